Source: an optimization exercise on an open RTL-to-GDS flow (aim: small area and a short achievable clock period). Production flows keep margins and buffers that such runs may drop. At most, simulation tests tie the RTL to the original design; equivalence was not proved. Runs are listed by start time; runs that overlapped did not see each other's results, and the first one shown may already differ from the original design. The series may have gaps, and a smaller design here may also do less where the tests do not look. Function not checked in run 3: the RTL went through the layout flow alone. Power is estimated from default activity; no workload was simulated.

==> flow/design.v <==
package mem_pkg;
   localparam int WORD_SIZE = 16;
   typedef enum logic {
      IDLE,
      BUSY
   } mem_state_t;
   typedef enum logic {
      OP_READ,
      OP_WRITE
   } mem_op_t;
   typedef struct packed {
      logic [WORD_SIZE-1:0] addr;
      logic [WORD_SIZE-1:0] wrdata;
      mem_op_t              op;
   } mem_req_t;
   function automatic mem_op_t req_op(input logic wr);
      req_op = wr ? OP_WRITE : OP_READ;
   endfunction
endpackage
module sp_ram #(
   parameter int WORD_SIZE = 16,
   parameter int DEPTH     = 256
) (
   input  logic                     clk,
   input  logic                     we,
   input  logic [$clog2(DEPTH)-1:0] addr,
   input  logic [WORD_SIZE-1:0]     wdata,
   output logic [WORD_SIZE-1:0]     rdata
);
   logic [WORD_SIZE-1:0] mem [DEPTH];
   always_ff @(posedge clk) begin
      if (we) mem[addr] <= wdata;
      rdata <= mem[addr];
   end
endmodule
import mem_pkg::*;
module data_mem_responder #(
   parameter int DEPTH       = 256,
   parameter int WAIT_STATES = 2
) (
   input  logic                 Clock,
   input  logic                 Reset,
   input  logic [WORD_SIZE-1:0] Addr,
   input  logic [WORD_SIZE-1:0] WrData,
   input  logic                 Write,
   input  logic                 Read,
   output logic [WORD_SIZE-1:0] RdData,
   output logic                 Waitreq,
   output logic                 ProtoErr
   ,
   output logic [WORD_SIZE-1:0] ReadCount,
   output logic [WORD_SIZE-1:0] WriteCount
);
   localparam int AW = $clog2(DEPTH);
   localparam int WS = (WAIT_STATES < 1) ? 1 : WAIT_STATES;
   localparam int CW = (WS > 1) ? $clog2(WS) : 1;
   mem_pkg::mem_state_t state;
   mem_pkg::mem_state_t state_nxt;
   logic [CW-1:0]        cnt;
   mem_pkg::mem_req_t req_l;
   logic [WORD_SIZE-1:0] rd_hold;
   logic [WORD_SIZE-1:0] ram_rdata;
   logic [AW-1:0]        ram_addr;
   logic                 req;
   logic                 last;
   logic                 done;
   logic                 ram_we;
   logic                 proto_hit;
   mem_pkg::mem_op_t cur_op;
   assign req    = Read | Write;
   assign cur_op = mem_pkg::req_op(Write);
   assign last   = (state == BUSY) && (cnt == '0);
   always_ff @(posedge Clock) begin
      if (Reset) state <= IDLE;
      else       state <= state_nxt;
   end
   always_comb begin
      state_nxt = state;
      unique case (state)
         IDLE: if (req) state_nxt = BUSY;
         BUSY: if (!req || cnt == '0) state_nxt = IDLE;
         default: state_nxt = IDLE;
      endcase
   end
   always_comb begin
      Waitreq  = 1'b0;
      done     = 1'b0;
      ram_we   = 1'b0;
      ram_addr = Addr[AW-1:0];
      RdData   = rd_hold;
      if (state == BUSY) ram_addr = req_l.addr[AW-1:0];
      if (!Reset) begin
         Waitreq = req & ~last;
         done    = req & last;
         ram_we  = done & (req_l.op == OP_WRITE);
         if (done && req_l.op == OP_READ) RdData = ram_rdata;
      end
   end
   always_comb begin
      proto_hit = Read & Write;
      if (state == BUSY) begin
         if (!req) begin
            proto_hit = 1'b1;
         end else if (Waitreq &&
                      (Addr != req_l.addr ||
                       WrData != req_l.wrdata ||
                       cur_op != req_l.op)) begin
            proto_hit = 1'b1;
         end
      end
   end
   always_ff @(posedge Clock) begin
      if (Reset) begin
         cnt      <= '0;
         req_l    <= '0;
         rd_hold  <= '0;
         ProtoErr <= 1'b0;
      end else begin
         if (state == IDLE && req) begin
            req_l.addr   <= Addr;
            req_l.wrdata <= WrData;
            req_l.op     <= cur_op;
            cnt          <= CW'(WS - 1);
         end else if (state == BUSY && req && cnt != '0) begin
            cnt <= cnt - CW'(1);
         end
         if (done && req_l.op == OP_READ) rd_hold <= ram_rdata;
         if (proto_hit) ProtoErr <= 1'b1;
      end
   end
   always_ff @(posedge Clock) begin
      if (Reset) begin
         ReadCount  <= '0;
         WriteCount <= '0;
      end else if (done) begin
         if (req_l.op == OP_READ) begin
            if (ReadCount != '1)
               ReadCount <= ReadCount + WORD_SIZE'(1);
         end else if (WriteCount != '1) begin
            WriteCount <= WriteCount + WORD_SIZE'(1);
         end
      end
   end
   sp_ram #(
      .WORD_SIZE(WORD_SIZE),
      .DEPTH    (DEPTH)
   ) u_ram (
      .clk  (Clock),
      .we   (ram_we),
      .addr (ram_addr),
      .wdata(req_l.wrdata),
      .rdata(ram_rdata)
   );
endmodule
==> flow/run.sh <==
#!/bin/bash
# synth_recipe.tcl (not shown) runs the flow's synth.tcl, then flattens the netlist and writes it again
# the make line also repeats each setting of config.mk as NAME=value (left out here)
make -C /OpenROAD-flow-scripts/flow DESIGN_CONFIG=/design/flow/config.mk WORK_HOME=/design/flow/orfs CLKGATE_MAP_FILE= SYNTH_SCRIPT=/design/flow/synth_recipe.tcl finish
==> flow/config.mk <==
export PLATFORM = sky130hd
export DESIGN_NAME = data_mem_responder
export DESIGN_NICKNAME = data_mem_responder
export VERILOG_FILES = /design/flow/design.v
export SDC_FILE = /design/flow/constraint.sdc
export NUM_CORES = 4
export LEC_CHECK = 0
export CAP_MARGIN = 20
export CORE_MARGIN = 2
export CORE_UTILIZATION = 40
export SLEW_MARGIN = 20
==> flow/constraint.sdc <==
create_clock -name core_clock -period 5.2 [get_ports {Clock}]
set_input_delay 1.0400 -clock core_clock [delete_from_list [all_inputs] [get_ports {Clock}]]
set_output_delay 1.0400 -clock core_clock [all_outputs]
set_load 0.01 [all_outputs]
==> flow_summary.yaml, run 1 <==
status:
  status: "no timing/DRC/antenna violations"
clocking:
  htree_levels: 5
  clock_sinks: 4196
  ctsHoldBuffers: 0
  cts_tree: "done"
  cts_buffer_depth: 4
  cts_setup_buffers: 0
  cts_root_buf: "clkbuf_16"
  cts.clk_slew.worst_paths_ns: 0.06
  cts_resized: 0
  cts_made_buffers: 418
  clk-insertion-delay-late_ns: 0.98
detailed_routing:
  ant_nets: 0
  routed_wirelength_um: 444000
  wl_met3_um: 34900
  wl_per_cell_um: 28.9
  drt-pass1-iter-count: 6
  drc_errors: 0
  wl_met1_um: 190000
  routed_via_density: 5.71
  met2_length_um: 207000
  vias: 87832
  routed.top_layer: "met5"
  drt-initial-drc-count: 10504
worst_setup_path:
  crit_slowest_cell: "o41ai_1"
  regToRegSetupSlack_ns: 0.47
  ff2ff_path_depth: 9
  rr_endpoint: "u_ram.rdata[0]"
  path_common_cell: "buf_4"
  crit_path_start_kind: "register"
  critPathCaptureType: "register"
  crit_chain: "mux2_8 > buf_12 > buf_4 > buf_4 > mux2i_1 > o22ai_1 > o41ai_1 > a41oi_1 > a2111o_1"
  path_max_fanout: 33
  crit_required_ns: 6.04
  worstSetupPathType: "reg2reg"
  slowest_delay_ns: 0.93
  r2r_start: "state"
  arrival_ns: 5.57
yosys:
  syn_inst: 8835
  yosysSeqAreaShare_pct: 77.8
  synth_top_cell_by_area: "edfxtp_1"
  syn_avg_cell_area_um2: 18.2
  netlist.area_leader.share_pct: 76.6
  yosys_warnings: 2
  synthDistinctLibCells: 41
  synth_area_um2: 161000
  ys_top_cells_by_area: "edfxtp_1 (77%), mux2i_1 (13%), o22ai_1 (4.0%), o41ai_1 (1.4%), dfxtp_1 (1.2%)"
  ys_seq_elements: 4196
  synthesis.nets: 8873
die:
  core_um2: 399000
  rows: 232
  ios: 86
  start_util_pct: 40.2
  die_h_um: 638
  fp.dieW_um: 638
  die_area_um2: 407000
power_and_ir_drop:
  power_density_nw_per_um2: 389
  cellLeakagePower_nw: 64.8
  ir_drop_uv: 297
global_routing:
  grt_pass1_vias: 85232
  grt_usage_pct: 21.1
  grt_pass1_wl_um: 624000
  grt_max_degree: 193
  antenna_found_initial: 23
  grt_overflow: 0
cells_and_area:
  syn2layout_area_growth_pct: 17.3
  seq_area_um2: 125000
  drive_above_1_share_pct: 16.2
  fin_util_pct: 47.2
  nNetsFinal: 9785
  final_area_um2: 188000
  stdcell_count: 15375
  n_fill_cell: 33107
  multi_input_area_um2: 33500
sta:
  rsz0062_at_grt: "no"
  report.final.slew_viol_count: 0
  setup_violations: 0
  slew_headroom_pct: 11.7
  max_freq_ghz: 0.211
  final.period_utilization_pct: 91.0
  tightest_slew_ns: 1.32
  skew_ns: 0.0539
  holdWs_ns: 0.457
  min_period_ns: 4.73
  hold_violations: 0
place:
  io_buffers: 85
  placed_cells: 14590
  dpl_cell_area_um2: 175000
  dp_hpwl_um: 277000
  gp_congestion: 0.872
min_path:
  hold_depth: 2
  min_from: "rd_hold[8]"
  hold_path.class: "reg2reg"
  whs_endpoint: "rd_hold[8]"
flow_run:
  max-cap-violations: 0
## how the worst max path moves through the flow
stage,slack (ns),start,cells past startpoint,to
2_1_floorplan,0.39,req_l[14],7,ProtoErr
3_3_place_gp,-0.28,Addr[0],9,u_ram.rdata[1]
3_5_place_dp,-0.17,Addr[0],10,u_ram.rdata[0]
4_1_cts,0.58,state,10,u_ram.rdata[11]
5_1_grt,0.43,state,11,u_ram.rdata[15]
6_report,0.47,state,9,u_ram.rdata[0]
## routing by layer
metal  vias to the layer above  track usage (%)
met3                       546             2.77
met4                         2             5.80
met2                      3651             33.7
met5                         -                0
li1                      37880                -
met1                     45753             30.5
## layout make-up
type                    instances  area share [%]
repair buffers               1038            5.06
clock buffers                 519            5.95
multi-input cells            4093            17.8
diodes                          5         0.00664
well taps                    5265            3.50
clock inverters               259            1.36
flip-flops and latches       4196            66.4
## critical path: cells and delay by family, from the launching register on
| kind | cells | cell delay [ns] |
|---|---|---|
| AO/OA/AOI/OAI | 4 | 2.09 |
| buffers and inverters | 3 | 0.95 |
| multiplexers | 2 | 0.84 |
| flip-flops | 1 | 0.63 |
## per-stage QoR
step	total power, mW	TNS (ns)	worst slack [ns]
finish	73.3	0	0.466
global route	75.2	0	0.426
CTS	73.6	0	0.576
detailed placement	43.7	-0.826	-0.174
global placement	43.6	-3.85	-0.283
floorplan	41.2	0	0.391
## flip-flops by register name, summed over array words and instances (netlist names)
name         flops
cnt              1
req_l           33
u_ram.mem     4096
WriteCount      16
u_ram.rdata     16
ProtoErr         1
rd_hold         16
ReadCount       16
state            1
## cells in the mapped netlist
| cell | number |
|---|---|
| buf_6 | 10 |
| clkbuf_1 | 292 |
| a2111o_1 | 16 |
| o22ai_1 | 1024 |
| and2_1 | 1 |
| and4_1 | 3 |
| nor3_1 | 10 |
| nand2_1 | 155 |
| o21ai_1 | 3 |
| a41oi_1 | 48 |
| nand3_1 | 8 |
| or2_2 | 1 |
| a21o_1 | 3 |
| buf_1 | 35 |
| a41oi_2 | 1 |
| nand4_1 | 32 |
| o21ai_0 | 14 |
| or4_1 | 1 |
| a21oi_1 | 59 |
| xor2_1 | 31 |
| o21a_1 | 2 |
| o41a_1 | 1 |
| nand3b_1 | 6 |
| nor2_1 | 289 |
| buf_2 | 200 |
| buf_4 | 9 |
| nor4_1 | 7 |
| or4b_1 | 1 |
| nand2b_1 | 8 |
| and3_1 | 4 |
| mux2_4 | 1 |
| xnor2_1 | 26 |
| ha_1 | 2 |
| mux2i_1 | 2052 |
| nor3b_1 | 2 |
| mux2_2 | 17 |
| o41ai_1 | 256 |
| or3_1 | 8 |
| edfxtp_1 | 4096 |
| dfxtp_1 | 100 |
| nor2b_1 | 1 |
## cells in the final DEF (no fill, tap or decap), drive strengths merged, types with 2 or more instances in the layout
cell type	Yosys	final
a21o	3	3
xor2	31	31
diode	0	5
or3	8	8
edfxtp	4096	4096
clkbuf	292	519
nand2b	8	8
clkinvlp	0	20
nor3b	2	2
buf	254	954
bufinv	0	46
dfxtp	100	100
a41oi	49	49
o21ai	17	17
o21a	2	2
and3	4	4
nor3	10	10
clkinv	0	177
a21oi	59	59
xnor2	26	26
nand3	8	8
o41ai	256	256
ha	2	2
nand2	155	155
nor4	7	7
a2111o	16	16
nand4	32	32
nand3b	6	6
clkdlybuf4s50	0	84
nor2	289	289
inv	0	16
o22ai	1024	1024
mux2	18	18
mux2i	2052	2052
and4	3	3
## cells by family (layout without fill, tap and decap cells)
kind of cell	count (synthesis)	after routing	share of synthesized area (%)
xor gates and xnor gates	57	57	0.311
other	0	5	0
DFF	4196	4196	77.8
AOI/OAI and AO/OA	1427	1427	6.04
muxes	2070	2070	12.9
adders and majority gates	2	2	0.0156
and+or+nand+nor	537	537	1.40
buffers and inverters	546	1816	1.50
## power by group
part | internal [mW] | total [mW] | switching [mW] | leakage (nW)
registers | 37.3 | 37.6 | 0.293 | 39.6
logic | 1.93 | 5.39 | 3.45 | 18.5
clock network | 17.6 | 30.2 | 12.7 | 6.72
==> inputs of run 2 (changes only) <==
==> flow/design.v (replaced) <==
package mem_pkg;
   localparam int WORD_SIZE = 16;
endpackage
module sp_ram #(
   parameter int WORD_SIZE = 16,
   parameter int DEPTH     = 256
) (
   input  logic                     clk,
   input  logic                     we,      
   input  logic [$clog2(DEPTH)-1:0] addr,
   input  logic [WORD_SIZE-1:0]     wdata,
   output logic [WORD_SIZE-1:0]     rdata
);
   logic                       ph;
   logic [DEPTH*WORD_SIZE-1:0] q;
   logic [WORD_SIZE-1:0]       col;
   logic [DEPTH-1:0]           wr, wr_n, sel_n;
   logic [WORD_SIZE-1:0]       rd_q;
   always_ff @(posedge clk) ph <= ~ph;
   assign col = wdata ^ {WORD_SIZE{ph}};
   ram_dec #(.DEPTH(DEPTH)) u_dec (
      .we   (we),
      .addr (addr),
      .wr   (wr),
      .wr_n (wr_n),
      .sel_n(sel_n)
   );
   for (genvar r = 0; r < DEPTH; r++) begin : g_row
      always_ff @(posedge clk)
         q[r*WORD_SIZE +: WORD_SIZE] <= ~((q[r*WORD_SIZE +: WORD_SIZE] | {WORD_SIZE{wr[r]}}) &
                                          ({WORD_SIZE{wr_n[r]}} | col));
   end
   for (genvar b = 0; b < WORD_SIZE; b++) begin : g_col
      logic [DEPTH/2-1:0] pr;
      for (genvar p = 0; p < DEPTH / 2; p++) begin : g_pair
         rd_pair u_pair (
            .q0 (q[(2*p)*WORD_SIZE + b]),
            .q1 (q[(2*p+1)*WORD_SIZE + b]),
            .s0n(sel_n[2*p]),
            .s1n(sel_n[2*p+1]),
            .y  (pr[p])
         );
      end
      rd_or #(.N(DEPTH / 2)) u_or (.a(pr), .y(rd_q[b]));
   end
   always_ff @(posedge clk) rdata <= ~rd_q ^ {WORD_SIZE{ph}};
endmodule
module ram_dec #(
   parameter int DEPTH = 256
) (
   input  logic                     we,
   input  logic [$clog2(DEPTH)-1:0] addr,
   output logic [DEPTH-1:0]         wr,
   output logic [DEPTH-1:0]         wr_n,
   output logic [DEPTH-1:0]         sel_n
);
   localparam int AW = $clog2(DEPTH);
   for (genvar r = 0; r < DEPTH; r++) begin : g_row
      assign sel_n[r] = (addr != AW'(r));
      assign wr[r]    = we & (addr == AW'(r));
      assign wr_n[r]  = ~(we & (addr == AW'(r)));
   end
endmodule
module rd_pair (
   input  logic q0,
   input  logic q1,
   input  logic s0n,
   input  logic s1n,
   output logic y
);
   assign y = ~((q0 | s0n) & (q1 | s1n));
endmodule
module rd_or #(
   parameter int N = 128
) (
   input  logic [N-1:0] a,
   output logic         y
);
   assign y = |a;
endmodule
import mem_pkg::*;
module data_mem_responder #(
   parameter int DEPTH       = 256,
   parameter int WAIT_STATES = 2
) (
   input  logic                 Clock,
   input  logic                 Reset,
   input  logic [WORD_SIZE-1:0] Addr,
   input  logic [WORD_SIZE-1:0] WrData,
   input  logic                 Write,
   input  logic                 Read,
   output logic [WORD_SIZE-1:0] RdData,
   output logic                 Waitreq,
   output logic                 ProtoErr
   ,
   output logic [WORD_SIZE-1:0] ReadCount,
   output logic [WORD_SIZE-1:0] WriteCount
);
   localparam int AW = $clog2(DEPTH);
   logic                 w1, w2;         
   logic                 w2rd;           
   logic [WORD_SIZE-1:0] a_l;            
   logic [WORD_SIZE-1:0] d_l;            
   logic                 op_l;           
   logic                 we_p;           
   logic [WORD_SIZE-1:0] ram_rdata;
   logic [WORD_SIZE-1:0] rd_hold;
   logic                 req;
   logic                 go;             
   logic                 done;
   logic                 proto_hit;
   assign req  = Read | Write;
   assign go   = req & ~Reset;
   assign done = go & w2;
   assign Waitreq = go & ~w2;
   assign RdData  = (go & w2rd) ? ram_rdata : rd_hold;
   always_comb begin
      proto_hit = Read & Write;
      if ((w1 | w2) & ~req) proto_hit = 1'b1;
      if (w1 & req & ((Addr != a_l) | (WrData != d_l) | (Write != op_l))) proto_hit = 1'b1;
   end
   always_ff @(posedge Clock) begin
      if (Reset) begin
         w1       <= 1'b0;
         w2       <= 1'b0;
         w2rd     <= 1'b0;
         rd_hold  <= '0;
         ProtoErr <= 1'b0;
      end else begin
         w1   <= ~w1 & ~w2 & req;
         w2   <= w1 & req;
         w2rd <= w1 & req & ~op_l;
         if (go & w2rd) rd_hold <= ram_rdata;
         if (proto_hit) ProtoErr <= 1'b1;
      end
   end
   always_ff @(posedge Clock) begin
      if (~w1 & ~w2) begin
         a_l  <= Addr;
         d_l  <= WrData;
         op_l <= Write;
      end
   end
   always_ff @(posedge Clock) we_p <= done & op_l;
   always_ff @(posedge Clock) begin
      if (Reset) begin
         ReadCount  <= '0;
         WriteCount <= '0;
      end else if (done) begin
         if (~op_l) begin
            if (ReadCount != '1)
               ReadCount <= ReadCount + WORD_SIZE'(1);
         end else if (WriteCount != '1) begin
            WriteCount <= WriteCount + WORD_SIZE'(1);
         end
      end
   end
   sp_ram #(
      .WORD_SIZE(WORD_SIZE),
      .DEPTH    (DEPTH)
   ) u_ram (
      .clk  (Clock),
      .we   (we_p),
      .addr (a_l[AW-1:0]),
      .wdata(d_l),
      .rdata(ram_rdata)
   );
endmodule
--- a/flow/config.mk
+++ b/flow/config.mk
@@ -11 +11,3 @@
 export SLEW_MARGIN = 20
+export SYNTH_HIERARCHICAL = 1
+export SYNTH_MINIMUM_KEEP_SIZE = 0
==> run 2 against run 1 <==
Effect of this change: setup slack lost 0.63 ns; clock-buffer cell count grew 110; the layout now fails its checks (setup timing); clock skew grew 0.021 ns; worst hold slack lost 0.015 ns; sequential share of layout area shrank 14 points; clock power grew 8.3%; total power shrank 6.4%; largest cell class unchanged; largest power group unchanged.
==> flow_summary.yaml, run 2 <==
status:
  status: "finished with violations"
  so_faults: "setup timing"
clocking:
  clk-insertion-delay-late_ns: 1.04
  cts_buffer_depth: 4
  cts_setup_buffers: 0
  cts.clk_slew.worst_paths_ns: 0.06
  cts_made_buffers: 424
  cts_resized: 0
  ctsHoldBuffers: 0
  clock_sinks: 4199
  cts_tree: "done"
  cts_root_buf: "clkbuf_16"
  htree_levels: 5
sta:
  report.final.slew_viol_count: 0
  hold_violations: 0
  rsz0062_at_grt: "no"
  setup_violations: 3
  max_freq_ghz: 0.186
  holdWs_ns: 0.442
  tightest_slew_ns: 1.31
  skew_ns: 0.0751
  final.period_utilization_pct: 103
  min_period_ns: 5.37
  slew_headroom_pct: 12.7
  fin_ws_ns: -0.166
  final.setup.tns_ns: -0.301
power_and_ir_drop:
  power_density_nw_per_um2: 423
  finalPower_mw: 68.6
  cellLeakagePower_nw: 57.5
  ir_drop_uv: 338
yosys:
  syn_avg_cell_area_um2: 10.2
  ys_top_cells_by_area: "dfxtp_1 (59%), o22ai_1 (27%), nor4_1 (2.4%), buf_2 (1.8%), clkbuf_1 (1.5%)"
  ys_async_sr_fraction_pct: 0
  synth_top_cell_by_area: "dfxtp_1"
  ys_seq_elements: 4199
  ys.flop_type: "dfxtp_1"
  yosys.cell_count.top_type: "o22ai_1"
  yosysSeqAreaShare_pct: 59.8
  synthDistinctLibCells: 58
  syn_inst: 13855
  yosys_warnings: 8
  netlist.area_leader.share_pct: 59.1
  synth-edff-count: 33
  synth_area_um2: 141000
  synth_commonest_cells: "o22ai_1 (6,145), dfxtp_1 (4,166), clkbuf_1 (571)"
  synthesis.nets: 13893
global_routing:
  grt_use_met2_pct: 43.4
  met1_usage_pct: 41.2
  busiest_layer: "met2"
  grt_usage_pct: 30.1
  antenna_found_initial: 23
  grt_max_degree: 141
  grt_pass1_vias: 114886
  grt_overflow: 0
  globalRouteMet3Util_pct: 6.80
  grt_pass1_wl_um: 814000
die:
  die_area_um2: 358000
  fp.dieW_um: 598
  die_h_um: 598
  ios: 86
  rows: 218
  core_um2: 352000
  start_util_pct: 40.1
worst_setup_path:
  arrival_ns: 6.20
  crit_slowest_cell: "nor4_1"
  worstSetupPathType: "reg2reg"
  cp_top_family: "simple AND/OR/NAND/NOR gates"
  cp_num_buf_inv: 2
  path_max_fanout: 16
  crit_chain: "and4b_1 > buf_4 > nand2_1 > o22ai_1 > nor4_1 > nand4_1 > nor4_1 > buf_4 > nand2_1 > xnor2_1"
  crit_path_start_kind: "register"
  crit_required_ns: 6.04
  critPathCaptureType: "register"
  slowest_delay_ns: 0.91
place:
  dpl_cell_area_um2: 147000
  gp_congestion: 0.971
  io_buffers: 85
  dp_hpwl_um: 356000
detailed_routing:
  drt-initial-drc-count: 17404
  drc_errors: 0
  routed_wirelength_um: 566000
  vias: 125223
  routed_via_density: 6.87
  wl_per_cell_um: 31.0
  ant_nets: 0
  drt-pass1-iter-count: 9
cells_and_area:
  regMostFlops: "u_ram.q"
  drive_above_1_share_pct: 11.7
  largest_reg_flops: 4096
  final_common_cell: "o22ai_1"
  final_area_um2: 162000
  final_cell_mix: "o22ai_1 (6,145), dfxtp_1 (4,165), buf_4 (546)"
  syn2layout_area_growth_pct: 14.7
  fin_util_pct: 46.0
  nNetsFinal: 13281
  n_fill_cell: 32838
flow_run:
  max-cap-violations: 0
min_path:
  hold_path.class: "reg2reg"
-- run 2: cell types whose count changed in the layout (fill, tap and decap cells not counted), sizes merged, moves of 133 or more --
cell,before,now
nand2,155,288
nand3,8,271
dfxtp,100,4166
nor2,289,31
nor4,7,564
o41ai,256,2
mux2i,2052,4
edfxtp,4096,33
buf,954,604
o22ai,1024,6145
nor3,10,265
-- run 2: layout make-up --
class                      instances  area (um2)  area share, %
antenna                            6        15.0        0.00927
clock buffer                     629       12700           7.84
clock inverter                   159        2320           1.43
inverter                           8        30.0         0.0185
multi-input combinational       7921       50600           31.3
sequential                      4199       84400           52.1
tap                             4620        5780           3.57
timing repair buffer             689        6070           3.75
-- run 2: worst reg2reg max path: stages, from the launching register on --
cell      delay (ns)
edfxtp_1        0.55
and4b_1         0.61
buf_4           0.38
nand2_1         0.51
o22ai_1         0.33
nor4_1          0.91
nand4_1         0.83
nor4_1          0.71
buf_4           0.21
nand2_1         0.06
xnor2_1         0.12
-- run 2: report_power, final --
group | internal (mW) | leakage, nW | switching [mW] | total, mW
clock | 19.3 | 7.41 | 13.4 | 32.7
combinational | 0.702 | 14.6 | 2.36 | 3.06
sequential | 32.5 | 35.4 | 0.360 | 32.9
-- run 2: Yosys stat by module (local to each module, per instance), a selection --
module              flip-flops and latches  cell area (um2)
data_mem_responder                      86             3680
rd_pair                                  0             6.26
-- run 2: path summary, 6_finish.rpt --
check	start	endpoint	slack [ns]	cells past startpoint
worst min register to register	u_ram.q[1216]	u_ram.q[1216]	0.44	1
worst min-delay path	u_ram.q[1216]	u_ram.q[1216]	0.44	1
worst max-delay path	a_l[6]	u_ram.rdata[8]	-0.17	10
worst max register to register	a_l[6]	u_ram.rdata[8]	-0.17	10
-- run 2: cells by family (layout without fill, tap and decap cells) --
logic type,Yosys count,in the layout,share of synthesized area [%]
AO/OA/AOI/OAI,6163,6163,27.3
multiplexers,22,22,0.172
adder cells (fa/ha/maj),2,2,0.0177
buffers and inverters,1735,1485,5.44
AND/OR/NAND/NOR,1649,1649,6.71
XOR/XNOR,85,85,0.580
flip-flops,4199,4199,59.8
other,0,6,0
-- run 2: through the flow --
step	setup slack (ns)	cells
6_report	-0.166	18231
5_1_grt	0.0341	18229
4_1_cts	0.163	18214
3_5_place_dp	0.212	17426
3_3_place_gp	-0.0404	17425
2_1_floorplan	2.09	13855
-- run 2: per-layer routing --
metal / routed length (um) / vias up
met5: 90 / -
met4: 36700 / 10
met3: 59200 / 1452
met2: 236000 / 7720
met1: 234000 / 61726
li1: - / 54315
==> inputs of run 3 (changes only) <==
--- a/flow/design.v
+++ b/flow/design.v
@@ -7,7 +7,9 @@
 ) (
-   input  logic                     clk,
-   input  logic                     we,      
-   input  logic [$clog2(DEPTH)-1:0] addr,
-   input  logic [WORD_SIZE-1:0]     wdata,
-   output logic [WORD_SIZE-1:0]     rdata
+   input  logic                 clk,
+   input  logic [15:0]          rlo,
+   input  logic [DEPTH/16-1:0]  rhi,
+   input  logic [15:0]          we_lo,
+   input  logic [DEPTH/16-1:0]  whi,
+   input  logic [WORD_SIZE-1:0] wdata,
+   output logic [WORD_SIZE-1:0] rdata
 );
@@ -20,10 +22,6 @@
    assign col = wdata ^ {WORD_SIZE{ph}};
-   ram_dec #(.DEPTH(DEPTH)) u_dec (
-      .we   (we),
-      .addr (addr),
-      .wr   (wr),
-      .wr_n (wr_n),
-      .sel_n(sel_n)
-   );
    for (genvar r = 0; r < DEPTH; r++) begin : g_row
+      g_nand2 u_sel (.a(rlo[r % 16]), .b(rhi[r / 16]), .y(sel_n[r]));
+      g_and2  u_wr  (.a(we_lo[r % 16]), .b(whi[r / 16]), .y(wr[r]));
+      g_nand2 u_wrn (.a(we_lo[r % 16]), .b(whi[r / 16]), .y(wr_n[r]));
       always_ff @(posedge clk)
@@ -43,21 +41,5 @@
       end
-      rd_or #(.N(DEPTH / 2)) u_or (.a(pr), .y(rd_q[b]));
-   end
-   always_ff @(posedge clk) rdata <= ~rd_q ^ {WORD_SIZE{ph}};
-endmodule
-module ram_dec #(
-   parameter int DEPTH = 256
-) (
-   input  logic                     we,
-   input  logic [$clog2(DEPTH)-1:0] addr,
-   output logic [DEPTH-1:0]         wr,
-   output logic [DEPTH-1:0]         wr_n,
-   output logic [DEPTH-1:0]         sel_n
-);
-   localparam int AW = $clog2(DEPTH);
-   for (genvar r = 0; r < DEPTH; r++) begin : g_row
-      assign sel_n[r] = (addr != AW'(r));
-      assign wr[r]    = we & (addr == AW'(r));
-      assign wr_n[r]  = ~(we & (addr == AW'(r)));
-   end
+      rd_tree u_tree (.a(pr), .y_n(rd_q[b]));
+   end
+   assign rdata = rd_q ^ {WORD_SIZE{ph}};
 endmodule
@@ -72,9 +54,52 @@
 endmodule
-module rd_or #(
-   parameter int N = 128
-) (
-   input  logic [N-1:0] a,
-   output logic         y
-);
-   assign y = |a;
+module rd_tree (
+   input  logic [127:0] a,
+   output logic         y_n
+);
+   logic [63:0] l1;    
+   logic [31:0] l2;    
+   logic [15:0] l3;    
+   logic [7:0]  l4;    
+   logic [3:0]  l5;    
+   logic [1:0]  l6;    
+   for (genvar i = 0; i < 64; i++) begin : g_l1
+      g_nor2 u (.a(a[2*i]), .b(a[2*i+1]), .y(l1[i]));
+   end
+   for (genvar i = 0; i < 32; i++) begin : g_l2
+      g_nand2 u (.a(l1[2*i]), .b(l1[2*i+1]), .y(l2[i]));
+   end
+   for (genvar i = 0; i < 16; i++) begin : g_l3
+      g_nor2 u (.a(l2[2*i]), .b(l2[2*i+1]), .y(l3[i]));
+   end
+   for (genvar i = 0; i < 8; i++) begin : g_l4
+      g_nand2 u (.a(l3[2*i]), .b(l3[2*i+1]), .y(l4[i]));
+   end
+   for (genvar i = 0; i < 4; i++) begin : g_l5
+      g_nor2 u (.a(l4[2*i]), .b(l4[2*i+1]), .y(l5[i]));
+   end
+   for (genvar i = 0; i < 2; i++) begin : g_l6
+      g_nand2 u (.a(l5[2*i]), .b(l5[2*i+1]), .y(l6[i]));
+   end
+   g_nor2 u_l7 (.a(l6[0]), .b(l6[1]), .y(y_n));
+endmodule
+module g_nor2 (
+   input  logic a,
+   input  logic b,
+   output logic y
+);
+   assign y = ~(a | b);
+endmodule
+module g_nand2 (
+   input  logic a,
+   input  logic b,
+   output logic y
+);
+   assign y = ~(a & b);
+endmodule
+module g_and2 (
+   input  logic a,
+   input  logic b,
+   output logic y
+);
+   assign y = a & b;
 endmodule
@@ -98,3 +123,2 @@
 );
-   localparam int AW = $clog2(DEPTH);
    logic                 w1, w2;         
@@ -104,5 +128,12 @@
    logic                 op_l;           
-   logic                 we_p;           
-   logic [WORD_SIZE-1:0] ram_rdata;
-   logic [WORD_SIZE-1:0] rd_hold;
+   logic [15:0]          rlo, rhi;       
+   logic [7:0]           wa_l;           
+   logic [15:0]          we_lo;          
+   logic [15:0]          whi;            
+   logic [WORD_SIZE-1:0] ram_rdata;      
+   logic [WORD_SIZE-1:0] rd_hold;        
+   logic [WORD_SIZE-1:0] rd_done;        
+   logic [WORD_SIZE-1:0] rd_hold_n;      
+   logic [WORD_SIZE-1:0] rd_done_n;
+   logic [WORD_SIZE-1:0] hold_nxt;
    logic                 req;
@@ -114,4 +145,11 @@
    assign done = go & w2;
-   assign Waitreq = go & ~w2;
-   assign RdData  = (go & w2rd) ? ram_rdata : rd_hold;
+   assign rd_hold = ~rd_hold_n;
+   assign rd_done = ~rd_done_n;
+   logic go_o, go_n_o;
+   g_go   u_go  (.rd(Read), .wr(Write), .rst(Reset), .go(go_o));
+   g_go_n u_gon (.rd(Read), .wr(Write), .rst(Reset), .go_n(go_n_o));
+   for (genvar i = 0; i < WORD_SIZE; i++) begin : g_out
+      g_ao22_n u_mux (.a(go_o), .b(rd_done_n[i]), .c(go_n_o), .d(rd_hold_n[i]), .y(RdData[i]));
+   end
+   g_wq u_wq (.rd(Read), .wr(Write), .rst(Reset), .w2(w2), .y(Waitreq));
    always_comb begin
@@ -121,2 +159,3 @@
    end
+   assign hold_nxt = (go & w2rd) ? rd_done : rd_hold;
    always_ff @(posedge Clock) begin
@@ -126,9 +165,11 @@
          w2rd     <= 1'b0;
-         rd_hold  <= '0;
+         rd_hold_n <= '1;
+         rd_done_n <= '1;
          ProtoErr <= 1'b0;
       end else begin
-         w1   <= ~w1 & ~w2 & req;
-         w2   <= w1 & req;
-         w2rd <= w1 & req & ~op_l;
-         if (go & w2rd) rd_hold <= ram_rdata;
+         w1      <= ~w1 & ~w2 & req;
+         w2      <= w1 & req;
+         w2rd    <= w1 & req & ~op_l;
+         rd_hold_n <= ~hold_nxt;
+         rd_done_n <= ~((w1 & req & ~op_l) ? ram_rdata : hold_nxt);
          if (proto_hit) ProtoErr <= 1'b1;
@@ -137,9 +178,15 @@
    always_ff @(posedge Clock) begin
+      a_l <= Addr;
+      rlo <= 16'(1) << Addr[3:0];
+      rhi <= 16'(1) << Addr[7:4];
+   end
+   always_ff @(posedge Clock) begin
       if (~w1 & ~w2) begin
-         a_l  <= Addr;
          d_l  <= WrData;
          op_l <= Write;
-      end
-   end
-   always_ff @(posedge Clock) we_p <= done & op_l;
+         wa_l <= Addr[7:0];
+      end
+   end
+   always_ff @(posedge Clock) we_lo <= {16{done & op_l}} & (16'(1) << wa_l[3:0]);
+   assign whi = 16'(1) << wa_l[7:4];
    always_ff @(posedge Clock) begin
@@ -162,4 +209,6 @@
       .clk  (Clock),
-      .we   (we_p),
-      .addr (a_l[AW-1:0]),
+      .rlo  (rlo),
+      .rhi  (rhi),
+      .we_lo(we_lo),
+      .whi  (whi),
       .wdata(d_l),
@@ -168 +217,35 @@
 endmodule
+module g_go (
+   input  logic rd,
+   input  logic wr,
+   input  logic rst,
+   output logic go
+);
+   assign go = (rd | wr) & ~rst;
+endmodule
+module g_go_n (
+   input  logic rd,
+   input  logic wr,
+   input  logic rst,
+   output logic go_n
+);
+   assign go_n = ~((rd | wr) & ~rst);
+endmodule
+module g_ao22_n (
+   input  logic a,
+   input  logic b,
+   input  logic c,
+   input  logic d,
+   output logic y
+);
+   assign y = ~((a & b) | (c & d));
+endmodule
+module g_wq (
+   input  logic rd,
+   input  logic wr,
+   input  logic rst,
+   input  logic w2,
+   output logic y
+);
+   assign y = (rd | wr) & ~rst & ~w2;
+endmodule
==> flow/flow/run.sh (new file) <==
#!/bin/bash
# Own layout flow: the standard layout (standard.sh) with the clock tree
# built without dummy loads. Each make run's full output goes to a log file
# of its own in this folder; ORFS's per-step logs are under orfs/logs.
set -euo pipefail
export CTS_ARGS="-sink_clustering_enable -repair_clock_nets -dont_use_dummy_load -sink_clustering_size 40 -sink_clustering_max_diameter 50"
bash standard.sh synth > log_synth.txt 2>&1
bash standard.sh floorplan > log_floorplan.txt 2>&1
bash standard.sh place > log_place.txt 2>&1
bash standard.sh cts > log_cts.txt 2>&1
bash standard.sh route > log_route.txt 2>&1
bash standard.sh finish > log_finish.txt 2>&1
==> flow/standard.sh (new file) <==
#!/bin/bash
# synth_recipe.tcl (not shown) runs the flow's synth.tcl, then flattens the netlist and writes it again
# the make line also repeats each setting of config.mk as NAME=value (left out here)
make -C /OpenROAD-flow-scripts/flow DESIGN_CONFIG=/design/flow/config.mk WORK_HOME=/design/flow/orfs CLKGATE_MAP_FILE= SYNTH_SCRIPT=/design/flow/synth_recipe.tcl "${@:-finish}"
--- a/flow/config.mk
+++ b/flow/config.mk
@@ -9,3 +9,6 @@
 export CORE_MARGIN = 2
-export CORE_UTILIZATION = 40
+export CORE_UTILIZATION = 50
+export CTS_CLUSTER_DIAMETER = 50
+export CTS_CLUSTER_SIZE = 40
+export SETUP_SLACK_MARGIN = 2.6
 export SLEW_MARGIN = 20
removed: flow/run.sh
==> run 3 against run 2 <==
Effect of this change: now clean on timing, DRC and antenna; clock skew is 0.011 ns higher; area after synthesis rose by 2.2%; global-route usage grew 5.3 points; critical path depth decreased by 4; sequential power hardly changed; routed wire length is 2.7% lower; core utilization is 11 points higher; clock power down 25%; total power decreased by 12%; clock-buffer cell count fell by 241; combinational power is 12% lower; final area is 1.0% higher; largest cell class unchanged.
==> flow_summary.yaml, run 3 <==
status:
  status: "no timing/DRC/antenna violations"
power_and_ir_drop:
  finalPower_mw: 60.3
  power_density_nw_per_um2: 368
  ir_drop_uv: 243
  cellLeakagePower_nw: 62.2
worst_setup_path:
  crit_slowest_cell: "o21bai_4"
  arrival_ns: 1.93
  crit_required_ns: 4.16
  path_max_fanout: 11
  critPathCaptureType: "primary output"
  slowest_delay_ns: 0.18
  worstSetupPathType: "in2out"
  path_common_cell: "buf_12"
  cp_top_family: "buffers and inverters"
  crit_path_start_kind: "primary input"
  crit_chain: "buf_16 > buf_12 > o21bai_4 > buf_12 > a22oi_2 > buf_2"
  cp_num_buf_inv: 4
sta:
  setup_violations: 0
  skew_ns: 0.0862
  hold_violations: 0
  tightest_slew_ns: 1.23
  min_period_ns: 2.97
  max_freq_ghz: 0.336
  final.setup.tns_ns: 0
  report.final.slew_viol_count: 0
  slew_headroom_pct: 18.2
  rsz0062_at_grt: "yes"
  final.period_utilization_pct: 57.2
yosys:
  synth_compound_area_share_pct: 27.1
  netlist.area_leader.share_pct: 58.6
  ys.flop_type: "dfxtp_1"
  ys_top_cells_by_area: "dfxtp_1 (59%), o22ai_1 (27%), nor2_1 (3.8%), nand2_1 (3.1%), clkbuf_1 (1.4%)"
  synthSimpleGateAreaFrac_pct: 8.64
  syn_avg_cell_area_um2: 9.55
  ys_seq_elements: 4254
  yosys.cell_count.top_type: "o22ai_1"
  yosys_warnings: 8
  synth-xor-area-share_pct: 0.592
  synthDistinctLibCells: 52
  synth_comb_area_leader: "compound AO/OA/AOI/OAI gates"
  yosysSeqAreaShare_pct: 59.2
  ys_async_sr_fraction_pct: 0
  syn_inst: 15124
  synthesis.nets: 15162
  synthAdderAreaFrac_pct: 0.0173
  synth_commonest_cells: "o22ai_1 (6,145), dfxtp_1 (4,229), nor2_1 (1,469)"
  synth_top_cell_by_area: "dfxtp_1"
  synth_area_um2: 144000
  synth_mux_area_share_pct: 0.00693
  synth-edff-count: 25
cells_and_area:
  final_common_cell: "o22ai_1"
  drive_above_1_share_pct: 12.3
  final_cell_mix: "o22ai_1 (6,133), dfxtp_1 (4,144), nor2_1 (1,146)"
  multi_input_area_um2: 57500
  n_fill_cell: 24607
  fin_util_pct: 56.9
  nNetsFinal: 14608
  regMostFlops: "u_ram.q"
  syn2layout_area_growth_pct: 13.4
  largest_reg_flops: 4096
  seq_area_um2: 85700
clocking:
  htree_levels: 5
  cts_tree: "done"
  cts_buffer_depth: 4
  clk-insertion-delay-late_ns: 1.00
  cts.clk_slew.worst_paths_ns: 0.06
  cts_root_buf: "clkbuf_16"
  clock_sinks: 4254
  cts_made_buffers: 388
detailed_routing:
  drt-initial-drc-count: 17955
  wl_per_cell_um: 30.0
  routed_wirelength_um: 550000
  vias: 129381
  drc_errors: 0
  routed_via_density: 7.05
  drt-pass1-iter-count: 8
  ant_nets: 0
die:
  ios: 86
  die_area_um2: 293000
  rows: 197
  die_h_um: 541
  core_um2: 288000
  start_util_pct: 50.2
  fp.dieW_um: 541
min_path:
  hold_path.class: "in2reg"
global_routing:
  grt_use_met2_pct: 52.1
  grt_pass1_wl_um: 791000
  antenna_found_initial: 22
  grt_overflow: 0
  globalRouteMet3Util_pct: 8.04
  grt_usage_pct: 35.4
  met1_usage_pct: 47.8
  busiest_layer: "met2"
  grt_max_degree: 123
  grt_pass1_vias: 120299
place:
  dp_hpwl_um: 336000
  io_buffers: 85
  gp_congestion: 0.919
flow_run:
  max-cap-violations: 0
==> run 3: cell types whose count changed after synthesis, moves of 19 or more <==
| cell | delta |
|---|---|
| nor4_1 | -531 |
| and2_1 | +256 |
| nand4_1 | -132 |
| nor3_2 | -39 |
| dfxtp_1 | +63 |
| nand2_1 | +917 |
| nor2_1 | +1438 |
| buf_2 | -160 |
| buf_4 | -24 |
| clkbuf_1 | -32 |
| nor2b_1 | -19 |
| nor3_1 | -189 |
| nand3_1 | -259 |
==> run 3: worst register-to-register path: stages, from the launching register on <==
cell	delay (ns)
dfxtp_4	0.37
buf_12	0.14
buf_4	0.15
nand2_4	0.12
buf_8	0.14
buf_2	0.17
o22ai_1	0.12
nor2_1	0.12
nand2_1	0.17
nor2_2	0.19
nand2_2	0.17
nor2_1	0.17
nand2_1	0.10
nor2_4	0.19
xor2_1	0.19
o21ai_1	0.07
==> run 3: path summary, 6_finish.rpt <==
| path | startpoint | to | slack, ns | cells past startpoint |
|---|---|---|---|---|
| worst min register to register | u_ram.q[2826] | u_ram.q[2826] | 0.44 | 1 |
| worst min-delay path | Reset | ProtoErr | 0.42 | 2 |
| worst max-delay path | Write | RdData[11] | 2.23 | 6 |
| worst max register to register | rlo[8] | rd_done_n[8] | 2.49 | 15 |
==> run 3: per-layer routing <==
layer	vias up	routed length, um
met5	-	56
met4	8	32400
met3	1443	59100
met2	8007	239000
met1	63600	220000
li1	56323	-
==> run 3: logic make-up (layout without fill, tap and decap cells) <==
logic type | after synthesis | after routing
AO/OA/AOI/OAI | 6228 | 6228
XOR/XNOR | 89 | 89
adder cells (fa/ha/maj) | 2 | 2
buffers and inverters | 1505 | 943
flip-flops | 4254 | 4254
multiplexers | 1 | 1
other | 0 | 12
AND/OR/NAND/NOR | 3045 | 3051
==> run 3: repair_timing <==
item,in CTS,in global routing
gates cloned,4,11
resized for setup,1091,532
hold buffers,0,0
setup buffers,112,158
pin swaps,51,176
setup endpoints to repair,2124,155
==> run 3: cell type report <==
cell class              instances  share of cell area, %
well taps                    3781                   2.89
diodes                         12                 0.0184
repair buffers                550                   3.66
flip-flops and latches       4254                   52.4
inverters                       5                 0.0115
multi-input cells            9371                   35.1
clock buffers                 388                   5.93
==> run 3: report_power, final <==
| part | internal, mW | switching, mW | leakage, nW | total, mW |
|---|---|---|---|---|
| combinational | 0.745 | 1.94 | 21.5 | 2.69 |
| sequential | 32.8 | 0.211 | 35.9 | 33.0 |
| clock | 13.0 | 11.5 | 4.78 | 24.5 |
==> run 3: per-module statistics from Yosys (local to each module, per instance), a selection <==
| module | area [um2] | cells inside | flip-flops and latches |
|---|---|---|---|
| rd_pair | 6.26 | 1 | 0 |
| g_ao22_n | 12.5 | 1 | 0 |
| g_and2 | 6.26 | 1 | 0 |
| g_go_n | 7.51 | 1 | 0 |
| g_go | 10.0 | 1 | 0 |
| data_mem_responder | 5810 | 554 | 157 |
| g_nand2 | 3.75 | 1 | 0 |
| g_wq | 13.8 | 2 | 0 |
| g_nor2 | 3.75 | 1 | 0 |
==> run 3: stage by stage <==
| step | std cells | setup slack, ns | area (um2) | hold WS [ns] |
|---|---|---|---|---|
| 2_1_floorplan | 15124 | 2.24 | 144000 | 0.422 |
| 3_3_place_gp | 17674 | 0.878 | 146000 | 0.430 |
| 3_5_place_dp | 17676 | 0.850 | 146000 | 0.438 |
| 4_1_cts | 18180 | 2.11 | 160000 | 0.394 |
| 5_1_grt | 18350 | 2.21 | 164000 | 0.402 |
| 6_report | 18361 | 2.23 | 164000 | 0.417 |
==> inputs of run 4 (changes only) <==
--- a/flow/design.v
+++ b/flow/design.v
@@ -147,9 +147,13 @@
    assign rd_done = ~rd_done_n;
-   logic go_o, go_n_o;
-   g_go   u_go  (.rd(Read), .wr(Write), .rst(Reset), .go(go_o));
-   g_go_n u_gon (.rd(Read), .wr(Write), .rst(Reset), .go_n(go_n_o));
-   for (genvar i = 0; i < WORD_SIZE; i++) begin : g_out
-      g_ao22_n u_mux (.a(go_o), .b(rd_done_n[i]), .c(go_n_o), .d(rd_hold_n[i]), .y(RdData[i]));
-   end
-   g_wq u_wq (.rd(Read), .wr(Write), .rst(Reset), .w2(w2), .y(Waitreq));
+   logic req_n_o;
+   g_nor2 u_reqn (.a(Read), .b(Write), .y(req_n_o));
+   for (genvar k = 0; k < 2; k++) begin : g_grp
+      logic go_o, go_n_o;
+      g_nor2 u_go  (.a(req_n_o), .b(Reset), .y(go_o));
+      g_go_n u_gon (.rd(Read), .wr(Write), .rst(Reset), .go_n(go_n_o));
+      for (genvar i = 8 * k; i < 8 * k + 8; i++) begin : g_out
+         g_ao22_n u_mux (.a(go_o), .b(rd_done_n[i]), .c(go_n_o), .d(rd_hold_n[i]), .y(RdData[i]));
+      end
+   end
+   g_nor3 u_wq (.a(req_n_o), .b(Reset), .c(w2), .y(Waitreq));
    always_comb begin
@@ -217,10 +221,2 @@
 endmodule
-module g_go (
-   input  logic rd,
-   input  logic wr,
-   input  logic rst,
-   output logic go
-);
-   assign go = (rd | wr) & ~rst;
-endmodule
 module g_go_n (
@@ -242,10 +238,9 @@
 endmodule
-module g_wq (
-   input  logic rd,
-   input  logic wr,
-   input  logic rst,
-   input  logic w2,
-   output logic y
-);
-   assign y = (rd | wr) & ~rst & ~w2;
-endmodule
+module g_nor3 (
+   input  logic a,
+   input  logic b,
+   input  logic c,
+   output logic y
+);
+   assign y = ~(a | b | c);
+endmodule
==> flow/flow/run.sh (replaced) <==
#!/bin/bash
# Own layout flow: the standard layout (standard.sh), step by step, with
#  - the port buffers made of buf_4 cells,
#  - the clock tree built without dummy loads, in clusters of at most 24 sinks,
#  - setup repair aiming past the clock period (SETUP_SLACK_MARGIN) in the
#    clock-tree and global-route steps only.
# Each make run's full output goes to a log file of its own in this folder;
# ORFS's per-step logs are under orfs/logs.
set -euo pipefail
export BUFFER_PORTS_ARGS="-buffer_cell sky130_fd_sc_hd__buf_4"
export CTS_ARGS="-sink_clustering_enable -repair_clock_nets -dont_use_dummy_load -sink_clustering_size 24 -sink_clustering_max_diameter 60"
bash standard.sh synth > log_synth.txt 2>&1
bash standard.sh floorplan > log_floorplan.txt 2>&1
bash standard.sh place > log_place.txt 2>&1
export SETUP_SLACK_MARGIN=2.7
bash standard.sh cts > log_cts.txt 2>&1
bash standard.sh route > log_route.txt 2>&1
bash standard.sh finish > log_finish.txt 2>&1
--- a/flow/config.mk
+++ b/flow/config.mk
@@ -10,5 +10,2 @@
 export CORE_UTILIZATION = 50
-export CTS_CLUSTER_DIAMETER = 50
-export CTS_CLUSTER_SIZE = 40
-export SETUP_SLACK_MARGIN = 2.6
 export SLEW_MARGIN = 20
==> run 4 against run 3 <==
Effect of this change: global-route usage up 0.83 points; highest routed layer unchanged; now fails the layout checks on slew limit; via count down 0.51%; area after synthesis about the same.
==> flow_summary.yaml, run 4 <==
power_and_ir_drop:
  power_density_nw_per_um2: 346
  finalPower_mw: 55.8
  cellLeakagePower_nw: 60.9
  ir_drop_uv: 296
place:
  gp_congestion: 0.946
  io_buffers: 85
  placed_cells: 17632
  dp_hpwl_um: 340000
detailed_routing:
  routed_via_density: 7.07
  drc_errors: 0
  wl_per_cell_um: 30.8
  drt-pass1-iter-count: 10
  drt-initial-drc-count: 17746
  ant_nets: 0
  vias: 128718
  routed_wirelength_um: 561000
worst_setup_path:
  path_max_fanout: 16
  critPathCaptureType: "register"
  worstSetupPathType: "reg2reg"
  crit_path_start_kind: "register"
  arrival_ns: 3.75
  ff2ff_path_depth: 12
  crit_required_ns: 5.99
sta:
  rsz0062_at_grt: "yes"
  final.period_utilization_pct: 57.0
  setup_violations: 0
  slew_headroom_pct: -0.924
  skew_ns: 0.0835
  max_freq_ghz: 0.337
  report.final.slew_viol_count: 18
  final.setup.tns_ns: 0
  hold_violations: 0
  tightest_slew_ns: 1.51
  min_period_ns: 2.97
  holdWs_ns: 0.234
clocking:
  clk-insertion-delay-late_ns: 0.94
  ctsHoldBuffers: 0
  htree_levels: 5
  clock_sinks: 4254
  cts_made_buffers: 277
  cts.clk_slew.worst_paths_ns: 0.09
  cts_tree: "done"
  cts_root_buf: "clkbuf_16"
  cts_buffer_depth: 4
die:
  start_util_pct: 50.2
  core_um2: 288000
  die_h_um: 541
  ios: 86
  fp.dieW_um: 541
  rows: 197
  die_area_um2: 293000
cells_and_area:
  fin_util_pct: 56.0
  nNetsFinal: 14460
  n_fill_cell: 24891
  final_cell_mix: "o22ai_1 (6,114), dfxtp_1 (4,135), nor2_1 (1,118)"
  drive_above_1_share_pct: 13.8
  regMostFlops: "u_ram.q"
  seq_area_um2: 85700
  final_common_cell: "o22ai_1"
  largest_reg_flops: 4096
  syn2layout_area_growth_pct: 11.6
  stdcell_count: 18215
  multi_input_area_um2: 58100
yosys:
  syn_avg_cell_area_um2: 9.54
  synthDistinctLibCells: 51
  ys_seq_elements: 4254
  synth-edff-count: 25
  yosys.cell_count.top_type: "o22ai_1"
  synth_top_cell_by_area: "dfxtp_1"
  synthesis.nets: 15164
  netlist.area_leader.share_pct: 58.6
  ys.flop_type: "dfxtp_1"
  ys_top_cells_by_area: "dfxtp_1 (59%), o22ai_1 (27%), nor2_1 (3.8%), nand2_1 (3.1%), clkbuf_1 (1.4%)"
  yosysSeqAreaShare_pct: 59.2
  synth_commonest_cells: "o22ai_1 (6,145), dfxtp_1 (4,229), nor2_1 (1,471)"
  synth_area_um2: 144000
  ys_async_sr_fraction_pct: 0
  syn_inst: 15126
  yosys_warnings: 8
global_routing:
  busiest_layer: "met2"
  grt_pass1_vias: 120048
  grt_pass1_wl_um: 806000
  grt_usage_pct: 36.2
  grt_use_met2_pct: 53.1
  grt_overflow: 0
  grt_max_degree: 131
  globalRouteMet3Util_pct: 8.40
  met1_usage_pct: 49.2
  antenna_found_initial: 17
status:
  status: "finished with violations"
  so_faults: "slew limit"
min_path:
  hold_path.class: "in2reg"
  hold_depth: 1
flow_run:
  max-cap-violations: 0
## run 4: cell count changes after synthesis
cell,previous run,this run
nor2_1,1469,1471
o21ba_1,1,0
o21bai_1,1,2
## run 4: cell families after synthesis
| kind of cell | synth area share (%) |
|---|---|
| AOI/OAI and AO/OA | 27.1 |
| xor gates and xnor gates | 0.592 |
| adders and majority gates | 0.0173 |
| buffers and inverters | 4.51 |
| DFF | 59.2 |
| muxes | 0.00693 |
| and+or+nand+nor | 8.64 |
## run 4: worst paths after layout
kind	from	endpoint	slack [ns]
setup / recovery	rlo[8]	rd_done_n[3]	2.24
hold / removal	Addr[13]	a_l[13]	0.23
setup reg to reg	rlo[8]	rd_done_n[3]	2.24
hold reg to reg	u_ram.q[2115]	u_ram.q[2115]	0.44
## run 4: final cells by class
type / instances / area share [%]
Sequential cell: 4254 / 53.2
Multi-Input combinational cell: 9370 / 36.0
Clock buffer: 277 / 4.30
Timing Repair Buffer: 514 / 3.53
Tap cell: 3781 / 2.94
Antenna cell: 14 / 0.0217
Inverter: 5 / 0.0116
## run 4: report_power, final
part	leakage (nW)	switching [mW]	internal [mW]
Combinational	21.6	1.91	0.661
Clock	3.41	10.8	9.47
Sequential	35.9	0.219	32.8
## run 4: Yosys stat by module, one instance, submodules excluded, a selection
module,cells,flip-flops and latches
data_mem_responder,554,157
g_and2,1,0
g_ao22_n,1,0
g_go_n,1,0
g_nand2,1,0
g_nor2,1,0
g_nor3,1,0
rd_pair,1,0
## run 4: timing repair
| item | in CTS | in global routing |
|---|---|---|
| setup endpoints to repair | 2483 | 1630 |
| resized for setup | 883 | 932 |
| setup buffers | 156 | 128 |
| pin swaps | 91 | 245 |
| cloned | 5 | 3 |
## run 4: worst max-delay path, stage by stage, from the launching register on
cell     delay, ns
dfxtp_4       0.40
buf_4         0.21
nand2_2       0.29
o22ai_1       0.14
nor2_1        0.24
nand2_1       0.17
nor2_1        0.28
nand2_1       0.15
nor2_4        0.30
nand2_1       0.13
nor2_1        0.13
xor2_1        0.21
o21ai_0       0.12
## run 4: per-stage QoR
stage               setup WS [ns]  instance area (um2)
floorplan                    1.82               144000
global placement            0.777               145000
detailed placement          0.901               145000
CTS                          2.24               157000
global route                 2.22               161000
finish                       2.24               161000
## run 4: routing by layer
metal,share of wire [%],up-vias
li1,-,55956
met3,11,1370
met2,43,7624
met4,5.4,14
met1,40,63754
met5,0.017,-
==> inputs of run 5 (changes only) <==
==> flow/flow/run.sh (replaced) <==
#!/bin/bash
# Own layout flow: the standard layout (standard.sh) with the clock tree
# built without dummy loads. Each make run's full output goes to a log file
# of its own in this folder; ORFS's per-step logs are under orfs/logs.
set -euo pipefail
export CTS_ARGS="-sink_clustering_enable -repair_clock_nets -dont_use_dummy_load -sink_clustering_size 24 -sink_clustering_max_diameter 60"
bash standard.sh synth > log_synth.txt 2>&1
bash standard.sh floorplan > log_floorplan.txt 2>&1
bash standard.sh place > log_place.txt 2>&1
bash standard.sh cts > log_cts.txt 2>&1
bash standard.sh route > log_route.txt 2>&1
bash standard.sh finish > log_finish.txt 2>&1
--- a/flow/config.mk
+++ b/flow/config.mk
@@ -10,2 +10,3 @@
 export CORE_UTILIZATION = 50
+export SETUP_SLACK_MARGIN = 2.6
 export SLEW_MARGIN = 20
==> run 5 against run 4 <==
Effect of this change: area after synthesis unchanged; core utilization down 0.89 points; total power down 0.81%; clock-buffer cell count down 9; combinational power down 2%; setup slack better by 0.0020 ns; largest power group unchanged; critical endpoint is now RdData[3]; sequential power about the same; via count down 0.86%; fmax about the same; die area unchanged; worst hold slack better by 0.17 ns; now clean on timing, DRC and antenna; critical path depth down 5.
==> flow_summary.yaml, run 5 <==
sta:
  max_freq_ghz: 0.337
  setup_violations: 0
  report.final.slew_viol_count: 0
  final.period_utilization_pct: 57.0
  tightest_slew_ns: 1.35
  hold_violations: 0
  min_period_ns: 2.96
  final.setup.tns_ns: 0
  slew_headroom_pct: 10.1
  rsz0062_at_grt: "yes"
  skew_ns: 0.0966
  holdWs_ns: 0.407
die:
  start_util_pct: 50.2
  core_um2: 288000
  die_h_um: 541
  die_area_um2: 293000
  fp.dieW_um: 541
  ios: 86
  rows: 197
detailed_routing:
  routed_wirelength_um: 545000
  drt-initial-drc-count: 17643
  routed_via_density: 7.06
  ant_nets: 0
  wl_per_cell_um: 30.2
  drt-pass1-iter-count: 8
  drc_errors: 0
  vias: 127611
worst_setup_path:
  cp_num_buf_inv: 4
  crit_path_start_kind: "primary input"
  crit_chain: "buf_12 > nor2_4 > buf_6 > nor2_4 > buf_12 > a22oi_2 > buf_2"
  path_max_fanout: 8
  critPathCaptureType: "primary output"
  cp_top_family: "buffers and inverters"
  crit_required_ns: 4.16
  crit_slowest_cell: "nor2_4"
  worstSetupPathType: "in2out"
  arrival_ns: 1.92
  slowest_delay_ns: 0.17
clocking:
  clock_sinks: 4254
  cts_buffer_depth: 4
  cts.clk_slew.worst_paths_ns: 0.08
  clk-insertion-delay-late_ns: 0.94
  cts_tree: "done"
  cts_root_buf: "clkbuf_16"
  htree_levels: 5
  ctsHoldBuffers: 0
  cts_made_buffers: 268
cells_and_area:
  stdcell_count: 18074
  fin_util_pct: 55.1
  n_fill_cell: 24921
  nNetsFinal: 14316
  drive_above_1_share_pct: 10.6
  final_area_um2: 159000
  largest_reg_flops: 4096
  regMostFlops: "u_ram.q"
  final_cell_mix: "o22ai_1 (6,140), dfxtp_1 (4,142), nor2_1 (1,217)"
  syn2layout_area_growth_pct: 9.86
  final_common_cell: "o22ai_1"
global_routing:
  grt_max_degree: 137
  grt_overflow: 0
  grt_pass1_vias: 119559
  antenna_found_initial: 20
  grt_pass1_wl_um: 785000
  grt_usage_pct: 35.1
yosys:
  syn_inst: 15126
  synthDistinctLibCells: 51
  syn_avg_cell_area_um2: 9.54
  synth_top_cell_by_area: "dfxtp_1"
  yosys.cell_count.top_type: "o22ai_1"
  yosys_warnings: 8
  synth_commonest_cells: "o22ai_1 (6,145), dfxtp_1 (4,229), nor2_1 (1,471)"
  yosysSeqAreaShare_pct: 59.2
  synthesis.nets: 15164
  synth-edff-count: 25
  ys.flop_type: "dfxtp_1"
  ys_seq_elements: 4254
  netlist.area_leader.share_pct: 58.6
  ys_async_sr_fraction_pct: 0
  synth_area_um2: 144000
  ys_top_cells_by_area: "dfxtp_1 (59%), o22ai_1 (27%), nor2_1 (3.8%), nand2_1 (3.1%), clkbuf_1 (1.4%)"
place:
  placed_cells: 17626
  dp_hpwl_um: 337000
  dpl_cell_area_um2: 145000
  gp_congestion: 0.995
  io_buffers: 85
power_and_ir_drop:
  combPwrFrac_pct: 4.5
  cellLeakagePower_nw: 59.4
  switchingPower_mw: 12.8
  ir_drop_uv: 284
  p_int_mw: 42.6
  sw_frac_of_total_pct: 23.1
  clockPowerShare_pct: 35.8
  power_frac_seq_pct: 59.6
  power_density_nw_per_um2: 349
status:
  status: "no timing/DRC/antenna violations"
flow_run:
  max-cap-violations: 0
min_path:
  hold_path.class: "in2reg"
==> run 5: cell type report <==
cell class / instances / area (um2) / share of cell area [%]
multi-input cells: 9369 / 57200 / 36.1
well taps: 3781 / 4730 / 2.98
diodes: 17 / 42.5 / 0.0268
clock buffers: 268 / 6710 / 4.23
repair buffers: 380 / 4200 / 2.65
flip-flops and latches: 4254 / 85700 / 54.0
inverters: 5 / 18.8 / 0.0118
==> run 5: through the flow <==
| step | worst slack [ns] | total power [mW] |
|---|---|---|
| after detailed placement | 1.07 | 36.1 |
| after CTS | 2.26 | 55.4 |
| final | 2.24 | 55.4 |
| after global placement | 1.09 | 36.0 |
| after floorplan | 2.24 | 35.0 |
| after global routing | 2.16 | 56.7 |
==> run 5: logic make-up (layout without fill, tap and decap cells) <==
logic type	Yosys count	in the layout	share of synthesized area [%]
buffers and inverters	1505	653	4.51
AOI/OAI and AO/OA	6228	6228	27.1
muxes	1	1	0.00693
other	0	17	0
adders and majority gates	2	2	0.0173
DFF	4254	4254	59.2
xor gates and xnor gates	89	89	0.592
and+or+nand+nor	3047	3049	8.64
==> run 5: metal layers <==
metal	vias up	part of all wire [%]	GRT usage (%)
met4	8	6.2	20.8
li1	55721	-	-
met3	1425	10	8.18
met2	7536	43	52.1
met5	-	0.011	0
met1	62921	40	46.5
==> run 5: what timing repair did <==
item,in CTS,in global routing
resized for setup,1024,510
pin swaps,30,39
gates cloned,1,3
setup buffers,61,98
setup endpoints to repair,957,966
==> run 5: power groups by stage <==
stage          logic [mW]  clock network, mW  registers (mW)
6_report             2.52               19.8            33.0
5_1_grt              2.54               21.1            33.0
4_1_cts              2.35               20.0            33.0
3_5_place_dp         2.27                  0            33.8
3_3_place_gp         2.21                  0            33.8
2_1_floorplan        1.36                  0            33.7
==> run 5: modules after synthesis, one instance, submodules excluded, a selection <==
module | cells | cell area (um2)
data_mem_responder | 554 | 5810
g_ao22_n | 1 | 12.5
g_nor3 | 1 | 10.0
g_go_n | 1 | 7.51
g_and2 | 1 | 6.26
rd_pair | 1 | 6.26
g_nand2 | 1 | 3.75
g_nor2 | 1 | 3.75
==> run 5: worst paths after layout <==
| check | from | endpoint | slack [ns] | cells past startpoint |
|---|---|---|---|---|
| min reg2reg | u_ram.q[553] | u_ram.q[553] | 0.44 | 1 |
| max reg2reg | rlo[4] | rd_done_n[9] | 2.50 | 13 |
| min | Reset | ProtoErr | 0.41 | 2 |
| max | Write | RdData[3] | 2.24 | 7 |
==> inputs of run 6 (changes only) <==
--- a/flow/design.v
+++ b/flow/design.v
@@ -135,4 +135,2 @@
    logic [WORD_SIZE-1:0] rd_done;        
-   logic [WORD_SIZE-1:0] rd_hold_n;      
-   logic [WORD_SIZE-1:0] rd_done_n;
    logic [WORD_SIZE-1:0] hold_nxt;
@@ -145,14 +143,14 @@
    assign done = go & w2;
-   assign rd_hold = ~rd_hold_n;
-   assign rd_done = ~rd_done_n;
-   logic req_n_o;
+   logic read_n, write_n, reset_n, req_n_o;
+   g_inv u_rdn (.a(Read),  .y(read_n));
+   g_inv u_wrn (.a(Write), .y(write_n));
+   g_inv u_rsn (.a(Reset), .y(reset_n));
+   for (genvar i = 0; i < WORD_SIZE; i++) begin : g_out
+      logic t_done, t_idle, t_rst;
+      g_o211ai u_t1 (.a1(Read), .a2(Write), .b1(rd_done[i]), .c1(reset_n), .y(t_done));
+      g_nand3  u_t2 (.a(rd_hold[i]), .b(read_n), .c(write_n), .y(t_idle));
+      g_nand2  u_t3 (.a(rd_hold[i]), .b(Reset), .y(t_rst));
+      g_nand3  u_o  (.a(t_done), .b(t_idle), .c(t_rst), .y(RdData[i]));
+   end
    g_nor2 u_reqn (.a(Read), .b(Write), .y(req_n_o));
-   for (genvar k = 0; k < 2; k++) begin : g_grp
-      logic go_o, go_n_o;
-      g_nor2 u_go  (.a(req_n_o), .b(Reset), .y(go_o));
-      g_go_n u_gon (.rd(Read), .wr(Write), .rst(Reset), .go_n(go_n_o));
-      for (genvar i = 8 * k; i < 8 * k + 8; i++) begin : g_out
-         g_ao22_n u_mux (.a(go_o), .b(rd_done_n[i]), .c(go_n_o), .d(rd_hold_n[i]), .y(RdData[i]));
-      end
-   end
    g_nor3 u_wq (.a(req_n_o), .b(Reset), .c(w2), .y(Waitreq));
@@ -169,4 +167,4 @@
          w2rd     <= 1'b0;
-         rd_hold_n <= '1;
-         rd_done_n <= '1;
+         rd_hold  <= '0;
+         rd_done  <= '0;
          ProtoErr <= 1'b0;
@@ -176,4 +174,4 @@
          w2rd    <= w1 & req & ~op_l;
-         rd_hold_n <= ~hold_nxt;
-         rd_done_n <= ~((w1 & req & ~op_l) ? ram_rdata : hold_nxt);
+         rd_hold <= hold_nxt;
+         rd_done <= (w1 & req & ~op_l) ? ram_rdata : hold_nxt;
          if (proto_hit) ProtoErr <= 1'b1;
@@ -221,11 +219,9 @@
 endmodule
-module g_go_n (
-   input  logic rd,
-   input  logic wr,
-   input  logic rst,
-   output logic go_n
-);
-   assign go_n = ~((rd | wr) & ~rst);
-endmodule
-module g_ao22_n (
+module g_inv (
+   input  logic a,
+   output logic y
+);
+   assign y = ~a;
+endmodule
+module g_nand3 (
    input  logic a,
@@ -233,6 +229,14 @@
    input  logic c,
-   input  logic d,
-   output logic y
-);
-   assign y = ~((a & b) | (c & d));
+   output logic y
+);
+   assign y = ~(a & b & c);
+endmodule
+module g_o211ai (
+   input  logic a1,
+   input  logic a2,
+   input  logic b1,
+   input  logic c1,
+   output logic y
+);
+   assign y = ~((a1 | a2) & b1 & c1);
 endmodule
--- a/flow/flow/run.sh
+++ b/flow/flow/run.sh
@@ -5,3 +5,3 @@
 set -euo pipefail
-export CTS_ARGS="-sink_clustering_enable -repair_clock_nets -dont_use_dummy_load -sink_clustering_size 24 -sink_clustering_max_diameter 60"
+export CTS_ARGS="-sink_clustering_enable -repair_clock_nets -dont_use_dummy_load -sink_clustering_size 30 -sink_clustering_max_diameter 70"
 bash standard.sh synth > log_synth.txt 2>&1
==> run 6 against run 5 <==
Effect of this change: still clean on timing, DRC and antenna; final area increased by 1.4%; total power decreased by 4.8%; fmax increased by 2.7%; global-route usage decreased by 0.11 points; core utilization increased by 0.77 points; clock-buffer cell count decreased by 68; worst hold slack improved by 0.035 ns; routed wire length decreased by 0.10%; sequential share of layout area decreased by 0.72 points; flip-flop and latch count unchanged; area after synthesis about the same; critical path type is now reg2reg; critical endpoint is now rd_done[4].
==> flow_summary.yaml, run 6 <==
worst_setup_path:
  cp_num_buf_inv: 1
  slowest_delay_ns: 0.43
  ff2ff_path_depth: 12
  arrival_ns: 3.71
  worstSetupPathType: "reg2reg"
  startpoint: "rlo[10]"
  crit_chain: "buf_4 > nand2_8 > o22ai_1 > nor2_1 > nand2_1 > nor2_2 > nand2_1 > nor2_2 > nand2_1 > nor2_1 > xor2_1 > o22a_1"
  crit_required_ns: 6.03
  crit_end: "rd_done[4]"
  crit_slowest_cell: "dfxtp_4"
  path_common_cell: "nand2_1"
  crit_path_start_kind: "register"
  critPathCaptureType: "register"
  path_max_fanout: 16
  cp_num_cells: 12
  r2r_start: "rlo[10]"
  cp_top_family: "simple AND/OR/NAND/NOR gates"
  rr_endpoint: "rd_done[4]"
  regToRegSetupSlack_ns: 2.31
die:
  fp.dieW_um: 542
  rows: 197
  die_h_um: 542
  core_um2: 288000
  ios: 86
  start_util_pct: 50.2
  die_area_um2: 293000
sta:
  holdWs_ns: 0.442
  min_period_ns: 2.89
  hold_violations: 0
  final.period_utilization_pct: 55.5
  final.setup.tns_ns: 0
  setup_violations: 0
  tightest_slew_ns: 1.29
  max_freq_ghz: 0.347
  rsz0062_at_grt: "yes"
  report.final.slew_viol_count: 0
  slew_headroom_pct: 14.1
  skew_ns: 0.0958
yosys:
  netlist.area_leader.share_pct: 58.6
  yosys.cell_count.top_type: "o22ai_1"
  syn_inst: 15148
  syn_avg_cell_area_um2: 9.54
  synth-edff-count: 25
  ys_async_sr_fraction_pct: 0
  ys_top_cells_by_area: "dfxtp_1 (59%), o22ai_1 (27%), nor2_1 (3.7%), nand2_1 (3.2%), clkbuf_1 (1.4%)"
  synthDistinctLibCells: 56
  synth_area_um2: 144000
  ys.flop_type: "dfxtp_1"
  yosysSeqAreaShare_pct: 59.1
  yosys_warnings: 8
  synthesis.nets: 15186
  ys_seq_elements: 4254
  synth_top_cell_by_area: "dfxtp_1"
  synth_commonest_cells: "o22ai_1 (6,145), dfxtp_1 (4,229), nor2_1 (1,426)"
detailed_routing:
  drt-pass1-iter-count: 6
  routed_via_density: 7.00
  routed_wirelength_um: 544000
  vias: 127517
  drt-initial-drc-count: 17118
  wl_per_cell_um: 29.9
  ant_nets: 0
  drc_errors: 0
power_and_ir_drop:
  p_int_mw: 40.4
  switchingPower_mw: 12.3
  cellLeakagePower_nw: 60.2
  power_frac_seq_pct: 62.6
  ir_drop_uv: 316
  power_density_nw_per_um2: 328
  clockPowerShare_pct: 32.3
  combPwrFrac_pct: 5.1
  sw_frac_of_total_pct: 23.3
global_routing:
  busiest_layer: "met2"
  grt_pass1_wl_um: 785000
  met1_usage_pct: 46.7
  grt_pass1_vias: 118645
  grt_max_degree: 128
  grt_usage_pct: 35.0
  grt_use_met2_pct: 53.5
  antenna_found_initial: 15
  globalRouteMet3Util_pct: 6.33
  grt_overflow: 0
cells_and_area:
  final_common_cell: "o22ai_1"
  seq_area_um2: 85700
  multi_input_area_um2: 58500
  n_fill_cell: 24768
  regMostFlops: "u_ram.q"
  largest_reg_flops: 4096
  syn2layout_area_growth_pct: 11.3
  final_cell_mix: "o22ai_1 (6,119), dfxtp_1 (4,127), nor2_1 (1,105)"
  nNetsFinal: 14480
  drive_above_1_share_pct: 12.5
clocking:
  cts_tree: "done"
  cts_made_buffers: 200
  cts.clk_slew.worst_paths_ns: 0.09
  htree_levels: 4
  clock_sinks: 4254
  cts_buffer_depth: 4
  cts_root_buf: "clkbuf_16"
  clk-insertion-delay-late_ns: 0.96
status:
  status: "no timing/DRC/antenna violations"
place:
  io_buffers: 85
  dp_hpwl_um: 332000
  gp_congestion: 0.927
min_path:
  hold_path.class: "reg2reg"
flow_run:
  max-cap-violations: 0
==> run 6: through the flow <==
step	utilization, %	cells	worst slack (ns)	power (mW)	cell area (um2)
floorplan	-	15148	2.24	35.0	145000
global placement	50.6	17656	0.625	36.0	146000
detailed placement	50.6	17657	0.631	36.0	146000
CTS	54.8	18060	2.30	52.8	158000
global route	55.9	18222	2.32	54.1	161000
finish	55.9	18225	2.31	52.7	161000
==> run 6: how the worst min path moves through the flow <==
stage,slack (ns),depth (start not counted),to,from
2_1_floorplan,0.42,1,u_ram.q[1008],u_ram.q[1008]
3_3_place_gp,0.43,1,u_ram.q[890],u_ram.q[890]
3_5_place_dp,0.44,1,u_ram.q[286],u_ram.q[286]
4_1_cts,0.45,1,u_ram.q[3176],u_ram.q[3176]
5_1_grt,0.45,1,u_ram.q[2949],u_ram.q[2949]
6_report,0.44,1,u_ram.q[526],u_ram.q[526]
==> run 6: modules after synthesis (local to each module, per instance), a selection <==
module	flops+latches	times used	area, um2	cells
data_mem_responder	157	1	5690	529
g_and2	0	256	6.26	1
g_inv	0	3	3.75	1
g_nand2	0	1200	3.75	1
g_nand3	0	32	5.00	1
g_nor2	0	1361	3.75	1
g_nor3	0	1	10.0	1
g_o211ai	0	16	12.5	1
rd_pair	0	2048	6.26	1
==> run 6: logic make-up after synthesis <==
| group | share of synthesized area, % |
|---|---|
| mux | 0.0771 |
| compound gates | 27.0 |
| simple gates | 8.72 |
| fa+ha+maj | 0.0173 |
| xor+xnor | 0.543 |
| flops | 59.1 |
| buf+inv | 4.51 |
==> run 6: power groups by stage <==
stage               combinational [mW]  sequential [mW]  clock, mW
finish                            2.69             33.0       17.1
global route                      2.72             33.0       18.3
CTS                               2.54             33.0       17.2
detailed placement                2.25             33.8          0
global placement                  2.19             33.8          0
floorplan                         1.34             33.7          0
==> run 6: layout make-up <==
cell class | instances | share of cell area [%]
well taps | 3781 | 2.94
inverters | 11 | 0.0327
diodes | 4 | 0.00622
clock buffers | 200 | 3.11
repair buffers | 574 | 4.20
multi-input cells | 9401 | 36.4
flip-flops and latches | 4254 | 53.3
==> run 6: repair_timing <==
action,4_1_cts,5_1_grt
setup buffers,188,149
hold endpoints to repair,0,0
pin swaps,137,224
hold buffers,0,0
resized for setup,1431,434
cloned,15,12
setup endpoints to repair,1671,797
==> run 6: metal layers <==
layer	part of all wire (%)	up-vias	wire length (um)
li1	-	56029	-
met1	40	63207	219000
met2	45	7112	242000
met3	9.1	1163	49700
met4	6.1	6	33200
met5	0.0070	-	38
==> inputs of run 7 (changes only) <==
==> flow/flow/run.sh (replaced) <==
#!/bin/bash
# Own layout flow: the standard layout (standard.sh), step by step, with
#  - the clock tree built without dummy loads, in clusters of at most 24 sinks,
#  - setup repair aiming past the clock period (SETUP_SLACK_MARGIN) in the
#    clock-tree and global-route steps only.
# Each make run's full output goes to a log file of its own in this folder;
# ORFS's per-step logs are under orfs/logs.
set -euo pipefail
export CTS_ARGS="-sink_clustering_enable -repair_clock_nets -dont_use_dummy_load -sink_clustering_size 24 -sink_clustering_max_diameter 60"
bash standard.sh synth > log_synth.txt 2>&1
bash standard.sh floorplan > log_floorplan.txt 2>&1
bash standard.sh place > log_place.txt 2>&1
export SETUP_SLACK_MARGIN=2.75
bash standard.sh cts > log_cts.txt 2>&1
bash standard.sh route > log_route.txt 2>&1
bash standard.sh finish > log_finish.txt 2>&1
--- a/flow/config.mk
+++ b/flow/config.mk
@@ -10,3 +10,2 @@
 export CORE_UTILIZATION = 50
-export SETUP_SLACK_MARGIN = 2.6
 export SLEW_MARGIN = 20
@@ -14 +13,2 @@
 export SYNTH_MINIMUM_KEEP_SIZE = 0
+export TNS_END_PERCENT = 10
==> run 7 against run 6 <==
Effect of this change: synthesized cell count did not move; global-route usage rose by 0.41 points; sequential share of layout area barely moved; combinational power fell by 4%; flip-flop and latch count did not move; final cell count barely moved; highest routed layer unchanged.
==> flow_summary.yaml, run 7 <==
sta:
  final.setup.tns_ns: 0
  holdWs_ns: 0.405
  rsz0062_at_grt: "yes"
  max_freq_ghz: 0.327
  setup_violations: 0
  report.final.slew_viol_count: 0
  tightest_slew_ns: 1.35
  skew_ns: 0.0771
  final.period_utilization_pct: 58.8
  slew_headroom_pct: 9.46
  min_period_ns: 3.06
  hold_violations: 0
yosys:
  synth_top_cell_by_area: "dfxtp_1"
  syn_inst: 15148
  ys.flop_type: "dfxtp_1"
  yosys.cell_count.top_type: "o22ai_1"
  ys_top_cells_by_area: "dfxtp_1 (59%), o22ai_1 (27%), nor2_1 (3.7%), nand2_1 (3.2%), clkbuf_1 (1.4%)"
  synth_commonest_cells: "o22ai_1 (6,145), dfxtp_1 (4,229), nor2_1 (1,426)"
  synthDistinctLibCells: 56
  netlist.area_leader.share_pct: 58.6
  synth_area_um2: 144000
  yosys_warnings: 8
  ys_async_sr_fraction_pct: 0
  ys_seq_elements: 4254
  synth-edff-count: 25
  synthesis.nets: 15186
  yosysSeqAreaShare_pct: 59.1
  syn_avg_cell_area_um2: 9.54
cells_and_area:
  final_common_cell: "o22ai_1"
  final_area_um2: 161000
  largest_reg_flops: 4096
  syn2layout_area_growth_pct: 11.4
  final_cell_mix: "o22ai_1 (6,120), dfxtp_1 (4,137), nor2_1 (1,118)"
  regMostFlops: "u_ram.q"
  drive_above_1_share_pct: 12.2
  n_fill_cell: 24818
  nNetsFinal: 14488
global_routing:
  grt_overflow: 0
  grt_pass1_wl_um: 793000
  grt_pass1_vias: 120109
  grt_usage_pct: 35.4
  antenna_found_initial: 19
  grt_max_degree: 123
place:
  gp_congestion: 0.941
  dpl_cell_area_um2: 146000
  io_buffers: 85
  dp_hpwl_um: 337000
worst_setup_path:
  critPathCaptureType: "register"
  worstSetupPathType: "reg2reg"
  arrival_ns: 3.86
  crit_path_start_kind: "register"
  crit_required_ns: 6.00
  path_max_fanout: 10
clocking:
  cts.clk_slew.worst_paths_ns: 0.08
  cts_made_buffers: 276
  cts_buffer_depth: 4
  clock_sinks: 4254
  cts_tree: "done"
  ctsHoldBuffers: 0
  cts_root_buf: "clkbuf_16"
  htree_levels: 5
  clk-insertion-delay-late_ns: 0.93
power_and_ir_drop:
  finalPower_mw: 55.8
  combPwrFrac_pct: 4.6
  clockPowerShare_pct: 36.2
  cellLeakagePower_nw: 61.1
  sw_frac_of_total_pct: 23.0
  power_density_nw_per_um2: 346
  p_int_mw: 42.9
  switchingPower_mw: 12.8
  power_frac_seq_pct: 59.2
  ir_drop_uv: 267
detailed_routing:
  wl_met3_um: 51700
  vias: 128171
  ant_nets: 0
  routed_wirelength_um: 548000
  met2_length_um: 237000
  routed.top_layer: "met5"
  drt-initial-drc-count: 17310
  drt-pass1-iter-count: 8
  drc_errors: 0
  wl_per_cell_um: 30.1
  routed_via_density: 7.03
  wl_met1_um: 222000
die:
  fp.dieW_um: 542
  die_h_um: 542
  rows: 197
  core_um2: 288000
  start_util_pct: 50.2
  ios: 86
  die_area_um2: 293000
status:
  status: "no timing/DRC/antenna violations"
flow_run:
  max-cap-violations: 0
min_path:
  hold_path.class: "in2reg"
run 7: logic make-up after synthesis:
family | synth area share (%)
simple gates | 8.72
mux | 0.0771
compound gates | 27.0
xor+xnor | 0.543
buf+inv | 4.51
flops | 59.1
fa+ha+maj | 0.0173
run 7: path summary, 6_finish.rpt:
kind | from | endpoint | slack [ns] | cells past startpoint
max | rlo[10] | rd_done[6] | 2.14 | 12
min | Reset | ProtoErr | 0.40 | 2
max reg2reg | rlo[10] | rd_done[6] | 2.14 | 12
min reg2reg | u_ram.q[3571] | u_ram.q[3571] | 0.44 | 1
run 7: worst max-delay path, stage by stage, from the launching register on:
cell,delay [ns]
dfxtp_4,0.48
nand2_4,0.19
buf_4,0.18
o22ai_1,0.10
nor2_1,0.22
nand2_1,0.17
nor2_1,0.25
nand2_2,0.23
nor2_4,0.22
nand2_2,0.16
nor2_4,0.36
xor2_1,0.13
o22a_1,0.22
run 7: final cells by class:
| type | count | area, um2 | area share (%) |
|---|---|---|---|
| Antenna cell | 5 | 12.5 | 0.00778 |
| Clock buffer | 276 | 6910 | 4.29 |
| Inverter | 11 | 52.6 | 0.0327 |
| Multi-Input combinational cell | 9393 | 57500 | 35.7 |
| Sequential cell | 4254 | 85700 | 53.3 |
| Tap cell | 3781 | 4730 | 2.94 |
| Timing Repair Buffer | 514 | 6030 | 3.75 |
run 7: repair_timing:
action | in CTS | in global routing
setup endpoints to repair | 2313 | 2422
resized for setup | 1476 | 310
hold endpoints to repair | 0 | 0
pin swaps | 194 | 181
cloned | 9 | 8
setup buffers | 155 | 90
run 7: power by group through the flow:
stage	sequential [mW]	combinational, mW	clock [mW]
finish	33.0	2.58	20.2
global route	33.0	2.61	21.5
CTS	33.0	2.43	20.3
detailed placement	33.8	2.27	0
global placement	33.8	2.21	0
floorplan	33.7	1.34	0
run 7: modules after synthesis (local to each module, per instance), excerpt:
| module | copies in the design | flops+latches |
|---|---|---|
| g_nand2 | 1200 | 0 |
| g_nand3 | 32 | 0 |
| g_nor3 | 1 | 0 |
| g_and2 | 256 | 0 |
| rd_pair | 2048 | 0 |
| data_mem_responder | 1 | 157 |
| g_nor2 | 1361 | 0 |
| g_o211ai | 16 | 0 |
| g_inv | 3 | 0 |
run 7: layer usage:
layer | vias up | global-route usage [%]
met5 | - | 0
met1 | 63277 | 48.0
met4 | 12 | 22.3
met2 | 7430 | 52.4
li1 | 56100 | -
met3 | 1352 | 5.96
run 7: through the flow:
stage,utilization [%],setup slack (ns),instances
final,55.9,2.14,18234
after global placement,50.6,0.713,17687
after global routing,55.9,2.30,18230
after detailed placement,50.7,0.777,17691
after CTS,55.2,2.19,18131
after floorplan,-,1.82,15148
==> inputs of run 8 (changes only) <==
==> flow/flow/run.sh (replaced) <==
#!/bin/bash
# Own layout flow: the standard layout (standard.sh) with the clock tree
# built without dummy loads. Each make run's full output goes to a log file
# of its own in this folder; ORFS's per-step logs are under orfs/logs.
set -euo pipefail
export CTS_ARGS="-sink_clustering_enable -repair_clock_nets -dont_use_dummy_load -sink_clustering_size 24 -sink_clustering_max_diameter 60"
bash standard.sh synth > log_synth.txt 2>&1
bash standard.sh floorplan > log_floorplan.txt 2>&1
bash standard.sh place > log_place.txt 2>&1
bash standard.sh cts > log_cts.txt 2>&1
bash standard.sh route > log_route.txt 2>&1
bash standard.sh finish > log_finish.txt 2>&1
--- a/flow/config.mk
+++ b/flow/config.mk
@@ -10,2 +10,3 @@
 export CORE_UTILIZATION = 50
+export SETUP_SLACK_MARGIN = 2.6
 export SLEW_MARGIN = 20
==> run 8 against run 7 <==
Effect of this change: still clean; routed wire length is 1.2% higher; non-clock buffer count is 58 lower; first-iteration DRC count is 0.39% higher; sequential share of layout area is 0.11 points higher; setup slack better by 0.14 ns; clock skew is 0.0071 ns lower; final cell count is 0.20% lower; flip-flop and latch count stayed put; clock power hardly changed; fmax is 4.7% higher; die area stayed put; critical path type unchanged; critical endpoint is now rd_done[0]; largest power group unchanged.
==> flow_summary.yaml, run 8 <==
yosys:
  ys.flop_type: "dfxtp_1"
  ys_async_sr_fraction_pct: 0
  ys_top_cells_by_area: "dfxtp_1 (59%), o22ai_1 (27%), nor2_1 (3.7%), nand2_1 (3.2%), clkbuf_1 (1.4%)"
  ys_seq_elements: 4254
  netlist.area_leader.share_pct: 58.6
  synthDistinctLibCells: 56
  yosys_warnings: 8
  synth_top_cell_by_area: "dfxtp_1"
  synth_commonest_cells: "o22ai_1 (6,145), dfxtp_1 (4,229), nor2_1 (1,426)"
  synth_area_um2: 144000
  synthesis.nets: 15186
  synth-edff-count: 25
  syn_inst: 15148
  syn_avg_cell_area_um2: 9.54
  yosysSeqAreaShare_pct: 59.1
  yosys.cell_count.top_type: "o22ai_1"
worst_setup_path:
  worstSetupPathType: "reg2reg"
  crit_required_ns: 6.01
  path_max_fanout: 8
  arrival_ns: 3.73
  critPathCaptureType: "register"
  crit_path_start_kind: "register"
die:
  start_util_pct: 50.2
  die_h_um: 542
  core_um2: 288000
  die_area_um2: 293000
  fp.dieW_um: 542
  rows: 197
  ios: 86
detailed_routing:
  drt-initial-drc-count: 17378
  ant_nets: 0
  routed_via_density: 7.06
  routed_wirelength_um: 555000
  drt-pass1-iter-count: 8
  wl_per_cell_um: 30.5
  drc_errors: 0
  vias: 128539
clocking:
  clock_sinks: 4254
  ctsHoldBuffers: 0
  cts_made_buffers: 278
  cts_buffer_depth: 4
  cts.clk_slew.worst_paths_ns: 0.09
  htree_levels: 5
  cts_root_buf: "clkbuf_16"
  cts_tree: "done"
  clk-insertion-delay-late_ns: 0.94
cells_and_area:
  regMostFlops: "u_ram.q"
  final_area_um2: 161000
  drive_above_1_share_pct: 11.0
  nNetsFinal: 14438
  final_cell_mix: "o22ai_1 (6,092), dfxtp_1 (4,137), nor2_1 (1,149)"
  largest_reg_flops: 4096
  final_common_cell: "o22ai_1"
  syn2layout_area_growth_pct: 11.1
sta:
  report.final.slew_viol_count: 0
  final.setup.tns_ns: 0
  max_freq_ghz: 0.342
  hold_violations: 0
  min_period_ns: 2.92
  final.period_utilization_pct: 56.2
  rsz0062_at_grt: "yes"
  slew_headroom_pct: 14.6
  tightest_slew_ns: 1.28
  setup_violations: 0
  skew_ns: 0.0700
  holdWs_ns: 0.441
global_routing:
  grt_max_degree: 142
  grt_pass1_vias: 119226
  grt_usage_pct: 35.8
  antenna_found_initial: 15
  grt_pass1_wl_um: 800000
  grt_overflow: 0
place:
  gp_congestion: 0.973
  dp_hpwl_um: 338000
  dpl_cell_area_um2: 145000
  io_buffers: 85
power_and_ir_drop:
  ir_drop_uv: 281
  cellLeakagePower_nw: 60.2
  power_density_nw_per_um2: 348
status:
  status: "no timing/DRC/antenna violations"
min_path:
  hold_path.class: "reg2reg"
flow_run:
  max-cap-violations: 0
## run 8: cell counts after synthesis
Identical to the previous run, type by type.
## run 8: timing repair
action | in CTS | in global routing
pin swaps | 171 | 164
setup buffers | 171 | 53
cloned | 13 | 6
gates resized for setup | 1350 | 247
setup endpoints to repair | 932 | 562
## run 8: worst max-delay path, cell delays in order (launching register included)
cell	delay, ns
dfxtp_4	0.43
buf_16	0.20
buf_12	0.18
nand2_8	0.08
buf_8	0.15
buf_4	0.13
o22ai_4	0.06
nor2_2	0.14
nand2_2	0.08
nor2_4	0.18
nand2_4	0.13
nor2_4	0.37
nand2_4	0.17
nor2_4	0.13
xor2_1	0.08
o22a_1	0.21
## run 8: cell type report
cell class / instances / area [um2]
fillers: 24867 / 127000
flip-flops and latches: 4254 / 85700
multi-input cells: 9399 / 57600
clock buffers: 278 / 6960
repair buffers: 456 / 5510
well taps: 3781 / 4730
inverters: 11 / 52.6
diodes: 19 / 47.5
## run 8: final timing paths
path / slack (ns) / startpoint / cells after the start / endpoint
setup / recovery: 2.28 / rlo[9] / 15 / rd_done[0]
hold / removal: 0.44 / u_ram.q[779] / 1 / u_ram.q[779]
setup reg to reg: 2.28 / rlo[9] / 15 / rd_done[0]
hold reg to reg: 0.44 / u_ram.q[779] / 1 / u_ram.q[779]
## run 8: power by group
part           switching [mW]  internal [mW]  leakage [nW]
Clock                    10.8           9.50          3.43
Sequential              0.209           32.8          35.9
Combinational            1.90          0.657          20.8
Total                    12.9           42.9          60.2
## run 8: metrics by stage
stage	util [%]	cells	worst slack, ns	total power [mW]
after floorplan	-	15148	2.24	35.0
after global placement	50.6	17657	0.425	36.0
after detailed placement	50.6	17658	0.578	36.0
after CTS	55.2	18120	2.36	55.9
after global routing	55.8	18180	2.32	57.2
final	55.8	18198	2.28	55.9
## run 8: layer usage
metal,wire length (um),GRT usage (%)
met5,34,0
met1,224000,48.7
met4,37400,21.9
met3,54800,6.96
met2,239000,52.6
## run 8: kinds of logic (layout without fill, tap and decap cells)
family	after synthesis	count (layout)	share of synthesized area (%)
simple gates	3078	3091	8.72
flops	4254	4254	59.1
other cells	0	19	0
compound gates	6214	6214	27.0
fa+ha+maj	2	2	0.0173
buf+inv	1508	745	4.51
xor+xnor	81	81	0.543
mux	11	11	0.0771
## run 8: per-module statistics from Yosys, one instance, submodules excluded, a selection
module	cells	area, um2	flip-flops and latches
data_mem_responder	529	5690	157
g_and2	1	6.26	0
g_nand3	1	5.00	0
g_nor2	1	3.75	0
g_nand2	1	3.75	0
g_o211ai	1	12.5	0
rd_pair	1	6.26	0
g_nor3	1	10.0	0
g_inv	1	3.75	0
==> inputs of run 9 (changes only) <==
--- a/flow/config.mk
+++ b/flow/config.mk
@@ -9,3 +9,3 @@
 export CORE_MARGIN = 2
-export CORE_UTILIZATION = 50
+export CORE_UTILIZATION = 56
 export SETUP_SLACK_MARGIN = 2.6
==> run 9 against run 8 <==
Effect of this change: final area fell by 1.5%; area after synthesis did not move; worst hold slack improved by 0.0031 ns; critical path depth fell by 2; global-route usage rose by 3.4 points; synthesized cell count did not move; die area fell by 11%; still clean on timing, DRC and antenna; fmax fell by 2.3%; non-clock buffer count fell by 6.
==> flow_summary.yaml, run 9 <==
yosys:
  ys_async_sr_fraction_pct: 0
  syn_avg_cell_area_um2: 9.54
  synth_area_um2: 144000
  ys.flop_type: "dfxtp_1"
  synth_top_cell_by_area: "dfxtp_1"
  ys_seq_elements: 4254
  yosysSeqAreaShare_pct: 59.1
  synthDistinctLibCells: 56
  ys_top_cells_by_area: "dfxtp_1 (59%), o22ai_1 (27%), nor2_1 (3.7%), nand2_1 (3.2%), clkbuf_1 (1.4%)"
  syn_inst: 15148
  synthesis.nets: 15186
  netlist.area_leader.share_pct: 58.6
  synth_commonest_cells: "o22ai_1 (6,145), dfxtp_1 (4,229), nor2_1 (1,426)"
  yosys_warnings: 8
  yosys.cell_count.top_type: "o22ai_1"
  synth-edff-count: 25
die:
  die_h_um: 512
  ios: 86
  fp.dieW_um: 512
  die_area_um2: 262000
  start_util_pct: 56.3
  rows: 186
  core_um2: 257000
sta:
  hold_violations: 0
  fin_ws_ns: 2.21
  report.final.slew_viol_count: 0
  final.period_utilization_pct: 57.5
  final.setup.tns_ns: 0
  setup_violations: 0
  skew_ns: 0.0623
  rsz0062_at_grt: "yes"
  min_period_ns: 2.99
  max_freq_ghz: 0.335
  slew_headroom_pct: 19.9
  tightest_slew_ns: 1.20
cells_and_area:
  fin_util_pct: 61.6
  syn2layout_area_growth_pct: 9.45
  stdcell_count: 17751
  regMostFlops: "u_ram.q"
  drive_above_1_share_pct: 10.1
  largest_reg_flops: 4096
  final_common_cell: "o22ai_1"
  nNetsFinal: 14387
  final_cell_mix: "o22ai_1 (6,113), dfxtp_1 (4,145), nor2_1 (1,189)"
place:
  placed_cells: 17257
  gp_congestion: 0.960
  dp_hpwl_um: 330000
  pre_cts_slack_ns: 0.682
  io_buffers: 85
worst_setup_path:
  arrival_ns: 3.85
  critPathCaptureType: "register"
  crit_required_ns: 6.06
  worstSetupPathType: "reg2reg"
  path_max_fanout: 16
  crit_path_start_kind: "register"
  ff2ff_path_depth: 13
clocking:
  cts.clk_slew.worst_paths_ns: 0.09
  cts_tree: "done"
  clk-insertion-delay-late_ns: 0.97
  cts_made_buffers: 242
  htree_levels: 4
  cts_root_buf: "clkbuf_16"
  cts_buffer_depth: 4
  clock_sinks: 4254
global_routing:
  grt_max_degree: 123
  antenna_found_initial: 16
  grt_usage_pct: 39.2
  grt_pass1_vias: 119315
  grt_overflow: 0
  grt_pass1_wl_um: 786000
detailed_routing:
  drt-initial-drc-count: 18030
  routed_via_density: 7.22
  ant_nets: 0
  drc_errors: 0
  wl_per_cell_um: 30.7
  drt-pass1-iter-count: 8
  vias: 128162
  routed_wirelength_um: 544000
flow_run:
  max-cap-violations: 0
power_and_ir_drop:
  power_density_nw_per_um2: 343
  ir_drop_uv: 344
  cellLeakagePower_nw: 60.1
  finalPower_mw: 54.2
status:
  status: "no timing/DRC/antenna violations"
min_path:
  hold_depth: 1
  hold_path.class: "reg2reg"
run 9: cell counts after synthesis:
Identical to the previous run, type by type.
run 9: cell families (layout without fill, tap and decap cells):
| kind of cell | count (synthesis) | after routing | share of synthesized area (%) |
|---|---|---|---|
| compound gates | 6214 | 6214 | 27.0 |
| xor+xnor | 81 | 81 | 0.543 |
| fa+ha+maj | 2 | 2 | 0.0173 |
| buf+inv | 1508 | 703 | 4.51 |
| flops | 4254 | 4254 | 59.1 |
| mux | 11 | 11 | 0.0771 |
| other cells | 0 | 20 | 0 |
| simple gates | 3078 | 3082 | 8.72 |
run 9: final timing paths:
kind	slack (ns)	end	startpoint
min reg2reg	0.44	u_ram.q[1422]	u_ram.q[1422]
max	2.21	rd_done[2]	rlo[15]
min	0.44	u_ram.q[1422]	u_ram.q[1422]
max reg2reg	2.21	rd_done[2]	rlo[15]
run 9: critical path, cell delays in order, from the launching register on:
cell and delay, ns:
dfxtp_4 0.43, buf_12 0.17, buf_4 0.17, nand2_8 0.13
o22ai_1 0.14, nor2_1 0.19, nand2_1 0.13, nor2_1 0.41
nand2_1 0.17, nor2_4 0.28, nand2_2 0.12, nor2_2 0.15
xor2_1 0.20, o22a_1 0.16
run 9: stage by stage:
stage,hold WS (ns),area [um2]
3_3_place_gp,0.430,145000
6_report,0.444,158000
4_1_cts,0.444,155000
3_5_place_dp,0.438,145000
5_1_grt,0.454,158000
2_1_floorplan,0.422,144000
run 9: layout make-up:
class                      instances  area, um2
sequential                      4254      85700
fill                           21303      98600
multi-input combinational       9390      56900
timing repair buffer             450       5160
clock buffer                     242       6060
antenna                           20       50.0
tap                             3384       4230
inverter                          11       52.6
run 9: power breakdown:
group	total [mW]	leakage, nW	switching, mW	internal [mW]
clock network	18.7	2.98	10.4	8.22
registers	33.0	35.9	0.203	32.8
logic	2.54	21.2	1.85	0.685
run 9: timing repair:
action,4_1_cts,5_1_grt
setup buffers,111,110
pin swaps,103,162
setup endpoints to repair,2257,399
hold buffers,0,0
cloned,9,2
resized for setup,986,388
run 9: Yosys stat by module (local to each module, per instance), a selection:
module	area [um2]	cells
g_o211ai	12.5	1
rd_pair	6.26	1
g_inv	3.75	1
g_nand2	3.75	1
g_nor2	3.75	1
g_and2	6.26	1
g_nand3	5.00	1
g_nor3	10.0	1
run 9: per-layer routing:
layer  GRT usage (%)  up-vias  wire, um
met3            7.48     1350     53600
met5               0        -         0
li1                -    55855         -
met4            24.7        0     37800
met1            52.7    63269    218000
met2            58.0     7688    235000
==> inputs of run 10 (changes only) <==
--- a/flow/flow/run.sh
+++ b/flow/flow/run.sh
@@ -1,5 +1,9 @@
 #!/bin/bash
-# Own layout flow: the standard layout (standard.sh) with the clock tree
-# built without dummy loads. Each make run's full output goes to a log file
-# of its own in this folder; ORFS's per-step logs are under orfs/logs.
+# Own layout flow: the standard layout (standard.sh), step by step, with
+#  - the clock tree built without dummy loads, in clusters of at most 24 sinks,
+#  - setup repair aiming past the clock period (SETUP_SLACK_MARGIN) on the
+#    worst 5% of endpoints (TNS_END_PERCENT), in the clock-tree and
+#    global-route steps only.
+# Each make run's full output goes to a log file of its own in this folder;
+# ORFS's per-step logs are under orfs/logs.
 set -euo pipefail
@@ -9,2 +13,4 @@
 bash standard.sh place > log_place.txt 2>&1
+export SETUP_SLACK_MARGIN=2.75
+export TNS_END_PERCENT=5
 bash standard.sh cts > log_cts.txt 2>&1
--- a/flow/config.mk
+++ b/flow/config.mk
@@ -10,3 +10,2 @@
 export CORE_UTILIZATION = 56
-export SETUP_SLACK_MARGIN = 2.6
 export SLEW_MARGIN = 20
@@ -14,2 +13 @@
 export SYNTH_MINIMUM_KEEP_SIZE = 0
-export TNS_END_PERCENT = 10
==> run 10 against run 9 <==
Effect of this change: clock power about the same; register-to-register slack improved by 0.19 ns; highest routed layer is now met5; final area increased by 0.88%; largest power group unchanged; clock-buffer cell count decreased by 4; die area unchanged; non-clock buffer count increased by 56.
==> flow_summary.yaml, run 10 <==
clocking:
  cts_made_buffers: 238
  ctsHoldBuffers: 0
  clk-insertion-delay-late_ns: 0.95
  cts.clk_slew.worst_paths_ns: 0.07
  clock_sinks: 4254
  cts_root_buf: "clkbuf_16"
  cts_buffer_depth: 4
  htree_levels: 4
  cts_tree: "done"
die:
  fp.dieW_um: 512
  ios: 86
  start_util_pct: 56.3
  die_h_um: 512
  rows: 186
  core_um2: 257000
  die_area_um2: 262000
detailed_routing:
  drc_errors: 0
  routed_via_density: 7.18
  drt-pass1-iter-count: 7
  routed_wirelength_um: 537000
  wl_per_cell_um: 30.2
  ant_nets: 0
  drt-initial-drc-count: 17065
  vias: 127704
global_routing:
  grt_max_degree: 148
  grt_pass1_vias: 119809
  antenna_found_initial: 13
  grt_pass1_wl_um: 780000
  grt_overflow: 0
  grt_usage_pct: 38.8
yosys:
  synth_top_cell_by_area: "dfxtp_1"
  synthDistinctLibCells: 56
  syn_inst: 15148
  synthesis.nets: 15186
  synth_area_um2: 144000
  synth_mux_area_share_pct: 0.0771
  ys_async_sr_fraction_pct: 0
  synth_compound_area_share_pct: 27.0
  synth-edff-count: 25
  yosys.cell_count.top_type: "o22ai_1"
  synth-xor-area-share_pct: 0.543
  ys_top_cells_by_area: "dfxtp_1 (59%), o22ai_1 (27%), nor2_1 (3.7%), nand2_1 (3.2%), clkbuf_1 (1.4%)"
  synth_commonest_cells: "o22ai_1 (6,145), dfxtp_1 (4,229), nor2_1 (1,426)"
  yosys_warnings: 8
  ys.flop_type: "dfxtp_1"
  synthAdderAreaFrac_pct: 0.0173
  synthSimpleGateAreaFrac_pct: 8.72
  synth_comb_area_leader: "compound AO/OA/AOI/OAI gates"
  syn_avg_cell_area_um2: 9.54
  netlist.area_leader.share_pct: 58.6
  yosysSeqAreaShare_pct: 59.1
  ys_seq_elements: 4254
power_and_ir_drop:
  p_int_mw: 41.6
  ir_drop_uv: 322
  power_density_nw_per_um2: 339
  sw_frac_of_total_pct: 23.1
  cellLeakagePower_nw: 60.2
  clockPowerShare_pct: 34.2
  power_frac_seq_pct: 61.0
  switchingPower_mw: 12.5
  combPwrFrac_pct: 4.7
sta:
  report.final.slew_viol_count: 0
  rsz0062_at_grt: "yes"
  holdWs_ns: 0.444
  setup_violations: 0
  slew_headroom_pct: 22.1
  max_freq_ghz: 0.347
  min_period_ns: 2.88
  final.setup.tns_ns: 0
  hold_violations: 0
  tightest_slew_ns: 1.17
  skew_ns: 0.0636
  final.period_utilization_pct: 55.4
worst_setup_path:
  critPathCaptureType: "primary output"
  crit_path_start_kind: "primary input"
  worstSetupPathType: "in2out"
  crit_slowest_cell: "buf_6"
  arrival_ns: 1.84
  crit_required_ns: 4.16
  startpoint: "Write"
  slowest_delay_ns: 0.17
  crit_chain: "buf_12 > buf_12 > clkinvlp_4 > buf_6 > nand3_2 > nand3_2 > buf_6"
  rr_endpoint: "rd_done[10]"
  path_max_fanout: 6
  ff2ff_path_depth: 13
  regToRegSetupSlack_ns: 2.40
  crit_end: "RdData[14]"
  r2r_start: "rlo[13]"
place:
  io_buffers: 85
  gp_congestion: 0.947
  dp_hpwl_um: 324000
min_path:
  hold_path.class: "reg2reg"
cells_and_area:
  n_fill_cell: 21241
  regMostFlops: "u_ram.q"
  drive_above_1_share_pct: 11.3
  nNetsFinal: 14447
  fin_util_pct: 62.1
  final_common_cell: "o22ai_1"
  largest_reg_flops: 4096
  final_cell_mix: "o22ai_1 (6,110), dfxtp_1 (4,148), nor2_1 (1,140)"
  syn2layout_area_growth_pct: 10.4
flow_run:
  max-cap-violations: 0
status:
  status: "no timing/DRC/antenna violations"
-- run 10: cell families (layout without fill, tap and decap cells) --
group / Yosys count / count (layout)
compound gates: 6214 / 6214
xor+xnor: 81 / 81
flops: 4254 / 4254
buf+inv: 1508 / 755
simple gates: 3078 / 3090
mux: 11 / 11
other cells: 0 / 3
fa+ha+maj: 2 / 2
-- run 10: worst max-delay path, delay by kind of cell --
kind,cells,cell delay (ns)
buffers and inverters,5,0.64
and+or+nand+nor,2,0.16
-- run 10: power by group through the flow --
| stage | sequential, mW | clock [mW] | combinational, mW |
|---|---|---|---|
| final | 33.0 | 18.5 | 2.56 |
| after global routing | 33.0 | 19.7 | 2.59 |
| after CTS | 33.0 | 18.6 | 2.47 |
| after detailed placement | 33.8 | 0 | 2.23 |
| after global placement | 33.8 | 0 | 2.18 |
| after floorplan | 33.7 | 0 | 1.34 |
-- run 10: worst min path at each step --
stage                  start            end  slack [ns]  depth (start not counted)
2_1_floorplan  u_ram.q[1008]  u_ram.q[1008]        0.42                          1
4_1_cts        u_ram.q[2745]  u_ram.q[2745]        0.45                          1
3_5_place_dp   u_ram.q[1400]  u_ram.q[1400]        0.44                          1
5_1_grt          u_ram.q[22]    u_ram.q[22]        0.45                          1
6_report       u_ram.q[2644]  u_ram.q[2644]        0.44                          1
3_3_place_gp   u_ram.q[1950]  u_ram.q[1950]        0.43                          1
-- run 10: per-stage QoR --
step                area, um2  setup WS, ns  std cells  total power [mW]
finish                 160000          2.32      17794              54.0
global route           160000          2.29      17793              55.3
CTS                    159000          2.33      17743              54.0
detailed placement     145000         0.776      17276              36.0
global placement       145000         0.763      17274              35.9
floorplan              144000          1.82      15148              35.0
-- run 10: final cells by class --
class / count / area, um2 / area share (%)
well taps: 3384 / 4230 / 2.65
repair buffers: 506 / 5930 / 3.71
flip-flops and latches: 4254 / 85700 / 53.7
inverters: 11 / 52.6 / 0.0329
multi-input cells: 9398 / 57700 / 36.1
clock buffers: 238 / 5960 / 3.73
diodes: 3 / 7.51 / 0.00471
-- run 10: what timing repair did --
item,in CTS,in global routing
pin swaps,231,39
setup buffers,213,45
setup endpoints to repair,2440,3185
gates cloned,16,3
resized for setup,1616,94
-- run 10: routing by layer --
metal  wire (um)  GRT usage, %  vias up
li1            -             -    56067
met1      216000          52.8    63014
met2      232000          57.2     7299
met3       54200          7.92     1318
met4       34700          22.3        6
met5          38             0        -
-- run 10: Yosys stat by module (local to each module, per instance), excerpt --
module / cells inside / cell area (um2) / copies in the design / flip-flops and latches
g_nor3: 1 / 10.0 / 1 / 0
data_mem_responder: 529 / 5690 / 1 / 157
rd_pair: 1 / 6.26 / 2048 / 0
g_nor2: 1 / 3.75 / 1361 / 0
g_nand2: 1 / 3.75 / 1200 / 0
g_o211ai: 1 / 12.5 / 16 / 0
g_inv: 1 / 3.75 / 3 / 0
g_and2: 1 / 6.26 / 256 / 0
g_nand3: 1 / 5.00 / 32 / 0
==> inputs of run 11 (changes only) <==
==> flow/flow/run.sh (replaced) <==
#!/bin/bash
# Own layout flow: the standard layout (standard.sh) with the clock tree
# built without dummy loads. Each make run's full output goes to a log file
# of its own in this folder; ORFS's per-step logs are under orfs/logs.
set -euo pipefail
export CTS_ARGS="-sink_clustering_enable -repair_clock_nets -dont_use_dummy_load -sink_clustering_size 14 -sink_clustering_max_diameter 45 -sink_clustering_buffer sky130_fd_sc_hd__clkbuf_8"
bash standard.sh synth > log_synth.txt 2>&1
bash standard.sh floorplan > log_floorplan.txt 2>&1
bash standard.sh place > log_place.txt 2>&1
bash standard.sh cts > log_cts.txt 2>&1
bash standard.sh route > log_route.txt 2>&1
bash standard.sh finish > log_finish.txt 2>&1
--- a/flow/config.mk
+++ b/flow/config.mk
@@ -9,3 +9,4 @@
 export CORE_MARGIN = 2
-export CORE_UTILIZATION = 56
+export CORE_UTILIZATION = 50
+export SETUP_SLACK_MARGIN = 2.6
 export SLEW_MARGIN = 20
@@ -13 +14,2 @@
 export SYNTH_MINIMUM_KEEP_SIZE = 0
+export TNS_END_PERCENT = 10
==> run 11 against run 10 <==
Effect of this change: combinational power shrank 2%; routed wire length grew 3.0%; global-route usage shrank 3.0 points; clock skew grew 0.018 ns; final area is essentially flat; first-iteration DRC count grew 0.18%; clock-buffer cell count grew 234; sequential share of layout area is essentially flat; die area grew 12%; non-clock buffer count shrank 113; fmax grew 0.91%; clock power grew 6%; critical path type is now reg2reg; highest routed layer unchanged.
==> flow_summary.yaml, run 11 <==
clocking:
  cts.clk_slew.worst_paths_ns: 0.07
  clk-insertion-delay-late_ns: 0.94
  cts_tree: "done"
  cts_made_buffers: 472
  cts_buffer_depth: 4
  cts_root_buf: "clkbuf_16"
  ctsHoldBuffers: 0
  clock_sinks: 4254
  htree_levels: 5
worst_setup_path:
  crit_path_start_kind: "register"
  critPathCaptureType: "register"
  crit_required_ns: 6.00
  arrival_ns: 3.66
  path_max_fanout: 8
  worstSetupPathType: "reg2reg"
place:
  gp_congestion: 0.973
  dp_hpwl_um: 338000
  placed_cells: 17658
  io_buffers: 85
sta:
  slew_headroom_pct: 11.4
  report.final.slew_viol_count: 0
  final.setup.tns_ns: 0
  final.period_utilization_pct: 54.9
  setup_violations: 0
  rsz0062_at_grt: "yes"
  tightest_slew_ns: 1.33
  skew_ns: 0.0814
  max_freq_ghz: 0.350
  hold_violations: 0
  min_period_ns: 2.86
global_routing:
  grt_pass1_wl_um: 800000
  grt_pass1_vias: 120005
  grt_usage_pct: 35.8
  antenna_found_initial: 12
  grt_overflow: 0
  grt_max_degree: 142
flow_run:
  max-cap-violations: 0
detailed_routing:
  wl_per_cell_um: 30.2
  routed_wirelength_um: 554000
  routed_via_density: 7.05
  drt-pass1-iter-count: 9
  drt-initial-drc-count: 17095
  ant_nets: 0
  drc_errors: 0
  vias: 129127
power_and_ir_drop:
  power_density_nw_per_um2: 346
  cellLeakagePower_nw: 59.9
  ir_drop_uv: 262
  finalPower_mw: 55.3
status:
  status: "no timing/DRC/antenna violations"
cells_and_area:
  regMostFlops: "u_ram.q"
  drive_above_1_share_pct: 11.7
  seq_area_um2: 85700
  n_fill_cell: 25098
  multi_input_area_um2: 57600
  stdcell_count: 18322
  syn2layout_area_growth_pct: 10.5
  largest_reg_flops: 4096
  final_common_cell: "o22ai_1"
  nNetsFinal: 14567
  final_cell_mix: "o22ai_1 (6,113), dfxtp_1 (4,139), nor2_1 (1,142)"
  fin_util_pct: 55.5
yosys:
  synthSimpleGateAreaFrac_pct: 8.72
  synth-edff-count: 25
  synth-xor-area-share_pct: 0.543
  synthAdderAreaFrac_pct: 0.0173
  synthesis.nets: 15186
  synth_compound_area_share_pct: 27.0
  syn_inst: 15148
  synthDistinctLibCells: 56
  ys.flop_type: "dfxtp_1"
  synth_mux_area_share_pct: 0.0771
  yosysSeqAreaShare_pct: 59.1
  synth_commonest_cells: "o22ai_1 (6,145), dfxtp_1 (4,229), nor2_1 (1,426)"
  ys_top_cells_by_area: "dfxtp_1 (59%), o22ai_1 (27%), nor2_1 (3.7%), nand2_1 (3.2%), clkbuf_1 (1.4%)"
  synth_comb_area_leader: "compound AO/OA/AOI/OAI gates"
  syn_avg_cell_area_um2: 9.54
  synth_top_cell_by_area: "dfxtp_1"
  synth_area_um2: 144000
  netlist.area_leader.share_pct: 58.6
  yosys.cell_count.top_type: "o22ai_1"
  yosys_warnings: 8
  ys_async_sr_fraction_pct: 0
  ys_seq_elements: 4254
die:
  core_um2: 288000
  ios: 86
  die_area_um2: 293000
  die_h_um: 542
  fp.dieW_um: 542
  start_util_pct: 50.2
  rows: 197
min_path:
  hold_path.class: "in2reg"
==> run 11: layer usage <==
layer | GRT usage [%] | part of all wire, %
met5 | 0 | 0.0025
met4 | 21.9 | 6.4
met3 | 6.39 | 9.7
met2 | 52.6 | 43
met1 | 48.8 | 41
==> run 11: worst max-delay path, stage by stage, from the launching register on <==
cell and delay, ns:
dfxtp_4 0.42, buf_8 0.24, nand2_8 0.18, o22ai_1 0.12
nor2_2 0.20, nand2_1 0.18, nor2_4 0.18, nand2_2 0.15
nor2_4 0.40, nand2_4 0.13, nor2_1 0.16, xor2_1 0.08
o22a_1 0.22
==> run 11: through the flow <==
step	instance area, um2	setup WS (ns)	hold WS [ns]
global placement	145000	0.425	0.430
floorplan	144000	2.24	0.422
detailed placement	145000	0.578	0.438
global route	160000	2.33	0.425
CTS	158000	2.36	0.364
finish	160000	2.34	0.442
==> run 11: layout make-up <==
type / count / area share [%]
Antenna cell: 14 / 0.0219
Multi-Input combinational cell: 9397 / 36.1
Clock buffer: 472 / 4.33
Inverter: 11 / 0.0329
Sequential cell: 4254 / 53.7
Tap cell: 3781 / 2.96
Timing Repair Buffer: 393 / 2.89
==> run 11: cells by family after synthesis <==
logic type / after synthesis
AOI/OAI and AO/OA: 6214
buffers and inverters: 1508
DFF: 4254
and+or+nand+nor: 3078
muxes: 11
xor gates and xnor gates: 81
adders and majority gates: 2
==> run 11: final timing paths <==
check | startpoint | end | slack, ns | cells after the start
setup reg to reg | rlo[3] | rd_done[13] | 2.34 | 12
hold reg to reg | u_ram.q[69] | u_ram.q[69] | 0.44 | 1
hold / removal | Reset | ProtoErr | 0.44 | 2
setup / recovery | rlo[3] | rd_done[13] | 2.34 | 12
==> run 11: power breakdown <==
group,switching [mW],internal (mW),total [mW]
clock network,11.0,8.70,19.7
logic,1.88,0.635,2.52
registers,0.212,32.8,33.0
total,13.1,42.1,55.3
==> run 11: what timing repair did <==
| item | CTS | global route |
|---|---|---|
| endpoints found under the setup margin | 873 | 527 |
| pin swaps | 128 | 162 |
| gates resized for setup | 1239 | 315 |
| gates cloned | 11 | 3 |
| setup buffers | 106 | 58 |
==> run 11: Yosys stat by module (local to each module, per instance), excerpt <==
module | area (um2) | copies in the design | flops+latches
data_mem_responder | 5690 | 1 | 157
g_o211ai | 12.5 | 16 | 0
g_nor3 | 10.0 | 1 | 0
g_and2 | 6.26 | 256 | 0
rd_pair | 6.26 | 2048 | 0
g_nand3 | 5.00 | 32 | 0
g_inv | 3.75 | 3 | 0
g_nand2 | 3.75 | 1200 | 0
g_nor2 | 3.75 | 1361 | 0

re-timing with driven ports:
Ports are ideal in the flow. The routed layouts listed here were re-timed in OpenROAD. Step 1, drivers: a clkbuf_16 drives Clock and a buf_2 each remaining input, both assumed. Step 2 times the ports against the registers' clock, not the clock port: input delays grow and output delays shrink by t, the midpoint of the rising clock arrivals with the driver on. Three values: ideal, step 1, step 2; two values: the first two.
| run | shift t [ns] | slack for setup (ns) | hold WS [ns] | clock arrival spread, ns | worst register clock-pin slew, ns |
|---|---|---|---|---|---|
| run 1 | 1.074 | 0.466 / 0.466 / -0.502 | 0.457 / 0.443 / 0.457 | 0.066 / 0.066 | 0.07 / 0.07 |
| run 2 | 1.109 | -0.166 / -0.166 / -0.166 | 0.442 / 0.414 / 0.442 | 0.089 / 0.089 | 0.07 / 0.07 |
| run 3 | 1.048 | 2.227 / 2.157 / 1.764 | 0.417 / 0.391 / 0.441 | 0.093 / 0.094 | 0.09 / 0.09 |
| run 4 | 1.011 | 2.235 / 2.057 / 1.581 | 0.234 / 0.161 / 0.442 | 0.110 / 0.110 | 0.10 / 0.10 |
| run 5 | 1.001 | 2.237 / 2.152 / 1.597 | 0.407 / 0.343 / 0.443 | 0.110 / 0.110 | 0.10 / 0.10 |
| run 6 | 1.018 | 2.315 / 2.210 / 1.879 | 0.442 / 0.442 / 0.442 | 0.108 / 0.107 | 0.12 / 0.12 |
| run 7 | 0.998 | 2.141 / 2.141 / 1.614 | 0.405 / 0.443 / 0.443 | 0.097 / 0.097 | 0.10 / 0.10 |
| run 8 | 1.020 | 2.279 / 2.279 / 1.682 | 0.441 / 0.441 / 0.441 | 0.098 / 0.098 | 0.10 / 0.10 |
| run 9 | 1.018 | 2.211 / 2.211 / 1.711 | 0.444 / 0.444 / 0.444 | 0.083 / 0.083 | 0.10 / 0.10 |
| run 10 | 1.016 | 2.317 / 2.240 / 1.704 | 0.444 / 0.444 / 0.444 | 0.073 / 0.073 | 0.10 / 0.10 |
| run 11 | 1.009 | 2.343 / 2.288 / 1.646 | 0.442 / 0.405 / 0.442 | 0.096 / 0.096 | 0.09 / 0.09 |
With both steps, setup timing fails in run 1, where it was met with ideal ports. The setup slack of run 1, which loses most, moves by 0.000 ns with the drivers and by -0.968 ns with both steps.
